What follows belongs to an exercise in optimizing a design on an open flow for a short achievable clock period and few clock cycles per item; a production flow would make more cautious choices. At most, simulation tests tie the RTL to the original design; equivalence was not proved. Runs are listed by start time; runs that overlapped did not see each other's results, and the first one shown may already differ from the original design. The series may have gaps, and a smaller design here may also do less where the tests do not look. No functional check of the RTL was part of runs 3 and 5. Power figures rest on the tool's default switching activity, not on a simulated workload.

## config.mk

```make
export PLATFORM = sky130hd
export DESIGN_NAME = mrx_top
export DESIGN_NICKNAME = mrx_top
export VERILOG_FILES = /design/flow/design.v
export SDC_FILE = /design/flow/constraint.sdc
export NUM_CORES = 4
export LEC_CHECK = 0
export CAP_MARGIN = 20
export CORE_MARGIN = 2
export CORE_UTILIZATION = 40
export SLEW_MARGIN = 20
```

## constraint.sdc

```tcl
create_clock -name core_clock -period 5.0 [get_ports {clk}]
set_input_delay 1.0000 -clock core_clock [delete_from_list [all_inputs] [get_ports {clk}]]
set_output_delay 1.0000 -clock core_clock [all_outputs]
set_load 0.01 [all_outputs]
```

## design.v

```verilog
`default_nettype none
package chan_pkg;
    typedef logic [7:0] byte_t;
    localparam int BUF_DEPTH = 16;
    typedef logic [4:0] cnt_t;       
    typedef logic [7:0] trig_t;      
    localparam int TICK_DIV_DEFAULT = 500;
endpackage
`default_nettype wire
`default_nettype none
package frame_pkg;
    localparam logic [7:0] HDR0     = 8'h24;
    localparam logic [7:0] HDR1     = 8'h46;
    localparam logic [7:0] HDR2     = 8'h54;
    localparam logic [7:0] HDR3     = 8'h43;
    localparam logic [7:0] END_BYTE = 8'hFE;
    typedef logic [15:0] crc_t;
    localparam crc_t CRC_INIT = 16'hFFFF;
    localparam crc_t CRC_POLY = 16'hA001;
    localparam logic [2:0] PACE_STROBE = 3'd4;
    localparam logic [2:0] PACE_DONE   = 3'd5;
    typedef enum logic [3:0] {
        ST_IDLE, ST_HDR0, ST_HDR1, ST_HDR2, ST_HDR3, ST_LEN,
        ST_CHAN, ST_DATA, ST_CRC_LO, ST_CRC_HI, ST_END
    } frame_state_e;
endpackage
`default_nettype wire
`timescale 1ns/100ps
`default_nettype none
module tick_gen #(
    parameter int TICK_DIV = chan_pkg::TICK_DIV_DEFAULT
) (
    input  logic clk,
    input  logic rst_n,
    output logic tick
);
    localparam int CW = (TICK_DIV > 1) ? $clog2(TICK_DIV) : 1;
    logic [CW-1:0] div_cnt;
    always_ff @(posedge clk or negedge rst_n) begin
        if (!rst_n) begin
            div_cnt <= '0;
            tick    <= 1'b0;
        end else if (div_cnt == CW'(TICK_DIV - 1)) begin
            div_cnt <= '0;
            tick    <= 1'b1;     
        end else begin
            div_cnt <= div_cnt + 1'b1;
            tick    <= 1'b0;
        end
    end
endmodule
`default_nettype wire
`timescale 1ns/100ps
`default_nettype none
module rx_channel_buf (
    input  logic  clk,
    input  logic  rst_n,
    input  logic  tick,
    input  chan_pkg::byte_t wr_data,
    input  logic  wr_en,
    input  chan_pkg::trig_t timer_trig,
    input  logic  granted,
    input  logic  pop,
    output chan_pkg::byte_t head,
    output chan_pkg::cnt_t  count,
    output logic  ready
);
    localparam int AW = $clog2(chan_pkg::BUF_DEPTH);
    chan_pkg::byte_t         mem [chan_pkg::BUF_DEPTH];
    logic [AW-1:0] wr_ptr;
    logic [AW-1:0] rd_ptr;
    chan_pkg::trig_t         idle_cnt;
    logic          full;
    logic          push;
    logic          do_pop;
    assign full   = (count == chan_pkg::cnt_t'(chan_pkg::BUF_DEPTH));
    assign push   = wr_en && !full;      
    assign do_pop = pop && (count != '0);
    always_ff @(posedge clk) begin
        if (push) begin
            mem[wr_ptr] <= wr_data;
        end
    end
    assign head = mem[rd_ptr];
    always_ff @(posedge clk or negedge rst_n) begin
        if (!rst_n) begin
            wr_ptr <= '0;
            rd_ptr <= '0;
            count  <= '0;
        end else begin
            if (push) begin
                wr_ptr <= wr_ptr + 1'b1;
            end
            if (do_pop) begin
                rd_ptr <= rd_ptr + 1'b1;
            end
            case ({push, do_pop})
                2'b10:   count <= count + 1'b1;
                2'b01:   count <= count - 1'b1;
                default: count <= count;
            endcase
        end
    end
    always_ff @(posedge clk or negedge rst_n) begin
        if (!rst_n) begin
            idle_cnt <= '0;
        end else if (wr_en || granted) begin
            idle_cnt <= '0;
        end else if (tick && (idle_cnt < timer_trig)) begin
            idle_cnt <= idle_cnt + 1'b1;
        end
    end
    assign ready = (count != '0) && ((idle_cnt >= timer_trig) || full);
endmodule
`default_nettype wire
`timescale 1ns/100ps
`default_nettype none
module channel_select #(
    parameter int NUM_CHAN = 4
) (
    input  logic                  clk,
    input  logic                  rst_n,
    input  logic [NUM_CHAN-1:0]   ready,
    input  chan_pkg::byte_t [NUM_CHAN-1:0]  heads,
    input  chan_pkg::cnt_t [NUM_CHAN-1:0]   counts,
    input  logic                  grant,
    input  logic                  pop,
    output logic                  any_ready,
    output chan_pkg::byte_t                 sel_chan,
    output chan_pkg::cnt_t                  sel_count,
    output chan_pkg::byte_t                 sel_data,
    output logic [NUM_CHAN-1:0]   pop_vec,
    output logic [NUM_CHAN-1:0]   granted_vec
);
    localparam int CHW = (NUM_CHAN > 1) ? $clog2(NUM_CHAN) : 1;
    logic [CHW-1:0] pri_idx;
    logic [CHW-1:0] chan_q;
    always_comb begin
        pri_idx = '0;
        for (int i = NUM_CHAN - 1; i >= 0; i--) begin
            if (ready[i]) begin
                pri_idx = CHW'(i);
            end
        end
    end
    assign any_ready = |ready;
    assign sel_count = counts[pri_idx];     
    assign sel_chan  = chan_pkg::byte_t'(chan_q);
    always_ff @(posedge clk or negedge rst_n) begin
        if (!rst_n) begin
            chan_q <= '0;
        end else if (grant) begin
            chan_q <= pri_idx;
        end
    end
    always_ff @(posedge clk) begin
        sel_data <= heads[chan_q];
    end
    always_comb begin
        pop_vec             = '0;
        granted_vec         = '0;
        pop_vec[chan_q]     = pop;
        granted_vec[pri_idx] = grant;    
    end
endmodule
`default_nettype wire
`timescale 1ns/100ps
`default_nettype none
module crc16_calc (
    input  logic  clk,
    input  logic  rst_n,
    input  logic  clear,
    input  logic  en,
    input  chan_pkg::byte_t data_in,
    output frame_pkg::crc_t  crc
);
    frame_pkg::crc_t crc_next;
    always_comb begin
        crc_next = crc ^ {8'h00, data_in};
        for (int i = 0; i < 8; i++) begin
            if (crc_next[0]) begin
                crc_next = (crc_next >> 1) ^ frame_pkg::CRC_POLY;
            end else begin
                crc_next = crc_next >> 1;
            end
        end
    end
    always_ff @(posedge clk or negedge rst_n) begin
        if (!rst_n) begin
            crc <= frame_pkg::CRC_INIT;
        end else if (clear) begin
            crc <= frame_pkg::CRC_INIT;
        end else if (en) begin
            crc <= crc_next;
        end
    end
endmodule
`default_nettype wire
`timescale 1ns/100ps
`default_nettype none
module frame_fsm (
    input  logic  clk,
    input  logic  rst_n,
    input  logic  any_ready,
    input  chan_pkg::byte_t sel_chan,
    input  chan_pkg::cnt_t  sel_count,
    input  chan_pkg::byte_t sel_data,
    input  frame_pkg::crc_t  crc_value,
    input  logic  tx_busy,
    output logic  grant,
    output logic  pop,
    output logic  crc_clear,
    output logic  crc_en,
    output chan_pkg::byte_t crc_byte,
    output chan_pkg::byte_t tx_data,
    output logic  tx_strobe
);
    frame_pkg::frame_state_e state;
    frame_pkg::frame_state_e state_nxt;
    logic [2:0]   pace;
    chan_pkg::cnt_t         len;
    chan_pkg::cnt_t         sent;
    logic         fire;
    logic         done;
    assign fire = (state != frame_pkg::ST_IDLE) && (pace == frame_pkg::PACE_STROBE) && !tx_busy;
    assign done = (state != frame_pkg::ST_IDLE) && (pace == frame_pkg::PACE_DONE);
    assign grant     = (state == frame_pkg::ST_IDLE) && any_ready;
    assign crc_clear = grant;                
    assign tx_strobe = fire;
    assign pop       = fire && (state == frame_pkg::ST_DATA);
    assign crc_en    = pop;
    assign crc_byte  = sel_data;
    always_comb begin
        case (state)
            frame_pkg::ST_HDR0:   tx_data = frame_pkg::HDR0;
            frame_pkg::ST_HDR1:   tx_data = frame_pkg::HDR1;
            frame_pkg::ST_HDR2:   tx_data = frame_pkg::HDR2;
            frame_pkg::ST_HDR3:   tx_data = frame_pkg::HDR3;
            frame_pkg::ST_LEN:    tx_data = chan_pkg::byte_t'(len);
            frame_pkg::ST_CHAN:   tx_data = sel_chan + 8'd1;    
            frame_pkg::ST_DATA:   tx_data = sel_data;
            frame_pkg::ST_CRC_LO: tx_data = crc_value[7:0];
            frame_pkg::ST_CRC_HI: tx_data = crc_value[15:8];
            frame_pkg::ST_END:    tx_data = frame_pkg::END_BYTE;
            default:   tx_data = 8'h00;
        endcase
    end
    always_comb begin
        state_nxt = state;
        case (state)
            frame_pkg::ST_IDLE: begin
                if (any_ready) begin
                    state_nxt = frame_pkg::ST_HDR0;
                end
            end
            frame_pkg::ST_HDR0:   if (done) state_nxt = frame_pkg::ST_HDR1;
            frame_pkg::ST_HDR1:   if (done) state_nxt = frame_pkg::ST_HDR2;
            frame_pkg::ST_HDR2:   if (done) state_nxt = frame_pkg::ST_HDR3;
            frame_pkg::ST_HDR3:   if (done) state_nxt = frame_pkg::ST_LEN;
            frame_pkg::ST_LEN:    if (done) state_nxt = frame_pkg::ST_CHAN;
            frame_pkg::ST_CHAN:   if (done) state_nxt = frame_pkg::ST_DATA;
            frame_pkg::ST_DATA: begin
                if (done && (sent + 1'b1 == len)) begin
                    state_nxt = frame_pkg::ST_CRC_LO;   
                end
            end
            frame_pkg::ST_CRC_LO: if (done) state_nxt = frame_pkg::ST_CRC_HI;
            frame_pkg::ST_CRC_HI: if (done) state_nxt = frame_pkg::ST_END;
            frame_pkg::ST_END:    if (done) state_nxt = frame_pkg::ST_IDLE;
            default:   state_nxt = frame_pkg::ST_IDLE;
        endcase
    end
    always_ff @(posedge clk or negedge rst_n) begin
        if (!rst_n) begin
            state <= frame_pkg::ST_IDLE;
            pace  <= '0;
            len   <= '0;
            sent  <= '0;
        end else begin
            state <= state_nxt;
            if (state == frame_pkg::ST_IDLE) begin
                pace <= '0;
                sent <= '0;
                if (any_ready) begin
                    len <= sel_count;
                end
            end else if (done) begin
                pace <= '0;
            end else if (tx_busy) begin
                pace <= '0;          
            end else begin
                pace <= pace + 1'b1;
            end
            if ((state == frame_pkg::ST_DATA) && done) begin
                sent <= sent + 1'b1;
            end
        end
    end
endmodule
`default_nettype wire
`timescale 1ns/100ps
`default_nettype none
module mrx_top #(
    parameter int NUM_CHAN = 4,
    parameter int TICK_DIV = chan_pkg::TICK_DIV_DEFAULT
) (
    input  logic                  clk,
    input  logic                  rst_n,
    input  chan_pkg::byte_t [NUM_CHAN-1:0]  rx_data,
    input  logic [NUM_CHAN-1:0]   rx_valid,
    input  chan_pkg::trig_t [NUM_CHAN-1:0]  timer_trig,
    input  logic                  tx_busy,
    output chan_pkg::byte_t                 tx_data,
    output logic                  tx_strobe
);
    logic                 tick;
    logic [NUM_CHAN-1:0]  ready;
    chan_pkg::byte_t [NUM_CHAN-1:0] heads;
    chan_pkg::cnt_t [NUM_CHAN-1:0]  counts;
    logic [NUM_CHAN-1:0]  pop_vec;
    logic [NUM_CHAN-1:0]  granted_vec;
    logic                 any_ready;
    chan_pkg::byte_t                sel_chan;
    chan_pkg::cnt_t                 sel_count;
    chan_pkg::byte_t                sel_data;
    logic                 grant;
    logic                 pop;
    logic                 crc_clear;
    logic                 crc_en;
    chan_pkg::byte_t                crc_byte;
    frame_pkg::crc_t      crc_value;
    tick_gen #(.TICK_DIV(TICK_DIV)) u_tick (.clk(clk), .rst_n(rst_n), .tick(tick));
    for (genvar i = 0; i < NUM_CHAN; i++) begin : g_chan
        rx_channel_buf u_buf (
            .clk        (clk),
            .rst_n      (rst_n),
            .tick       (tick),
            .wr_data    (rx_data[i]),
            .wr_en      (rx_valid[i]),
            .timer_trig (timer_trig[i]),
            .granted    (granted_vec[i]),
            .pop        (pop_vec[i]),
            .head       (heads[i]),
            .count      (counts[i]),
            .ready      (ready[i])
        );
    end
    channel_select #(.NUM_CHAN(NUM_CHAN)) u_sel (
        .clk(clk), .rst_n(rst_n), .ready(ready), .heads(heads), .counts(counts),
        .grant(grant), .pop(pop), .any_ready(any_ready), .sel_chan(sel_chan),
        .sel_count(sel_count), .sel_data(sel_data), .pop_vec(pop_vec),
        .granted_vec(granted_vec)
    );
    crc16_calc u_crc (
        .clk(clk), .rst_n(rst_n), .clear(crc_clear), .en(crc_en),
        .data_in(crc_byte), .crc(crc_value)
    );
    frame_fsm u_fsm (
        .clk(clk), .rst_n(rst_n), .any_ready(any_ready), .sel_chan(sel_chan),
        .sel_count(sel_count), .sel_data(sel_data), .crc_value(crc_value),
        .tx_busy(tx_busy), .grant(grant), .pop(pop), .crc_clear(crc_clear),
        .crc_en(crc_en), .crc_byte(crc_byte), .tx_data(tx_data), .tx_strobe(tx_strobe)
    );
endmodule
`default_nettype wire
```

## run.sh

```bash
#!/bin/bash
# synth_recipe.tcl (not shown) runs the flow's synth.tcl, then flattens the netlist and writes it again
# the make line also repeats each setting of config.mk as NAME=value (left out here)
make -C /OpenROAD-flow-scripts/flow DESIGN_CONFIG=/design/flow/config.mk WORK_HOME=/design/flow/orfs CLKGATE_MAP_FILE= SYNTH_SCRIPT=/design/flow/synth_recipe.tcl finish
```

==> summary.md, run 1 <==
| Metric | Value |
|---|---|
| Worst-skew pair later-pin latency | 0.62 ns |
| Die ar. | between 70000 and 80000 um2 |
| Proportion of synthesized area in mux cells | 0.126 |
| Final slew viol count | 0 |
| TritonCTS clock tree | built |
| First drt pass iteration count | 5 |
| P&R area growth vs syn | 14.3% |
| CTS hold repair buffers | 0 |
| Buffer count from post-CTS setup fixing | 0 |
| Yosys Warn Count | 5 |
| Routed wire length | about 60 mm |
| Accumulated negative setup slack | 0 ns |
| Avg WL per Cell | approximately 21 um |
| Share of the synthesized area in compound gates (AO/OA/AOI/OAI) | 0.0516 |
| Iteration-0 DRC count of the detailed router | around 1200 |
| Final hold viol count | 0 |
| Xor and xnor area share after synthesis | 0.0336 |
| Vias | between 15000 and 20000 |
| Io pins | 80 |
| Power share of the sequential group | 0.466 |
| Most used cells in the layout excluding fill and tap cells | sky130_fd_sc_hd__edfxtp_1, sky130_fd_sc_hd__mux4_2, sky130_fd_sc_hd__dfrtp_1 |
| Library cells used by synthesis | a little under 70 |
| Most used flip-flop cell after synthesis | sky130_fd_sc_hd__edfxtp_1 |
| # DRC | 0 |
| Summed area of non-filler cells in the final layout | 32500 um2 |
| Total power of the final layout | 15.0 mW |
| Critical Path AT | between 3 and 4 ns |
| Clk network pwr share | 0.336 |
| Area of the placeable core | approximately 70000 um2 |
| Global-route wire length before repair | roughly 95 mm |
| Combinational share of power | 0.199 |
| Clock transition at path regs | 0.06 ns |
| Switch Pwr | between 4 and 5 mW |
| Clock tree skew after final layout | approximately 0.021 ns |
| Max Buffers Root-to-Sink | 3 |
| Syn Std Cell Area | between 20000 and 30000 um2 |
| Seq cells post-synth | roughly 650 |
| Setup violation total in the final timing report | 0 |
| # Max-Cap Violations | 0 |
| Most common cell after layout, fill and taps aside | sky130_fd_sc_hd__edfxtp_1 |
| Number of filler cells placed in the layout | 6094 |
| Largest net degree at the start of global routing | 86 |
| Measured slew at the worst slew-check pin | between 1 and 1.5 ns |
| Vias in the first global route | about 16000 |
| Synthesized Nets | between 1500 and 2000 |
| Number of buffers inserted during clock tree synthesis | a little over 70 |
| Sort of element at the start of the critical path | flip-flop |
| Initial antenna violation count | 3 |
| Run status | finished clean |
| H-tree levels | 3 |
| Util after Layout | 0.463 |
| Fraction of the mapped netlist area in adder cells | 0.0381 |
| PortBufs | just under 80 |
| Share of the clock period used by the worst path after layout | 0.892 |
| Standard-cell row count | 97 |
| Height of the die | 270 um |
| Areal power density over the cells | around 460 nW/um2 |
| Antenna-violating nets left | 0 |
| Total congestion overflow after global routing | 0 |
| Nets | around 2000 |
| Data required, critical path | roughly 4 ns |
| FF+latch area | about 19000 um2 |
| DP Area | slightly above 30000 um2 |
| Capturing element type of the critical path | output port |
| HPWL Detailed | 41.0 mm |
| Fraction of layout cells with a size suffix above 1 | 0.166 |
| Initial Util | 0.405 |
| Number of synthesized flops with an enable pin | 512 |
| Cell leakage power | 11.2 nW |
| Share of synthesized area occupied by flip-flops and latches | 0.661 |
| Post-cts resize count | 0 |
| Worst relative slew slack | 0.312 |
| Unrepaired setup endpoints after global routing | no |
| Design internal power | 10.6 mW |
| Switching fraction of total power | 0.291 |
| Chip width | about 270 um |
| Clock Sinks | ~650 |
| Avg Synthesized Cell Area | 15.9 um2 |
| Path category of the worst min-delay check | input pin to async pin |
| Maximum vdd drop | around 0.00031 V |
| Fin crit period | about 4.5 ns |
| Worst-path maximum fanout | 15 |
| Area of the multi-input gates | between 8000 and 9000 um2 |
| Crit Path Class | flip-flop to output port |
| Simple-Gate Fraction of Synth Area | 0.0652 |
| Via-per-instance ratio | 5.32 |
| Global placer's final weighted congestion | a little over 0.8 |
| Largest family of logic cells by synthesized area | multiplexers |
| Top achievable clock speed | 224 MHz |
| Gate Count Post-Synth | 1783 |
| Ys async rst share | 0.199 |
| Overall global routing resource usage | 0.169 |
| Worst hold slack after final layout | 0.457 ns |
| Root Buffer | sky130_fd_sc_hd__clkbuf_16 |
==> area by class of cell <==
cell class | instances | area share
sequential | 649 | 0.579
multi-input combinational | 988 | 0.276
clock buffer | 96 | 0.0599
tap | 940 | 0.0362
timing repair buffer | 112 | 0.0320
clock inverter | 33 | 0.00925
inverter | 65 | 0.00752
antenna | 1 | 0.0000771
==> power by group through the flow <==
| stage | Sequential, mW | Clock, mW | Combinational (mW) |
|---|---|---|---|
| 3_5_place_dp | 7.09 | 0 | 2.98 |
| 3_3_place_gp | 7.06 | 0 | 2.91 |
| 6_report | 6.99 | 5.04 | 2.98 |
| 4_1_cts | 6.99 | 5.17 | 3.00 |
| 2_1_floorplan | 6.87 | 0 | 2.11 |
| 5_1_grt | 7.07 | 5.37 | 3.28 |
==> metal layers <==
layer	track usage	vias to the layer above	routed length (um)
li1	-	7069	-
met4	0.0568	0	1370
met2	0.266	372	28700
met5	0	-	0
met1	0.236	7816	27400
met3	0.0336	81	3440
==> synth_stat cells (40+ instances only) <==
library cell               number  area share
sky130_fd_sc_hd__dfrtp_1      113        0.10
sky130_fd_sc_hd__xnor2_1       68       0.021
sky130_fd_sc_hd__nand2_1       98       0.013
sky130_fd_sc_hd__xor2_1        41       0.013
sky130_fd_sc_hd__a21oi_1       68       0.012
sky130_fd_sc_hd__ha_1          80       0.035
sky130_fd_sc_hd__o21ai_0       59       0.010
sky130_fd_sc_hd__edfxtp_1     512        0.54
sky130_fd_sc_hd__inv_1         65      0.0086
sky130_fd_sc_hd__mux4_2       116       0.092
sky130_fd_sc_hd__clkbuf_1      40      0.0053
sky130_fd_sc_hd__mux2i_1       45       0.016
sky130_fd_sc_hd__nor2_1       105       0.014
==> critical path: stages, from the launching register on <==
cell and delay, ns:
sky130_fd_sc_hd__dfrtp_1 0.63, sky130_fd_sc_hd__inv_1 0.16, sky130_fd_sc_hd__nor2_1 0.48, sky130_fd_sc_hd__a21oi_1 0.14, sky130_fd_sc_hd__nor2_1 0.10, sky130_fd_sc_hd__a21oi_1 0.05
sky130_fd_sc_hd__o21ai_0 0.60, sky130_fd_sc_hd__clkdlybuf4s50_1 0.68
==> sequential cells by signal (all words and copies together), names as in the netlist <==
register,cells
u_fsm.state,4
g_chan.u_buf.rd_ptr,16
g_chan.u_buf.count,20
g_chan.u_buf.wr_ptr,16
g_chan.u_buf.mem,512
g_chan.u_buf.idle_cnt,32
u_sel.sel_data,8
u_tick.div_cnt,9
u_fsm.pace,3
u_fsm.sent,5
u_sel.chan_q,2
u_crc.crc,16
u_fsm.len,5
u_tick.tick,1
==> cell families (layout without fill, tap and decap cells) <==
kind of cell | Yosys count | count (layout)
AND/OR/NAND/NOR | 368 | 368
buffers and inverters | 146 | 306
AO/OA/AOI/OAI | 235 | 235
multiplexers | 192 | 192
other | 0 | 1
XOR/XNOR | 109 | 109
flip-flops | 649 | 649
adder cells (fa/ha/maj) | 84 | 84
==> worst paths after layout <==
check	from	to	slack [ns]	depth (start not counted)
worst max-delay path	u_fsm.state[3]$_DFFE_PN0P_	tx_data[6]	0.54	7
worst min-delay path	rst_n	g_chan[2].u_buf.idle_cnt[3]$_DFFE_PN0P_	0.46	1
worst max register to register	u_fsm.state[2]$_DFFE_PN0P_	g_chan[1].u_buf.count[4]$_DFFE_PN0P_	1.30	15
worst min register to register	u_tick.div_cnt[0]$_DFF_PN0_	u_tick.div_cnt[0]$_DFF_PN0_	0.49	1
max in group asynchronous	rst_n	u_crc.crc[3]$_DFFE_PN1P_	3.60	2
min in group core_clock	u_tick.div_cnt[0]$_DFF_PN0_	u_tick.div_cnt[0]$_DFF_PN0_	0.49	1
==> metrics by stage <==
stage / setup slack [ns] / std cells
after detailed placement: 0.425 / 2754
after global routing: 0.336 / 2884
after global placement: 0.550 / 2754
final: 0.540 / 2884
after floorplan: 1.39 / 1783
after CTS: 0.509 / 2883
Testbench counts, summed over its fixed seeds: cycles 243,996, bytes 17,682.
==> run 2: changes to the inputs <==
==> design.v (replaced) <==
`default_nettype none
package chan_pkg;
    typedef logic [7:0] byte_t;
    localparam int BUF_DEPTH = 16;
    typedef logic [4:0] cnt_t;       
    typedef logic [7:0] trig_t;      
    localparam int TICK_DIV_DEFAULT = 500;
endpackage
`default_nettype wire
`default_nettype none
package frame_pkg;
    localparam logic [7:0] HDR0     = 8'h24;
    localparam logic [7:0] HDR1     = 8'h46;
    localparam logic [7:0] HDR2     = 8'h54;
    localparam logic [7:0] HDR3     = 8'h43;
    localparam logic [7:0] END_BYTE = 8'hFE;
    typedef logic [15:0] crc_t;
    localparam crc_t CRC_INIT = 16'hFFFF;
    localparam crc_t CRC_POLY = 16'hA001;
    localparam int NX_HDR1  = 0;
    localparam int NX_HDR2  = 1;
    localparam int NX_HDR3  = 2;
    localparam int NX_LEN   = 3;
    localparam int NX_CHAN  = 4;
    localparam int NX_DATA  = 5;
    localparam int NX_CRCLO = 6;
    localparam int NX_CRCHI = 7;
    localparam int NX_END   = 8;
    localparam int NX_DONE  = 9;     
    localparam int NX_W     = 10;
endpackage
`default_nettype wire
`timescale 1ns/100ps
`default_nettype none
module tick_gen #(
    parameter int TICK_DIV = chan_pkg::TICK_DIV_DEFAULT
) (
    input  logic clk,
    input  logic rst_n,
    output logic tick
);
    localparam int CW = (TICK_DIV > 1) ? $clog2(TICK_DIV) : 1;
    logic [CW-1:0] div_cnt;
    always_ff @(posedge clk or negedge rst_n) begin
        if (!rst_n) begin
            div_cnt <= '0;
            tick    <= 1'b0;
        end else if (div_cnt == CW'(TICK_DIV - 1)) begin
            div_cnt <= '0;
            tick    <= 1'b1;     
        end else begin
            div_cnt <= div_cnt + 1'b1;
            tick    <= 1'b0;
        end
    end
endmodule
`default_nettype wire
`timescale 1ns/100ps
`default_nettype none
module rx_channel_buf (
    input  logic  clk,
    input  logic  rst_n,
    input  logic  tick,
    input  chan_pkg::byte_t wr_data,
    input  logic  wr_en,
    input  chan_pkg::trig_t timer_trig,
    input  logic  granted,       
    input  logic  pop,           
    input  logic  sent,          
    output chan_pkg::byte_t head,
    output chan_pkg::cnt_t  count,
    output logic  full,
    output logic  full_nxt,
    output frame_pkg::crc_t crc,
    output logic  ready
);
    localparam int D = chan_pkg::BUF_DEPTH;
    chan_pkg::byte_t mem [D];
    logic [D-1:0]    occ;        
    chan_pkg::trig_t idle_cnt;
    logic            nz;
    logic            push;
    chan_pkg::cnt_t  count_nxt;
    frame_pkg::crc_t crc_c;
    frame_pkg::crc_t crc_f;
    assign push = wr_en && !full;        
    assign head = mem[0];
    always_comb begin
        count_nxt = count;
        case ({push, sent})
            2'b10:   count_nxt = count + 1'b1;
            2'b01:   count_nxt = count - 1'b1;
            default: count_nxt = count;
        endcase
    end
    assign full_nxt = (count_nxt == chan_pkg::cnt_t'(D));
    always_ff @(posedge clk or negedge rst_n) begin
        if (!rst_n) begin
            count <= '0;
            full  <= 1'b0;
            nz    <= 1'b0;
            occ   <= '0;
        end else begin
            count <= count_nxt;
            full  <= full_nxt;
            nz    <= (count_nxt != '0);
            case ({push, pop})
                2'b10:   occ <= {occ[D-2:0], 1'b1};
                2'b01:   occ <= {1'b0, occ[D-1:1]};
                default: occ <= occ;
            endcase
        end
    end
    always_ff @(posedge clk) begin
        for (int i = 0; i < D; i++) begin
            if (pop) begin
                if (push && occ[i] && (i == D - 1 || !occ[(i + 1) % D])) begin
                    mem[i] <= wr_data;
                end else if (i < D - 1) begin
                    mem[i] <= mem[(i + 1) % D];
                end
            end else if (push && !occ[i] && (i == 0 || occ[(i + D - 1) % D])) begin
                mem[i] <= wr_data;
            end
        end
    end
    crc16_calc u_crc_c (.crc_in(crc),               .data_in(wr_data), .crc_out(crc_c));
    crc16_calc u_crc_f (.crc_in(frame_pkg::CRC_INIT), .data_in(wr_data), .crc_out(crc_f));
    always_ff @(posedge clk or negedge rst_n) begin
        if (!rst_n) begin
            crc <= frame_pkg::CRC_INIT;
        end else if (granted) begin
            crc <= push ? crc_f : frame_pkg::CRC_INIT;
        end else if (push) begin
            crc <= crc_c;
        end
    end
    always_ff @(posedge clk or negedge rst_n) begin
        if (!rst_n) begin
            idle_cnt <= '0;
        end else if (wr_en || granted) begin
            idle_cnt <= '0;
        end else if (tick && (idle_cnt < timer_trig)) begin
            idle_cnt <= idle_cnt + 1'b1;
        end
    end
    assign ready = nz && ((idle_cnt >= timer_trig) || full);
endmodule
`default_nettype wire
`timescale 1ns/100ps
`default_nettype none
module channel_select #(
    parameter int NUM_CHAN = 4
) (
    input  logic [NUM_CHAN-1:0]   ready,
    input  chan_pkg::cnt_t [NUM_CHAN-1:0]   counts,
    input  frame_pkg::crc_t [NUM_CHAN-1:0]  crcs,
    output logic                  any_ready,
    output logic [NUM_CHAN-1:0]   pri_vec,
    output chan_pkg::byte_t                 pri_chan,
    output chan_pkg::cnt_t                  pri_count,
    output frame_pkg::crc_t                 pri_crc
);
    always_comb begin
        pri_vec = '0;
        for (int i = NUM_CHAN - 1; i >= 0; i--) begin
            if (ready[i]) begin
                pri_vec = '0;
                pri_vec[i] = 1'b1;
            end
        end
    end
    always_comb begin
        pri_chan  = '0;
        pri_count = '0;
        pri_crc   = '0;
        for (int i = 0; i < NUM_CHAN; i++) begin
            pri_chan  = pri_chan  | ({8{pri_vec[i]}}  & chan_pkg::byte_t'(i + 1));
            pri_count = pri_count | ({5{pri_vec[i]}}  & counts[i]);
            pri_crc   = pri_crc   | ({16{pri_vec[i]}} & crcs[i]);
        end
    end
    assign any_ready = |ready;
endmodule
`default_nettype wire
`timescale 1ns/100ps
`default_nettype none
module crc16_calc (
    input  frame_pkg::crc_t  crc_in,
    input  chan_pkg::byte_t  data_in,
    output frame_pkg::crc_t  crc_out
);
    always_comb begin
        crc_out = crc_in ^ {8'h00, data_in};
        for (int i = 0; i < 8; i++) begin
            if (crc_out[0]) begin
                crc_out = (crc_out >> 1) ^ frame_pkg::CRC_POLY;
            end else begin
                crc_out = crc_out >> 1;
            end
        end
    end
endmodule
`default_nettype wire
`timescale 1ns/100ps
`default_nettype none
module frame_fsm #(
    parameter int NUM_CHAN = 4
) (
    input  logic  clk,
    input  logic  rst_n,
    input  logic  any_ready,
    input  logic [NUM_CHAN-1:0] pri_vec,
    input  chan_pkg::byte_t pri_chan,
    input  chan_pkg::cnt_t  pri_count,
    input  frame_pkg::crc_t pri_crc,
    input  chan_pkg::byte_t [NUM_CHAN-1:0] heads,
    input  logic  any_full_nxt,
    input  logic  tx_busy,
    output logic  [NUM_CHAN-1:0] granted_vec,
    output logic  [NUM_CHAN-1:0] pop_vec,
    output logic  [NUM_CHAN-1:0] sent_vec,
    output chan_pkg::byte_t tx_data,
    output logic  tx_strobe
);
    logic                       busy_q;      
    logic                       due;
    logic [frame_pkg::NX_W-1:0] nx;
    logic [NUM_CHAN-1:0]        gsel;
    chan_pkg::byte_t            len_b;
    chan_pkg::byte_t            chan_b;
    frame_pkg::crc_t            crc_q;
    chan_pkg::cnt_t             left;        
    logic                       last;        
    logic                       out_pay;     
    logic                       grant;
    logic                       strobe;
    logic                       busy_nxt;
    chan_pkg::byte_t            head_g;
    chan_pkg::byte_t            data_nxt;
    assign strobe    = due && !tx_busy;
    assign tx_strobe = strobe;
    assign grant     = !busy_q && any_ready;
    assign granted_vec = grant ? pri_vec : '0;
    assign pop_vec     = (strobe && nx[frame_pkg::NX_DATA]) ? gsel : '0;
    assign sent_vec    = (strobe && out_pay) ? gsel : '0;
    always_comb begin
        head_g = '0;
        for (int i = 0; i < NUM_CHAN; i++) begin
            head_g = head_g | ({8{gsel[i]}} & heads[i]);
        end
    end
    always_comb begin
        data_nxt = ({8{nx[frame_pkg::NX_HDR1]}}  & frame_pkg::HDR1)
                 | ({8{nx[frame_pkg::NX_HDR2]}}  & frame_pkg::HDR2)
                 | ({8{nx[frame_pkg::NX_HDR3]}}  & frame_pkg::HDR3)
                 | ({8{nx[frame_pkg::NX_LEN]}}   & len_b)
                 | ({8{nx[frame_pkg::NX_CHAN]}}  & chan_b)
                 | ({8{nx[frame_pkg::NX_DATA]}}  & head_g)
                 | ({8{nx[frame_pkg::NX_CRCLO]}} & crc_q[7:0])
                 | ({8{nx[frame_pkg::NX_CRCHI]}} & crc_q[15:8])
                 | ({8{nx[frame_pkg::NX_END]}}   & frame_pkg::END_BYTE)
                 | ({8{nx[frame_pkg::NX_DONE]}}  & frame_pkg::HDR0);
    end
    assign busy_nxt = grant || (busy_q && !(strobe && nx[frame_pkg::NX_DONE]));
    always_ff @(posedge clk or negedge rst_n) begin
        if (!rst_n) begin
            busy_q  <= 1'b0;
            due     <= 1'b0;
            tx_data <= frame_pkg::HDR0;
            nx      <= frame_pkg::NX_W'(1) << frame_pkg::NX_HDR1;
            out_pay <= 1'b0;
            gsel    <= '0;
            len_b   <= '0;
            chan_b  <= '0;
            crc_q   <= '0;
            left    <= '0;
            last    <= 1'b0;
        end else begin
            busy_q <= busy_nxt;
            due    <= busy_nxt || any_full_nxt;
            if (grant) begin
                gsel   <= pri_vec;
                len_b  <= chan_pkg::byte_t'(pri_count);
                chan_b <= pri_chan;
                crc_q  <= pri_crc;
                left   <= pri_count;
                last   <= (pri_count == chan_pkg::cnt_t'(1));
            end
            if (strobe) begin
                tx_data <= data_nxt;
                out_pay <= nx[frame_pkg::NX_DATA];
                if (nx[frame_pkg::NX_DATA]) begin
                    left <= left - 1'b1;
                    last <= (left == chan_pkg::cnt_t'(2));
                    if (last) begin
                        nx <= frame_pkg::NX_W'(1) << frame_pkg::NX_CRCLO;
                    end
                end else if (nx[frame_pkg::NX_DONE]) begin
                    nx <= frame_pkg::NX_W'(1) << frame_pkg::NX_HDR1;
                end else begin
                    nx <= nx << 1;
                end
            end
        end
    end
endmodule
`default_nettype wire
`timescale 1ns/100ps
`default_nettype none
module mrx_top #(
    parameter int NUM_CHAN = 4,
    parameter int TICK_DIV = chan_pkg::TICK_DIV_DEFAULT
) (
    input  logic                  clk,
    input  logic                  rst_n,
    input  chan_pkg::byte_t [NUM_CHAN-1:0]  rx_data,
    input  logic [NUM_CHAN-1:0]   rx_valid,
    input  chan_pkg::trig_t [NUM_CHAN-1:0]  timer_trig,
    input  logic                  tx_busy,
    output chan_pkg::byte_t                 tx_data,
    output logic                  tx_strobe
);
    logic                 tick;
    logic [NUM_CHAN-1:0]  ready;
    logic [NUM_CHAN-1:0]  full;
    logic [NUM_CHAN-1:0]  full_nxt;
    chan_pkg::byte_t [NUM_CHAN-1:0] heads;
    chan_pkg::cnt_t [NUM_CHAN-1:0]  counts;
    frame_pkg::crc_t [NUM_CHAN-1:0] crcs;
    logic [NUM_CHAN-1:0]  pop_vec;
    logic [NUM_CHAN-1:0]  sent_vec;
    logic [NUM_CHAN-1:0]  granted_vec;
    logic [NUM_CHAN-1:0]  pri_vec;
    logic                 any_ready;
    chan_pkg::byte_t      pri_chan;
    chan_pkg::cnt_t       pri_count;
    frame_pkg::crc_t      pri_crc;
    tick_gen #(.TICK_DIV(TICK_DIV)) u_tick (.clk(clk), .rst_n(rst_n), .tick(tick));
    for (genvar i = 0; i < NUM_CHAN; i++) begin : g_chan
        rx_channel_buf u_buf (
            .clk        (clk),
            .rst_n      (rst_n),
            .tick       (tick),
            .wr_data    (rx_data[i]),
            .wr_en      (rx_valid[i]),
            .timer_trig (timer_trig[i]),
            .granted    (granted_vec[i]),
            .pop        (pop_vec[i]),
            .sent       (sent_vec[i]),
            .head       (heads[i]),
            .count      (counts[i]),
            .full       (full[i]),
            .full_nxt   (full_nxt[i]),
            .crc        (crcs[i]),
            .ready      (ready[i])
        );
    end
    channel_select #(.NUM_CHAN(NUM_CHAN)) u_sel (
        .ready(ready), .counts(counts), .crcs(crcs), .any_ready(any_ready),
        .pri_vec(pri_vec), .pri_chan(pri_chan), .pri_count(pri_count), .pri_crc(pri_crc)
    );
    frame_fsm #(.NUM_CHAN(NUM_CHAN)) u_fsm (
        .clk(clk), .rst_n(rst_n), .any_ready(any_ready), .pri_vec(pri_vec),
        .pri_chan(pri_chan), .pri_count(pri_count), .pri_crc(pri_crc), .heads(heads),
        .any_full_nxt(|full_nxt), .tx_busy(tx_busy), .granted_vec(granted_vec),
        .pop_vec(pop_vec), .sent_vec(sent_vec), .tx_data(tx_data), .tx_strobe(tx_strobe)
    );
endmodule
`default_nettype wire
==> run 2 against run 1 <==
Net effect:
- still clean on timing, DRC and antenna
- first-iteration DRC count is 21% higher
- non-clock buffer count is 35 higher
- global-route usage is 0.48 points higher
- die area up 30%
- hold slack worse by 0.029 ns
- clock power rose by 18%
- via count up 44%
- clock skew shrank 0.0049 ns
- worst setup slack better by 0.62 ns
- combinational power rose by 130%
- cell count up 43%
- critical path type is now input pin to flip-flop
- largest cell class unchanged
- largest power group unchanged
==> summary.md, run 2 <==
| Metric | Value |
|---|---|
| Accumulated negative setup slack | 0 ns |
| Most used flip-flop cell after synthesis | sky130_fd_sc_hd__edfxtp_1 |
| Design internal power | ~16 mW |
| Most common cell after layout, fill and taps aside | sky130_fd_sc_hd__edfxtp_1 |
| Top achievable clock speed | ~260 MHz |
| Max Buffers Root-to-Sink | 3 |
| Routed wire length | 81.8 mm |
| TritonCTS clock tree | built |
| Total power of the final layout | approximately 23 mW |
| Share of the clock period used by the worst path after layout | 0.768 |
| Global placer's final weighted congestion | roughly 0.88 |
| Final slew viol count | 0 |
| # Max-Cap Violations | 0 |
| Final hold viol count | 0 |
| Critical Path AT | about 4.4 ns |
| Sort of element at the start of the critical path | input pin |
| Antenna-violating nets left | 0 |
| Switch Pwr | 7.91 mW |
| Post-synth top cells | sky130_fd_sc_hd__edfxtp_1, sky130_fd_sc_hd__mux2_2, sky130_fd_sc_hd__nand2_1, sky130_fd_sc_hd__dfrtp_1, sky130_fd_sc_hd__inv_1 |
| Share of synthesized area occupied by flip-flops and latches | 0.587 |
| Fin crit period | just under 4 ns |
| Switching fraction of total power | 0.338 |
| Seq cells post-synth | 764 |
| Number of synthesized flops with an enable pin | roughly 510 |
| Avg Synthesized Cell Area | roughly 13 um2 |
| Capturing element type of the critical path | flip-flop |
| Die ar. | ~95000 um2 |
| Setup violation total in the final timing report | 0 |
| Worst relative slew slack | 0.240 |
| Buffer count from post-CTS setup fixing | 0 |
| Syn Std Cell Area | roughly 37000 um2 |
| Avg WL per Cell | 19.9 um |
| Data required, critical path | 5.51 ns |
| Max reg flops | a little over 500 |
| Run status | finished clean |
| Clock Sinks | approximately 760 |
| Most used cells in the layout excluding fill and tap cells | sky130_fd_sc_hd__edfxtp_1, sky130_fd_sc_hd__mux2_2, sky130_fd_sc_hd__nand2_1 |
| Yosys Warn Count | 6 |
| Dominant cell type by area after synthesis | sky130_fd_sc_hd__edfxtp_1 |
| Root Buffer | sky130_fd_sc_hd__clkbuf_16 |
| Iteration-0 DRC count of the detailed router | approximately 1400 |
| Initial Util | 0.404 |
| Non-Filler Instances | about 4100 |
| H-tree levels | 3 |
| Path category of the worst min-delay check | input pin to async pin |
| Unrepaired setup endpoints after global routing | no |
| P&R area growth vs syn | 13.6% |
| Via-per-instance ratio | 5.37 |
| Number of antenna diodes | 0 |
| Post-cts resize count | 0 |
| Crit Path Class | input pin to flip-flop |
| Leading registers by flop count | g_chan.u_buf.mem: 512 flops, g_chan.u_buf.crc: 64 flops, g_chan.u_buf.occ: 64 flops |
| Clk network pwr share | 0.254 |
| Ys async rst share | 0.330 |
| Number of buffers inserted during clock tree synthesis | slightly above 80 |
| Global-route wire length before repair | 131 mm |
| Gate Count Post-Synth | 2800 |
| HPWL Detailed | between 50 and 60 mm |
| Cell leakage power | 15.2 nW |
| Number of placed cells counting well taps | about 4000 |
| Vias in the first global route | approximately 23000 |
| Io pins | 80 |
| Yosys top cell area share | 0.415 |
| Area of the placeable core | slightly above 90000 um2 |
| Power share of the sequential group | 0.451 |
| Worst-skew pair later-pin latency | between 0.6 and 0.7 ns |
| Combinational share of power | 0.296 |
| Areal power density over the cells | around 560 nW/um2 |
| Nets | between 2000 and 3000 |
| Height of the die | a little over 300 um |
| First drt pass iteration count | 8 |
| Library cells used by synthesis | 75 |
| Synthesized Nets | 2934 |
| Clock transition at path regs | approximately 0.060 ns |
| CTS hold repair buffers | 0 |
| Initial antenna violation count | 0 |
| Register bank with the most flops | g_chan.u_buf.mem |
| PortBufs | just under 80 |
| Top post-synthesis cells by area | sky130_fd_sc_hd__edfxtp_1, sky130_fd_sc_hd__mux2_2, sky130_fd_sc_hd__dfrtp_1 |
| Clock tree skew after final layout | ~0.016 ns |
| Vias | between 20000 and 25000 |
| Measured slew at the worst slew-check pin | around 1.1 ns |
| Overall global routing resource usage | 0.174 |
| Total congestion overflow after global routing | 0 |
| Most instantiated library cell after synthesis | sky130_fd_sc_hd__edfxtp_1 |
| # DRC | 0 |
| Largest net degree at the start of global routing | 110 |
| Chip width | between 300 and 400 um |
| Maximum vdd drop | around 0.00026 V |
| Fraction of layout cells with a size suffix above 1 | 0.303 |
| Worst-path maximum fanout | 15 |
| Standard-cell row count | 111 |
==> run 2: cell count changes after synthesis, sizes merged, moves of 72 or more <==
cell | before | now
mux2 | 19 | 480
mux4 | 128 | 0
nand2 | 98 | 219
clkbuf | 40 | 127
dfrtp | 113 | 185
==> run 2: routing by layer <==
layer,vias up,part of all wire,track usage
met5,-,0,0
met4,0,0.022,0.0556
met3,121,0.039,0.0239
met2,404,0.49,0.293
met1,11200,0.45,0.232
li1,10400,-,-
==> run 2: kinds of logic (layout without fill, tap and decap cells) <==
family	count (synthesis)	after routing	synth area share
flops	764	764	0.587
mux	542	542	0.163
simple gates	475	475	0.0581
compound gates	468	468	0.0938
buf+inv	303	433	0.0323
xor+xnor	185	185	0.0437
fa+ha+maj	63	63	0.0221
==> run 2: power groups by stage <==
stage / combinational [mW] / clock (mW) / sequential [mW]
2_1_floorplan: 5.40 / 0 / 9.97
3_3_place_gp: 6.54 / 0 / 10.6
3_5_place_dp: 6.79 / 0 / 10.6
4_1_cts: 6.84 / 6.10 / 10.5
5_1_grt: 7.67 / 6.36 / 10.7
6_report: 6.92 / 5.94 / 10.5
==> run 2: final timing paths <==
check	from	end	slack, ns	cells past startpoint
setup reg to reg	g_chan[1].u_buf.idle_cnt[5]$_DFFE_PN0P_	u_fsm.last$_DFF_PN0_	1.62	9
hold reg to reg	u_fsm.tx_data[5]$_DFFE_PN1P_	u_fsm.tx_data[5]$_DFFE_PN1P_	0.48	2
min in group core_clock	u_fsm.tx_data[5]$_DFFE_PN1P_	u_fsm.tx_data[5]$_DFFE_PN1P_	0.48	2
max in group asynchronous	rst_n	g_chan[3].u_buf.count[0]$_DFF_PN0_	3.35	2
hold / removal	rst_n	g_chan[1].u_buf.occ[7]$_DFFE_PN0P_	0.43	1
setup / recovery	tx_busy	u_fsm.due$_DFF_PN0_	1.16	16
==> run 2: through the flow <==
step / util / hold WS (ns) / area [um2] / setup WS [ns]
after detailed placement: 0.428 / 0.475 / 39300 / 0.560
after global routing: 0.459 / 0.500 / 42100 / 0.999
after floorplan: - / 0.438 / 37100 / 0.837
final: 0.459 / 0.429 / 42100 / 1.16
after global placement: 0.428 / 0.464 / 39200 / 0.578
after CTS: 0.457 / 0.445 / 41900 / 1.24
==> run 2: area by class of cell <==
| cell class | count | area [um2] |
|---|---|---|
| Clock inverter | 42 | 390 |
| Sequential cell | 764 | 21800 |
| Fill cell | 8088 | 49600 |
| Clock buffer | 109 | 2210 |
| Multi-Input combinational cell | 1733 | 14400 |
| Tap cell | 1186 | 1480 |
| Inverter | 135 | 507 |
| Timing Repair Buffer | 147 | 1320 |
==> run 2: worst max-delay path, cell delays in order <==
cell and delay, ns:
sky130_fd_sc_hd__clkdlybuf4s50_1 0.47, sky130_fd_sc_hd__nand2b_1 0.19, sky130_fd_sc_hd__inv_1 0.20, sky130_fd_sc_hd__buf_4 0.25, sky130_fd_sc_hd__and3_1 0.20, sky130_fd_sc_hd__ha_1 0.23, sky130_fd_sc_hd__inv_1 0.11, sky130_fd_sc_hd__fa_1 0.41
sky130_fd_sc_hd__inv_1 0.07, sky130_fd_sc_hd__a21o_1 0.10, sky130_fd_sc_hd__a21oi_1 0.07, sky130_fd_sc_hd__xnor2_1 0.14, sky130_fd_sc_hd__nor2_1 0.07, sky130_fd_sc_hd__xnor2_1 0.24, sky130_fd_sc_hd__o22ai_1 0.18, sky130_fd_sc_hd__or4_1 0.43
Testbench counts for the RTL of run 2, summed over its fixed seeds: cycles 153,438, bytes 17,682.
==> run 3: changes to the inputs <==
--- a/design.v
+++ b/design.v
@@ -66,3 +66,3 @@
     input  chan_pkg::trig_t timer_trig,
-    input  logic  granted,       
+    input  logic  granted_q,     
     input  logic  pop,           
@@ -70,6 +70,6 @@
     output chan_pkg::byte_t head,
-    output chan_pkg::cnt_t  count,
+    output chan_pkg::cnt_t  count_q,     
+    output logic  one_q,                 
     output logic  full,
     output logic  full_nxt,
-    output frame_pkg::crc_t crc,
     output logic  ready
@@ -79,29 +79,44 @@
     logic [D-1:0]    occ;        
+    chan_pkg::cnt_t  count;
     chan_pkg::trig_t idle_cnt;
     logic            nz;
+    logic            one;        
+    logic            c15;        
     logic            push;
-    chan_pkg::cnt_t  count_nxt;
-    frame_pkg::crc_t crc_c;
-    frame_pkg::crc_t crc_f;
+    logic            inc;
+    logic            dec;
+    chan_pkg::cnt_t  count_p1;
+    chan_pkg::cnt_t  count_m1;
     assign push = wr_en && !full;        
     assign head = mem[0];
-    always_comb begin
-        count_nxt = count;
-        case ({push, sent})
-            2'b10:   count_nxt = count + 1'b1;
-            2'b01:   count_nxt = count - 1'b1;
-            default: count_nxt = count;
-        endcase
-    end
-    assign full_nxt = (count_nxt == chan_pkg::cnt_t'(D));
+    assign inc      = push && !sent;
+    assign dec      = sent && !push;
+    assign count_p1 = count + 1'b1;
+    assign count_m1 = count - 1'b1;
+    assign full_nxt = !sent && (full || (c15 && wr_en));
     always_ff @(posedge clk or negedge rst_n) begin
         if (!rst_n) begin
-            count <= '0;
-            full  <= 1'b0;
-            nz    <= 1'b0;
-            occ   <= '0;
+            count   <= '0;
+            full    <= 1'b0;
+            nz      <= 1'b0;
+            one     <= 1'b0;
+            c15     <= 1'b0;
+            occ     <= '0;
+            count_q <= '0;
+            one_q   <= 1'b0;
         end else begin
-            count <= count_nxt;
-            full  <= full_nxt;
-            nz    <= (count_nxt != '0);
+            count_q <= count;
+            one_q   <= one;
+            full    <= full_nxt;
+            if (inc) begin
+                count <= count_p1;
+                nz    <= 1'b1;
+                one   <= (count == '0);
+                c15   <= (count == chan_pkg::cnt_t'(D - 2));
+            end else if (dec) begin
+                count <= count_m1;
+                nz    <= (count != chan_pkg::cnt_t'(1));
+                one   <= (count == chan_pkg::cnt_t'(2));
+                c15   <= full;
+            end
             case ({push, pop})
@@ -118,4 +133,4 @@
                     mem[i] <= wr_data;
-                end else if (i < D - 1) begin
-                    mem[i] <= mem[(i + 1) % D];
+                end else begin
+                    mem[i] <= (i < D - 1) ? mem[(i + 1) % D] : mem[i];
                 end
@@ -126,13 +141,2 @@
     end
-    crc16_calc u_crc_c (.crc_in(crc),               .data_in(wr_data), .crc_out(crc_c));
-    crc16_calc u_crc_f (.crc_in(frame_pkg::CRC_INIT), .data_in(wr_data), .crc_out(crc_f));
-    always_ff @(posedge clk or negedge rst_n) begin
-        if (!rst_n) begin
-            crc <= frame_pkg::CRC_INIT;
-        end else if (granted) begin
-            crc <= push ? crc_f : frame_pkg::CRC_INIT;
-        end else if (push) begin
-            crc <= crc_c;
-        end
-    end
     always_ff @(posedge clk or negedge rst_n) begin
@@ -140,4 +144,6 @@
             idle_cnt <= '0;
-        end else if (wr_en || granted) begin
+        end else if (wr_en) begin
             idle_cnt <= '0;
+        end else if (granted_q) begin
+            idle_cnt <= chan_pkg::trig_t'(tick && (timer_trig != '0));
         end else if (tick && (idle_cnt < timer_trig)) begin
@@ -155,9 +161,4 @@
     input  logic [NUM_CHAN-1:0]   ready,
-    input  chan_pkg::cnt_t [NUM_CHAN-1:0]   counts,
-    input  frame_pkg::crc_t [NUM_CHAN-1:0]  crcs,
     output logic                  any_ready,
-    output logic [NUM_CHAN-1:0]   pri_vec,
-    output chan_pkg::byte_t                 pri_chan,
-    output chan_pkg::cnt_t                  pri_count,
-    output frame_pkg::crc_t                 pri_crc
+    output logic [NUM_CHAN-1:0]   pri_vec
 );
@@ -172,12 +173,2 @@
     end
-    always_comb begin
-        pri_chan  = '0;
-        pri_count = '0;
-        pri_crc   = '0;
-        for (int i = 0; i < NUM_CHAN; i++) begin
-            pri_chan  = pri_chan  | ({8{pri_vec[i]}}  & chan_pkg::byte_t'(i + 1));
-            pri_count = pri_count | ({5{pri_vec[i]}}  & counts[i]);
-            pri_crc   = pri_crc   | ({16{pri_vec[i]}} & crcs[i]);
-        end
-    end
     assign any_ready = |ready;
@@ -188,13 +179,17 @@
 module crc16_calc (
-    input  frame_pkg::crc_t  crc_in,
-    input  chan_pkg::byte_t  data_in,
-    output frame_pkg::crc_t  crc_out
+    input  logic  clk,
+    input  logic  rst_n,
+    input  logic  clear,
+    input  logic  en,
+    input  chan_pkg::byte_t data_in,
+    output frame_pkg::crc_t  crc
 );
+    frame_pkg::crc_t crc_next;
     always_comb begin
-        crc_out = crc_in ^ {8'h00, data_in};
+        crc_next = crc ^ {8'h00, data_in};
         for (int i = 0; i < 8; i++) begin
-            if (crc_out[0]) begin
-                crc_out = (crc_out >> 1) ^ frame_pkg::CRC_POLY;
+            if (crc_next[0]) begin
+                crc_next = (crc_next >> 1) ^ frame_pkg::CRC_POLY;
             end else begin
-                crc_out = crc_out >> 1;
+                crc_next = crc_next >> 1;
             end
@@ -202,2 +197,11 @@
     end
+    always_ff @(posedge clk or negedge rst_n) begin
+        if (!rst_n) begin
+            crc <= frame_pkg::CRC_INIT;
+        end else if (clear) begin
+            crc <= frame_pkg::CRC_INIT;
+        end else if (en) begin
+            crc <= crc_next;
+        end
+    end
 endmodule
@@ -213,11 +217,14 @@
     input  logic [NUM_CHAN-1:0] pri_vec,
-    input  chan_pkg::byte_t pri_chan,
-    input  chan_pkg::cnt_t  pri_count,
-    input  frame_pkg::crc_t pri_crc,
+    input  chan_pkg::cnt_t [NUM_CHAN-1:0] counts_q,
+    input  logic [NUM_CHAN-1:0] ones_q,
     input  chan_pkg::byte_t [NUM_CHAN-1:0] heads,
+    input  frame_pkg::crc_t crc_value,
     input  logic  any_full_nxt,
     input  logic  tx_busy,
-    output logic  [NUM_CHAN-1:0] granted_vec,
+    output logic  [NUM_CHAN-1:0] granted_q,
     output logic  [NUM_CHAN-1:0] pop_vec,
     output logic  [NUM_CHAN-1:0] sent_vec,
+    output logic  crc_clear,
+    output logic  crc_en,
+    output chan_pkg::byte_t head_g,
     output chan_pkg::byte_t tx_data,
@@ -226,2 +233,3 @@
     logic                       busy_q;      
+    logic                       gjust;       
     logic                       due;
@@ -231,3 +239,2 @@
     chan_pkg::byte_t            chan_b;
-    frame_pkg::crc_t            crc_q;
     chan_pkg::cnt_t             left;        
@@ -238,4 +245,6 @@
     logic                       busy_nxt;
-    chan_pkg::byte_t            head_g;
     chan_pkg::byte_t            data_nxt;
+    chan_pkg::cnt_t             len_g;
+    logic                       one_g;
+    chan_pkg::byte_t            chan_g;
     assign strobe    = due && !tx_busy;
@@ -243,9 +252,17 @@
     assign grant     = !busy_q && any_ready;
-    assign granted_vec = grant ? pri_vec : '0;
-    assign pop_vec     = (strobe && nx[frame_pkg::NX_DATA]) ? gsel : '0;
-    assign sent_vec    = (strobe && out_pay) ? gsel : '0;
+    assign granted_q = gjust ? gsel : '0;
+    assign pop_vec   = (strobe && nx[frame_pkg::NX_DATA]) ? gsel : '0;
+    assign sent_vec  = (strobe && out_pay) ? gsel : '0;
+    assign crc_clear = !busy_q;
+    assign crc_en    = strobe && nx[frame_pkg::NX_DATA];
     always_comb begin
         head_g = '0;
+        len_g  = '0;
+        one_g  = 1'b0;
+        chan_g = '0;
         for (int i = 0; i < NUM_CHAN; i++) begin
             head_g = head_g | ({8{gsel[i]}} & heads[i]);
+            len_g  = len_g  | ({5{gsel[i]}} & counts_q[i]);
+            one_g  = one_g  | (gsel[i] & ones_q[i]);
+            chan_g = chan_g | ({8{gsel[i]}} & chan_pkg::byte_t'(i + 1));
         end
@@ -259,4 +276,4 @@
                  | ({8{nx[frame_pkg::NX_DATA]}}  & head_g)
-                 | ({8{nx[frame_pkg::NX_CRCLO]}} & crc_q[7:0])
-                 | ({8{nx[frame_pkg::NX_CRCHI]}} & crc_q[15:8])
+                 | ({8{nx[frame_pkg::NX_CRCLO]}} & crc_value[7:0])
+                 | ({8{nx[frame_pkg::NX_CRCHI]}} & crc_value[15:8])
                  | ({8{nx[frame_pkg::NX_END]}}   & frame_pkg::END_BYTE)
@@ -265,2 +282,9 @@
     assign busy_nxt = grant || (busy_q && !(strobe && nx[frame_pkg::NX_DONE]));
+    always_ff @(posedge clk) begin
+        if (strobe) begin
+            tx_data <= data_nxt;
+        end else if (!busy_q) begin
+            tx_data <= frame_pkg::HDR0;
+        end
+    end
     always_ff @(posedge clk or negedge rst_n) begin
@@ -268,4 +292,4 @@
             busy_q  <= 1'b0;
+            gjust   <= 1'b0;
             due     <= 1'b0;
-            tx_data <= frame_pkg::HDR0;
             nx      <= frame_pkg::NX_W'(1) << frame_pkg::NX_HDR1;
@@ -275,3 +299,2 @@
             chan_b  <= '0;
-            crc_q   <= '0;
             left    <= '0;
@@ -281,12 +304,13 @@
             due    <= busy_nxt || any_full_nxt;
+            gjust  <= grant;
             if (grant) begin
-                gsel   <= pri_vec;
-                len_b  <= chan_pkg::byte_t'(pri_count);
-                chan_b <= pri_chan;
-                crc_q  <= pri_crc;
-                left   <= pri_count;
-                last   <= (pri_count == chan_pkg::cnt_t'(1));
+                gsel <= pri_vec;
+            end
+            if (gjust) begin
+                len_b  <= chan_pkg::byte_t'(len_g);
+                chan_b <= chan_g;
+                left   <= len_g;
+                last   <= one_g;
             end
             if (strobe) begin
-                tx_data <= data_nxt;
                 out_pay <= nx[frame_pkg::NX_DATA];
@@ -328,12 +352,13 @@
     chan_pkg::byte_t [NUM_CHAN-1:0] heads;
-    chan_pkg::cnt_t [NUM_CHAN-1:0]  counts;
-    frame_pkg::crc_t [NUM_CHAN-1:0] crcs;
+    chan_pkg::cnt_t [NUM_CHAN-1:0]  counts_q;
+    logic [NUM_CHAN-1:0]  ones_q;
     logic [NUM_CHAN-1:0]  pop_vec;
     logic [NUM_CHAN-1:0]  sent_vec;
-    logic [NUM_CHAN-1:0]  granted_vec;
+    logic [NUM_CHAN-1:0]  granted_q;
     logic [NUM_CHAN-1:0]  pri_vec;
     logic                 any_ready;
-    chan_pkg::byte_t      pri_chan;
-    chan_pkg::cnt_t       pri_count;
-    frame_pkg::crc_t      pri_crc;
+    logic                 crc_clear;
+    logic                 crc_en;
+    chan_pkg::byte_t      head_g;
+    frame_pkg::crc_t      crc_value;
     tick_gen #(.TICK_DIV(TICK_DIV)) u_tick (.clk(clk), .rst_n(rst_n), .tick(tick));
@@ -347,3 +372,3 @@
             .timer_trig (timer_trig[i]),
-            .granted    (granted_vec[i]),
+            .granted_q  (granted_q[i]),
             .pop        (pop_vec[i]),
@@ -351,6 +376,6 @@
             .head       (heads[i]),
-            .count      (counts[i]),
+            .count_q    (counts_q[i]),
+            .one_q      (ones_q[i]),
             .full       (full[i]),
             .full_nxt   (full_nxt[i]),
-            .crc        (crcs[i]),
             .ready      (ready[i])
@@ -359,4 +384,7 @@
     channel_select #(.NUM_CHAN(NUM_CHAN)) u_sel (
-        .ready(ready), .counts(counts), .crcs(crcs), .any_ready(any_ready),
-        .pri_vec(pri_vec), .pri_chan(pri_chan), .pri_count(pri_count), .pri_crc(pri_crc)
+        .ready(ready), .any_ready(any_ready), .pri_vec(pri_vec)
+    );
+    crc16_calc u_crc (
+        .clk(clk), .rst_n(rst_n), .clear(crc_clear), .en(crc_en),
+        .data_in(head_g), .crc(crc_value)
     );
@@ -364,5 +392,6 @@
         .clk(clk), .rst_n(rst_n), .any_ready(any_ready), .pri_vec(pri_vec),
-        .pri_chan(pri_chan), .pri_count(pri_count), .pri_crc(pri_crc), .heads(heads),
-        .any_full_nxt(|full_nxt), .tx_busy(tx_busy), .granted_vec(granted_vec),
-        .pop_vec(pop_vec), .sent_vec(sent_vec), .tx_data(tx_data), .tx_strobe(tx_strobe)
+        .counts_q(counts_q), .ones_q(ones_q), .heads(heads), .crc_value(crc_value),
+        .any_full_nxt(|full_nxt), .tx_busy(tx_busy), .granted_q(granted_q),
+        .pop_vec(pop_vec), .sent_vec(sent_vec), .crc_clear(crc_clear), .crc_en(crc_en),
+        .head_g(head_g), .tx_data(tx_data), .tx_strobe(tx_strobe)
     );
--- a/config.mk
+++ b/config.mk
@@ -7,2 +7,3 @@
 export LEC_CHECK = 0
+export ABC_CLOCK_PERIOD_IN_PS = 2000
 export CAP_MARGIN = 20
@@ -10,2 +11,3 @@
 export CORE_UTILIZATION = 40
+export SETUP_SLACK_MARGIN = 3.0
 export SLEW_MARGIN = 20
==> run 3 against run 2 <==
Net effect:
- routed wire length is 5.7% lower
- via count fell by 6.0%
- maximum frequency rose by 57%
- clock power increased by 7.6%
- hold slack got worse by 0.049 ns
- critical endpoint is now tx_strobe
- count of clock-buffer cells in the layout fell by 11
- clock skew is 0.0060 ns higher
- worst setup slack gained 1.4 ns
- first-iteration DRC count shrank 14%
- sequential share of layout area shrank 7.5 points
- critical path depth shrank 12
==> summary.md, run 3 <==
| Metric | Value |
|---|---|
| Yosys top cell area share | 0.460 |
| Worst-path maximum fanout | 2 |
| Share of the clock period used by the worst path after layout | 0.490 |
| Critical Path AT | between 1 and 1.5 ns |
| # Max-Cap Violations | 0 |
| Worst-skew pair later-pin latency | between 0.6 and 0.7 ns |
| CTS hold repair buffers | 0 |
| Maximum vdd drop | 0.000311 V |
| Unrepaired setup endpoints after global routing | yes |
| Nets | 2861 |
| Final hold viol count | 0 |
| Max Buffers Root-to-Sink | 3 |
| Die ar. | roughly 87000 um2 |
| Dominant cell type by area after synthesis | sky130_fd_sc_hd__edfxtp_1 |
| Crit Path Class | input pin to output port |
| Chip width | ~300 um |
| Height of the die | approximately 300 um |
| Overall global routing resource usage | 0.172 |
| Util after Layout | 0.567 |
| Gate Count Post-Synth | about 2400 |
| Global-route wire length before repair | ~120 mm |
| # DRC | 0 |
| Capturing element type of the critical path | output port |
| Io pins | 80 |
| Top post-synthesis cells by area | sky130_fd_sc_hd__edfxtp_1, sky130_fd_sc_hd__mux2_2, sky130_fd_sc_hd__dfrtp_1 |
| Standard-cell row count | approximately 110 |
| Most used cells in the layout excluding fill and tap cells | sky130_fd_sc_hd__edfxtp_1, sky130_fd_sc_hd__mux2_4, sky130_fd_sc_hd__dfrtp_1 |
| Setup violation total in the final timing report | 0 |
| Run status | finished clean |
| First drt pass iteration count | 5 |
| Number of synthesized flops with an enable pin | 520 |
| Antenna-violating nets left | 0 |
| Syn Std Cell Area | ~34000 um2 |
| Post-synth top cells | sky130_fd_sc_hd__edfxtp_1, sky130_fd_sc_hd__mux2_2, sky130_fd_sc_hd__dfrtp_1, sky130_fd_sc_hd__nand2_1, sky130_fd_sc_hd__inv_1 |
| Most instantiated library cell after synthesis | sky130_fd_sc_hd__edfxtp_1 |
| Library cells used by synthesis | 65 |
| Cell leakage power | around 18 nW |
| Initial antenna violation count | 0 |
| Data required, critical path | 4.00 ns |
| Top achievable clock speed | 408 MHz |
| Vias in the first global route | around 22000 |
| Largest net degree at the start of global routing | 95 |
| Total congestion overflow after global routing | 0 |
| TritonCTS clock tree | built |
| Number of buffers inserted during clock tree synthesis | a little over 80 |
| Final slew viol count | 0 |
| Areal power density over the cells | about 460 nW/um2 |
| Yosys Warn Count | 6 |
| Global placer's final weighted congestion | between 0.8 and 0.9 |
| Iteration-0 DRC count of the detailed router | 1197 |
| Vias | about 21000 |
| Max reg flops | approximately 500 |
| Area of the placeable core | between 80000 and 90000 um2 |
| Synthesized Nets | between 2000 and 3000 |
| Most common cell after layout, fill and taps aside | sky130_fd_sc_hd__edfxtp_1 |
| Share of synthesized area occupied by flip-flops and latches | 0.619 |
| Seq cells post-synth | 734 |
| P&R area growth vs syn | 40.0% |
| Fin crit period | 2.45 ns |
| H-tree levels | 3 |
| PortBufs | between 70 and 80 |
| Via-per-instance ratio | 5.30 |
| Sort of element at the start of the critical path | input pin |
| Avg WL per Cell | just under 20 um |
| Register bank with the most flops | g_chan.u_buf.mem |
| Number of antenna diodes | 0 |
| Root Buffer | sky130_fd_sc_hd__clkbuf_16 |
| Clock transition at path regs | ~0.06 ns |
| Clock Sinks | around 730 |
| Leading registers by flop count | g_chan.u_buf.mem: 512 flops, g_chan.u_buf.occ: 64 flops, g_chan.u_buf.idle_cnt: 32 flops |
| Measured slew at the worst slew-check pin | 0.961 ns |
| Ys async rst share | 0.292 |
| Most used flip-flop cell after synthesis | sky130_fd_sc_hd__edfxtp_1 |
| Number of filler cells placed in the layout | 6407 |
| Avg Synthesized Cell Area | between 10 and 15 um2 |
| Path category of the worst min-delay check | input pin to async pin |
| Initial Util | 0.405 |
| Fraction of layout cells with a size suffix above 1 | 0.474 |
| Cell count of the worst reg-to-reg path | 8 |
| Routed wire length | between 70 and 80 mm |
| Clock tree skew after final layout | roughly 0.022 ns |
| Worst relative slew slack | 0.359 |
| Accumulated negative setup slack | 0 ns |
| HPWL Detailed | roughly 46 mm |
## run 3: changes by cell type after synthesis, moves of 19 or more
cell,before,now
sky130_fd_sc_hd__xnor2_1,122,23
sky130_fd_sc_hd__nand2_1,214,160
sky130_fd_sc_hd__nor2_1,112,61
sky130_fd_sc_hd__dfstp_2,67,17
sky130_fd_sc_hd__clkbuf_1,127,95
sky130_fd_sc_hd__a21oi_1,88,63
sky130_fd_sc_hd__xor2_1,63,38
sky130_fd_sc_hd__a22o_1,26,7
## run 3: cell type report
class,instances,area (um2),share of cell area
multi-input combinational,1419,16800,0.353
clock buffer,98,2250,0.0473
inverter,124,638,0.0134
timing repair buffer,362,4790,0.101
tap,1134,1420,0.0299
clock inverter,51,611,0.0129
sequential,734,21000,0.442
## run 3: repair_timing
action,in CTS,in global routing
setup endpoints to repair,1167,1095
cloned,10,4
pin swaps,100,74
resized for setup,408,372
setup buffers,178,78
## run 3: power breakdown
part	total [mW]	internal (mW)	switching [mW]
sequential	9.04	7.89	1.15
combinational	6.45	3.45	3.00
clock	6.39	3.92	2.47
total	21.9	15.3	6.62
## run 3: kinds of logic (layout without fill, tap and decap cells)
group	count (synthesis)	after routing	share of synthesized area
AOI/OAI and AO/OA	383	383	0.0808
xor gates and xnor gates	67	67	0.0196
adders and majority gates	67	67	0.0247
buffers and inverters	237	635	0.0271
DFF	734	734	0.619
muxes	551	551	0.180
and+or+nand+nor	349	351	0.0487
## run 3: path summary, 6_finish.rpt
path / from / endpoint / slack [ns]
setup / recovery: tx_busy / tx_strobe / 2.55
hold / removal: rst_n / g_chan[1].u_buf.idle_cnt[7]$_DFFE_PN0P_ / 0.38
setup reg to reg: u_fsm.gsel[2]$_DFFE_PN0P_ / u_crc.crc[15]$_DFFE_PN1P_ / 2.68
hold reg to reg: g_chan[3].u_buf.one$_DFFE_PN0P_ / g_chan[3].u_buf.one_q$_DFF_PN0_ / 0.39
max in group asynchronous: rst_n / u_crc.crc[7]$_DFFE_PN1P_ / 3.52
min in group core_clock: g_chan[3].u_buf.one$_DFFE_PN0P_ / g_chan[3].u_buf.one_q$_DFF_PN0_ / 0.39
## run 3: worst max-delay path, stage by stage
cell and delay [ns]:
sky130_fd_sc_hd__buf_6 0.09, sky130_fd_sc_hd__nand2b_4 0.18, sky130_fd_sc_hd__inv_12 0.08, sky130_fd_sc_hd__buf_6 0.10
## run 3: metrics by stage
stage | std cells | power (mW) | hold WS, ns | setup WS [ns] | cell area, um2
after floorplan | 2388 | 12.6 | 0.352 | 2.33 | 37400
after global placement | 3503 | 13.5 | 0.362 | 1.14 | 38800
after detailed placement | 3503 | 13.7 | 0.374 | 1.13 | 38800
after CTS | 3840 | 21.2 | 0.390 | 2.57 | 45500
after global routing | 3922 | 22.9 | 0.398 | 2.53 | 47500
final | 3922 | 21.9 | 0.380 | 2.55 | 47500
## run 3: metal layers
layer	up-vias	track usage	routed length, um
met3	125	0.0265	2650
met2	340	0.296	38600
met5	-	0	0
met1	10600	0.225	34000
met4	0	0.0513	1940
li1	9707	-	-
==> run 4: changes to the inputs <==
--- a/design.v
+++ b/design.v
@@ -66,3 +66,3 @@
     input  chan_pkg::trig_t timer_trig,
-    input  logic  granted_q,     
+    input  logic  granted,       
     input  logic  pop,           
@@ -70,6 +70,7 @@
     output chan_pkg::byte_t head,
-    output chan_pkg::cnt_t  count_q,     
-    output logic  one_q,                 
+    output chan_pkg::cnt_t  count,
     output logic  full,
     output logic  full_nxt,
+    output logic  one,           
+    output frame_pkg::crc_t crc,
     output logic  ready
@@ -79,6 +80,4 @@
     logic [D-1:0]    occ;        
-    chan_pkg::cnt_t  count;
     chan_pkg::trig_t idle_cnt;
     logic            nz;
-    logic            one;        
     logic            c15;        
@@ -87,4 +86,7 @@
     logic            dec;
+    chan_pkg::cnt_t  count_nxt;
     chan_pkg::cnt_t  count_p1;
     chan_pkg::cnt_t  count_m1;
+    frame_pkg::crc_t crc_c;
+    frame_pkg::crc_t crc_f;
     assign push = wr_en && !full;        
@@ -95,2 +97,3 @@
     assign count_m1 = count - 1'b1;
+    assign count_nxt = inc ? count_p1 : (dec ? count_m1 : count);
     assign full_nxt = !sent && (full || (c15 && wr_en));
@@ -98,24 +101,19 @@
         if (!rst_n) begin
-            count   <= '0;
-            full    <= 1'b0;
-            nz      <= 1'b0;
-            one     <= 1'b0;
-            c15     <= 1'b0;
-            occ     <= '0;
-            count_q <= '0;
-            one_q   <= 1'b0;
+            count <= '0;
+            full  <= 1'b0;
+            nz    <= 1'b0;
+            c15   <= 1'b0;
+            one   <= 1'b0;
+            occ   <= '0;
         end else begin
-            count_q <= count;
-            one_q   <= one;
-            full    <= full_nxt;
+            count <= count_nxt;
+            full  <= full_nxt;
             if (inc) begin
-                count <= count_p1;
-                nz    <= 1'b1;
-                one   <= (count == '0);
-                c15   <= (count == chan_pkg::cnt_t'(D - 2));
+                nz  <= 1'b1;
+                c15 <= (count == chan_pkg::cnt_t'(D - 2));
+                one <= (count == '0);
             end else if (dec) begin
-                count <= count_m1;
-                nz    <= (count != chan_pkg::cnt_t'(1));
-                one   <= (count == chan_pkg::cnt_t'(2));
-                c15   <= full;
+                nz  <= (count != chan_pkg::cnt_t'(1));
+                c15 <= full;
+                one <= (count == chan_pkg::cnt_t'(2));
             end
@@ -141,2 +139,13 @@
     end
+    crc16_calc u_crc_c (.crc_in(crc),               .data_in(wr_data), .crc_out(crc_c));
+    crc16_calc u_crc_f (.crc_in(frame_pkg::CRC_INIT), .data_in(wr_data), .crc_out(crc_f));
+    always_ff @(posedge clk or negedge rst_n) begin
+        if (!rst_n) begin
+            crc <= frame_pkg::CRC_INIT;
+        end else if (granted) begin
+            crc <= push ? crc_f : frame_pkg::CRC_INIT;
+        end else if (push) begin
+            crc <= crc_c;
+        end
+    end
     always_ff @(posedge clk or negedge rst_n) begin
@@ -144,6 +153,4 @@
             idle_cnt <= '0;
-        end else if (wr_en) begin
+        end else if (wr_en || granted) begin
             idle_cnt <= '0;
-        end else if (granted_q) begin
-            idle_cnt <= chan_pkg::trig_t'(tick && (timer_trig != '0));
         end else if (tick && (idle_cnt < timer_trig)) begin
@@ -161,4 +168,11 @@
     input  logic [NUM_CHAN-1:0]   ready,
+    input  chan_pkg::cnt_t [NUM_CHAN-1:0]   counts,
+    input  frame_pkg::crc_t [NUM_CHAN-1:0]  crcs,
+    input  logic [NUM_CHAN-1:0]   ones,
     output logic                  any_ready,
-    output logic [NUM_CHAN-1:0]   pri_vec
+    output logic [NUM_CHAN-1:0]   pri_vec,
+    output chan_pkg::byte_t                 pri_chan,
+    output chan_pkg::cnt_t                  pri_count,
+    output frame_pkg::crc_t                 pri_crc,
+    output logic                  pri_one
 );
@@ -173,3 +187,14 @@
     end
+    always_comb begin
+        pri_chan  = '0;
+        pri_count = '0;
+        pri_crc   = '0;
+        for (int i = 0; i < NUM_CHAN; i++) begin
+            pri_chan  = pri_chan  | ({8{pri_vec[i]}}  & chan_pkg::byte_t'(i + 1));
+            pri_count = pri_count | ({5{pri_vec[i]}}  & counts[i]);
+            pri_crc   = pri_crc   | ({16{pri_vec[i]}} & crcs[i]);
+        end
+    end
     assign any_ready = |ready;
+    assign pri_one   = |(pri_vec & ones);
 endmodule
@@ -179,17 +204,13 @@
 module crc16_calc (
-    input  logic  clk,
-    input  logic  rst_n,
-    input  logic  clear,
-    input  logic  en,
-    input  chan_pkg::byte_t data_in,
-    output frame_pkg::crc_t  crc
+    input  frame_pkg::crc_t  crc_in,
+    input  chan_pkg::byte_t  data_in,
+    output frame_pkg::crc_t  crc_out
 );
-    frame_pkg::crc_t crc_next;
     always_comb begin
-        crc_next = crc ^ {8'h00, data_in};
+        crc_out = crc_in ^ {8'h00, data_in};
         for (int i = 0; i < 8; i++) begin
-            if (crc_next[0]) begin
-                crc_next = (crc_next >> 1) ^ frame_pkg::CRC_POLY;
+            if (crc_out[0]) begin
+                crc_out = (crc_out >> 1) ^ frame_pkg::CRC_POLY;
             end else begin
-                crc_next = crc_next >> 1;
+                crc_out = crc_out >> 1;
             end
@@ -197,11 +218,2 @@
     end
-    always_ff @(posedge clk or negedge rst_n) begin
-        if (!rst_n) begin
-            crc <= frame_pkg::CRC_INIT;
-        end else if (clear) begin
-            crc <= frame_pkg::CRC_INIT;
-        end else if (en) begin
-            crc <= crc_next;
-        end
-    end
 endmodule
@@ -217,14 +229,12 @@
     input  logic [NUM_CHAN-1:0] pri_vec,
-    input  chan_pkg::cnt_t [NUM_CHAN-1:0] counts_q,
-    input  logic [NUM_CHAN-1:0] ones_q,
+    input  chan_pkg::byte_t pri_chan,
+    input  chan_pkg::cnt_t  pri_count,
+    input  frame_pkg::crc_t pri_crc,
+    input  logic  pri_one,
     input  chan_pkg::byte_t [NUM_CHAN-1:0] heads,
-    input  frame_pkg::crc_t crc_value,
     input  logic  any_full_nxt,
     input  logic  tx_busy,
-    output logic  [NUM_CHAN-1:0] granted_q,
+    output logic  [NUM_CHAN-1:0] granted_vec,
     output logic  [NUM_CHAN-1:0] pop_vec,
     output logic  [NUM_CHAN-1:0] sent_vec,
-    output logic  crc_clear,
-    output logic  crc_en,
-    output chan_pkg::byte_t head_g,
     output chan_pkg::byte_t tx_data,
@@ -233,3 +243,2 @@
     logic                       busy_q;      
-    logic                       gjust;       
     logic                       due;
@@ -239,2 +248,3 @@
     chan_pkg::byte_t            chan_b;
+    frame_pkg::crc_t            crc_q;
     chan_pkg::cnt_t             left;        
@@ -245,6 +255,4 @@
     logic                       busy_nxt;
+    chan_pkg::byte_t            head_g;
     chan_pkg::byte_t            data_nxt;
-    chan_pkg::cnt_t             len_g;
-    logic                       one_g;
-    chan_pkg::byte_t            chan_g;
     assign strobe    = due && !tx_busy;
@@ -252,17 +260,9 @@
     assign grant     = !busy_q && any_ready;
-    assign granted_q = gjust ? gsel : '0;
-    assign pop_vec   = (strobe && nx[frame_pkg::NX_DATA]) ? gsel : '0;
-    assign sent_vec  = (strobe && out_pay) ? gsel : '0;
-    assign crc_clear = !busy_q;
-    assign crc_en    = strobe && nx[frame_pkg::NX_DATA];
+    assign granted_vec = grant ? pri_vec : '0;
+    assign pop_vec     = (strobe && nx[frame_pkg::NX_DATA]) ? gsel : '0;
+    assign sent_vec    = (strobe && out_pay) ? gsel : '0;
     always_comb begin
         head_g = '0;
-        len_g  = '0;
-        one_g  = 1'b0;
-        chan_g = '0;
         for (int i = 0; i < NUM_CHAN; i++) begin
             head_g = head_g | ({8{gsel[i]}} & heads[i]);
-            len_g  = len_g  | ({5{gsel[i]}} & counts_q[i]);
-            one_g  = one_g  | (gsel[i] & ones_q[i]);
-            chan_g = chan_g | ({8{gsel[i]}} & chan_pkg::byte_t'(i + 1));
         end
@@ -276,4 +276,4 @@
                  | ({8{nx[frame_pkg::NX_DATA]}}  & head_g)
-                 | ({8{nx[frame_pkg::NX_CRCLO]}} & crc_value[7:0])
-                 | ({8{nx[frame_pkg::NX_CRCHI]}} & crc_value[15:8])
+                 | ({8{nx[frame_pkg::NX_CRCLO]}} & crc_q[7:0])
+                 | ({8{nx[frame_pkg::NX_CRCHI]}} & crc_q[15:8])
                  | ({8{nx[frame_pkg::NX_END]}}   & frame_pkg::END_BYTE)
@@ -292,3 +292,2 @@
             busy_q  <= 1'b0;
-            gjust   <= 1'b0;
             due     <= 1'b0;
@@ -299,2 +298,3 @@
             chan_b  <= '0;
+            crc_q   <= '0;
             left    <= '0;
@@ -304,11 +304,9 @@
             due    <= busy_nxt || any_full_nxt;
-            gjust  <= grant;
             if (grant) begin
-                gsel <= pri_vec;
-            end
-            if (gjust) begin
-                len_b  <= chan_pkg::byte_t'(len_g);
-                chan_b <= chan_g;
-                left   <= len_g;
-                last   <= one_g;
+                gsel   <= pri_vec;
+                len_b  <= chan_pkg::byte_t'(pri_count);
+                chan_b <= pri_chan;
+                crc_q  <= pri_crc;
+                left   <= pri_count;
+                last   <= pri_one;
             end
@@ -351,14 +349,15 @@
     logic [NUM_CHAN-1:0]  full_nxt;
+    logic [NUM_CHAN-1:0]  ones;
+    logic                 pri_one;
     chan_pkg::byte_t [NUM_CHAN-1:0] heads;
-    chan_pkg::cnt_t [NUM_CHAN-1:0]  counts_q;
-    logic [NUM_CHAN-1:0]  ones_q;
+    chan_pkg::cnt_t [NUM_CHAN-1:0]  counts;
+    frame_pkg::crc_t [NUM_CHAN-1:0] crcs;
     logic [NUM_CHAN-1:0]  pop_vec;
     logic [NUM_CHAN-1:0]  sent_vec;
-    logic [NUM_CHAN-1:0]  granted_q;
+    logic [NUM_CHAN-1:0]  granted_vec;
     logic [NUM_CHAN-1:0]  pri_vec;
     logic                 any_ready;
-    logic                 crc_clear;
-    logic                 crc_en;
-    chan_pkg::byte_t      head_g;
-    frame_pkg::crc_t      crc_value;
+    chan_pkg::byte_t      pri_chan;
+    chan_pkg::cnt_t       pri_count;
+    frame_pkg::crc_t      pri_crc;
     tick_gen #(.TICK_DIV(TICK_DIV)) u_tick (.clk(clk), .rst_n(rst_n), .tick(tick));
@@ -372,3 +371,3 @@
             .timer_trig (timer_trig[i]),
-            .granted_q  (granted_q[i]),
+            .granted    (granted_vec[i]),
             .pop        (pop_vec[i]),
@@ -376,6 +375,7 @@
             .head       (heads[i]),
-            .count_q    (counts_q[i]),
-            .one_q      (ones_q[i]),
+            .count      (counts[i]),
             .full       (full[i]),
             .full_nxt   (full_nxt[i]),
+            .one        (ones[i]),
+            .crc        (crcs[i]),
             .ready      (ready[i])
@@ -384,7 +384,4 @@
     channel_select #(.NUM_CHAN(NUM_CHAN)) u_sel (
-        .ready(ready), .any_ready(any_ready), .pri_vec(pri_vec)
-    );
-    crc16_calc u_crc (
-        .clk(clk), .rst_n(rst_n), .clear(crc_clear), .en(crc_en),
-        .data_in(head_g), .crc(crc_value)
+        .ready(ready), .counts(counts), .crcs(crcs), .ones(ones), .any_ready(any_ready),
+        .pri_vec(pri_vec), .pri_chan(pri_chan), .pri_count(pri_count), .pri_crc(pri_crc), .pri_one(pri_one)
     );
@@ -392,6 +389,5 @@
         .clk(clk), .rst_n(rst_n), .any_ready(any_ready), .pri_vec(pri_vec),
-        .counts_q(counts_q), .ones_q(ones_q), .heads(heads), .crc_value(crc_value),
-        .any_full_nxt(|full_nxt), .tx_busy(tx_busy), .granted_q(granted_q),
-        .pop_vec(pop_vec), .sent_vec(sent_vec), .crc_clear(crc_clear), .crc_en(crc_en),
-        .head_g(head_g), .tx_data(tx_data), .tx_strobe(tx_strobe)
+        .pri_chan(pri_chan), .pri_count(pri_count), .pri_crc(pri_crc), .pri_one(pri_one), .heads(heads),
+        .any_full_nxt(|full_nxt), .tx_busy(tx_busy), .granted_vec(granted_vec),
+        .pop_vec(pop_vec), .sent_vec(sent_vec), .tx_data(tx_data), .tx_strobe(tx_strobe)
     );
==> run 4 against run 3 <==
Net effect:
- still clean
- die area up 10%
- via count up 18%
- critical endpoint is now g_chan[3].u_buf.idle_cnt[5]$_DFFE_PN0P_
- largest power group unchanged
- combinational power down 21%
==> summary.md, run 4 <==
| Metric | Value |
|---|---|
| Total power of the final layout | slightly above 20 mW |
| Global-route wire length before repair | 149 mm |
| Vias in the first global route | roughly 26000 |
| Yosys Warn Count | 6 |
| Clock tree skew after final layout | between 0.03 and 0.04 ns |
| Total congestion overflow after global routing | 0 |
| Most instantiated library cell after synthesis | sky130_fd_sc_hd__edfxtp_1 |
| Max reg flops | 512 |
| Number of synthesized flops with an enable pin | 520 |
| Root Buffer | sky130_fd_sc_hd__clkbuf_16 |
| Leading registers by flop count | g_chan.u_buf.mem: 512 flops, g_chan.u_buf.crc: 64 flops, g_chan.u_buf.occ: 64 flops |
| Library cells used by synthesis | 70 |
| Vias | between 20000 and 25000 |
| Crit Path Class | input pin to flip-flop |
| Top achievable clock speed | between 300 and 400 MHz |
| Gate Count Post-Synth | 2847 |
| Share of the clock period used by the worst path after layout | 0.517 |
| Most common cell after layout, fill and taps aside | sky130_fd_sc_hd__edfxtp_1 |
| Antenna-violating nets left | 0 |
| Non-Filler Instances | 4475 |
| First drt pass iteration count | 6 |
| Path category of the worst min-delay check | input pin to async pin |
| # Max-Cap Violations | 0 |
| Measured slew at the worst slew-check pin | 0.995 ns |
| Io pins | 80 |
| Fraction of the mapped netlist area in adder cells | 0.0224 |
| Yosys top cell area share | 0.416 |
| Nets | approximately 3300 |
| Proportion of synthesized area in mux cells | 0.163 |
| Number of buffers inserted during clock tree synthesis | between 80 and 90 |
| Maximum vdd drop | around 0.00026 V |
| P&R area growth vs syn | 38.0% |
| Xor and xnor area share after synthesis | 0.0411 |
| Worst relative slew slack | 0.334 |
| Top post-synthesis cells by area | sky130_fd_sc_hd__edfxtp_1, sky130_fd_sc_hd__mux2_2, sky130_fd_sc_hd__dfrtp_1 |
| Most used cells in the layout excluding fill and tap cells | sky130_fd_sc_hd__edfxtp_1, sky130_fd_sc_hd__mux2_4, sky130_fd_sc_hd__dfrtp_1 |
| Final slew viol count | 0 |
| Seq cells post-synth | 772 |
| Cell leakage power | 19.0 nW |
| Iteration-0 DRC count of the detailed router | 1628 |
| Unrepaired setup endpoints after global routing | yes |
| Via-per-instance ratio | approximately 5.5 |
| Switch Pwr | 6.63 mW |
| Initial antenna violation count | 1 |
| Area of the placeable core | around 93000 um2 |
| Worst-skew pair later-pin latency | approximately 0.66 ns |
| CTS hold repair buffers | 0 |
| Clk network pwr share | 0.306 |
| Fraction of layout cells with a size suffix above 1 | 0.468 |
| Clock transition at path regs | roughly 0.06 ns |
| Max Buffers Root-to-Sink | 3 |
| Final hold viol count | 0 |
| Avg WL per Cell | 21.2 um |
| H-tree levels | 3 |
| Overall global routing resource usage | 0.197 |
| PnR worst setup slack | 2.42 ns |
| Design internal power | ~14 mW |
| Number of antenna diodes | 0 |
| Accumulated negative setup slack | 0 ns |
| Largest family of logic cells by synthesized area | multiplexers |
| Clock Sinks | a little under 800 |
| Initial Util | 0.403 |
| Fin crit period | approximately 2.6 ns |
| Ys async rst share | 0.326 |
| Share of the synthesized area in compound gates (AO/OA/AOI/OAI) | 0.0978 |
| Setup violation total in the final timing report | 0 |
| Syn Std Cell Area | between 30000 and 40000 um2 |
| Global placer's final weighted congestion | 0.910 |
| Data required, critical path | around 5.5 ns |
| TritonCTS clock tree | built |
| Sort of element at the start of the critical path | input pin |
| Routed wire length | around 95 mm |
| HPWL Detailed | approximately 57 mm |
| Simple-Gate Fraction of Synth Area | 0.0577 |
| Capturing element type of the critical path | flip-flop |
| Most used flip-flop cell after synthesis | sky130_fd_sc_hd__edfxtp_1 |
| # DRC | 0 |
| Dominant cell type by area after synthesis | sky130_fd_sc_hd__edfxtp_1 |
| Largest net degree at the start of global routing | between 90 and 100 |
| Util after Layout | 0.556 |
| Worst-path maximum fanout | 8 |
| PortBufs | 79 |
| Chip width | around 310 um |
| Worst hold slack after final layout | roughly 0.40 ns |
| Avg Synthesized Cell Area | about 13 um2 |
| Combinational share of power | 0.250 |
| Power share of the sequential group | 0.444 |
| Summed area of non-filler cells in the final layout | a little over 50000 um2 |
| Die ar. | roughly 96000 um2 |
| Switching fraction of total power | 0.327 |
| Height of the die | 310 um |
| Number of placed cells counting well taps | about 4100 |
| DP Area | between 40000 and 50000 um2 |
| Areal power density over the cells | between 300 and 400 nW/um2 |
| Post-synth top cells | sky130_fd_sc_hd__edfxtp_1, sky130_fd_sc_hd__mux2_2, sky130_fd_sc_hd__dfrtp_1, sky130_fd_sc_hd__nand2_1, sky130_fd_sc_hd__clkbuf_1 |
| Critical Path AT | 3.10 ns |
| Standard-cell row count | approximately 110 |
| Synthesized Nets | 2985 |
| Share of synthesized area occupied by flip-flops and latches | 0.587 |
| Run status | finished clean |
| Register bank with the most flops | g_chan.u_buf.mem |
| Post-placement setup slack | around 0.74 ns |
## run 4: cell count changes after synthesis, moves of 21 or more
cell,delta
sky130_fd_sc_hd__a2bb2oi_1,+26
sky130_fd_sc_hd__o21ai_0,+37
sky130_fd_sc_hd__nor2_1,+54
sky130_fd_sc_hd__clkbuf_1,+38
sky130_fd_sc_hd__nand3_1,+23
sky130_fd_sc_hd__xor2_1,+21
sky130_fd_sc_hd__dfstp_2,+48
sky130_fd_sc_hd__nand2_1,+24
sky130_fd_sc_hd__xnor2_1,+94
sky130_fd_sc_hd__a21oi_1,+34
## run 4: metal layers
metal	wire length, um	track usage	vias up
met4	3030	0.0731	0
met3	4200	0.0291	165
met5	0	0	-
met1	41300	0.262	12500
met2	46400	0.328	622
li1	-	-	11200
## run 4: critical path: stages
cell,delay (ns)
sky130_fd_sc_hd__buf_8,0.10
sky130_fd_sc_hd__inv_8,0.04
sky130_fd_sc_hd__ha_4,0.19
sky130_fd_sc_hd__a211oi_2,0.20
sky130_fd_sc_hd__nor2_2,0.07
sky130_fd_sc_hd__o31a_1,0.26
sky130_fd_sc_hd__or3_4,0.47
sky130_fd_sc_hd__or3_4,0.50
sky130_fd_sc_hd__nand2b_4,0.19
sky130_fd_sc_hd__nor2_1,0.05
## run 4: path summary, 6_finish.rpt
path | start | endpoint | slack [ns] | depth (start not counted)
min | rst_n | g_chan[3].u_buf.occ[6]$_DFFE_PN0P_ | 0.40 | 1
max reg2reg | g_chan[0].u_buf.idle_cnt[0]$_DFFE_PN0P_ | g_chan[3].u_buf.idle_cnt[5]$_DFFE_PN0P_ | 2.45 | 10
max | timer_trig[13] | g_chan[3].u_buf.idle_cnt[5]$_DFFE_PN0P_ | 2.42 | 10
min in group core_clock | u_tick.div_cnt[0]$_DFF_PN0_ | u_tick.div_cnt[0]$_DFF_PN0_ | 0.48 | 1
min reg2reg | u_tick.div_cnt[0]$_DFF_PN0_ | u_tick.div_cnt[0]$_DFF_PN0_ | 0.48 | 1
max in group asynchronous | rst_n | g_chan[1].u_buf.idle_cnt[5]$_DFFE_PN0P_ | 3.46 | 2
## run 4: area by class of cell
cell class	count	area (um2)
Clock buffer	95	2160
Clock inverter	59	571
Fill cell	7244	41300
Inverter	131	634
Multi-Input combinational cell	1783	20000
Sequential cell	772	22000
Tap cell	1254	1570
Timing Repair Buffer	380	4790
Timing Repair inverter	1	8.76
## run 4: logic make-up after synthesis
| logic type | after synthesis |
|---|---|
| and+or+nand+nor | 468 |
| DFF | 772 |
| buffers and inverters | 304 |
| muxes | 549 |
| adders and majority gates | 67 |
| xor gates and xnor gates | 176 |
| AOI/OAI and AO/OA | 511 |
## run 4: repair_timing
action,in CTS,in global routing
endpoints found under the setup margin,1230,1174
cloned,23,3
setup buffers,206,33
gates resized for setup,462,152
pin swaps,142,84
## run 4: power by group through the flow
stage,Combinational [mW],Sequential [mW],Clock (mW)
after floorplan,3.39,8.56,0
after detailed placement,4.02,9.01,0
after CTS,4.81,8.94,6.32
final,5.07,9.01,6.20
after global placement,3.88,8.99,0
after global routing,5.49,9.10,6.58
Testbench counts for the RTL of run 4, summed over its fixed seeds: cycles 153,438, bytes 17,682.
==> run 5: changes to the inputs <==
--- a/design.v
+++ b/design.v
@@ -66,3 +66,3 @@
     input  chan_pkg::trig_t timer_trig,
-    input  logic  granted,       
+    input  logic  granted_q,     
     input  logic  pop,           
@@ -70,7 +70,6 @@
     output chan_pkg::byte_t head,
-    output chan_pkg::cnt_t  count,
+    output chan_pkg::cnt_t  count_q,     
+    output logic  one_q,                 
     output logic  full,
     output logic  full_nxt,
-    output logic  one,           
-    output frame_pkg::crc_t crc,
     output logic  ready
@@ -80,4 +79,6 @@
     logic [D-1:0]    occ;        
+    chan_pkg::cnt_t  count;
     chan_pkg::trig_t idle_cnt;
     logic            nz;
+    logic            one;        
     logic            c15;        
@@ -86,7 +87,4 @@
     logic            dec;
-    chan_pkg::cnt_t  count_nxt;
     chan_pkg::cnt_t  count_p1;
     chan_pkg::cnt_t  count_m1;
-    frame_pkg::crc_t crc_c;
-    frame_pkg::crc_t crc_f;
     assign push = wr_en && !full;        
@@ -97,3 +95,2 @@
     assign count_m1 = count - 1'b1;
-    assign count_nxt = inc ? count_p1 : (dec ? count_m1 : count);
     assign full_nxt = !sent && (full || (c15 && wr_en));
@@ -101,19 +98,24 @@
         if (!rst_n) begin
-            count <= '0;
-            full  <= 1'b0;
-            nz    <= 1'b0;
-            c15   <= 1'b0;
-            one   <= 1'b0;
-            occ   <= '0;
+            count   <= '0;
+            full    <= 1'b0;
+            nz      <= 1'b0;
+            one     <= 1'b0;
+            c15     <= 1'b0;
+            occ     <= '0;
+            count_q <= '0;
+            one_q   <= 1'b0;
         end else begin
-            count <= count_nxt;
-            full  <= full_nxt;
+            count_q <= count;
+            one_q   <= one;
+            full    <= full_nxt;
             if (inc) begin
-                nz  <= 1'b1;
-                c15 <= (count == chan_pkg::cnt_t'(D - 2));
-                one <= (count == '0);
+                count <= count_p1;
+                nz    <= 1'b1;
+                one   <= (count == '0);
+                c15   <= (count == chan_pkg::cnt_t'(D - 2));
             end else if (dec) begin
-                nz  <= (count != chan_pkg::cnt_t'(1));
-                c15 <= full;
-                one <= (count == chan_pkg::cnt_t'(2));
+                count <= count_m1;
+                nz    <= (count != chan_pkg::cnt_t'(1));
+                one   <= (count == chan_pkg::cnt_t'(2));
+                c15   <= full;
             end
@@ -139,13 +141,2 @@
     end
-    crc16_calc u_crc_c (.crc_in(crc),               .data_in(wr_data), .crc_out(crc_c));
-    crc16_calc u_crc_f (.crc_in(frame_pkg::CRC_INIT), .data_in(wr_data), .crc_out(crc_f));
-    always_ff @(posedge clk or negedge rst_n) begin
-        if (!rst_n) begin
-            crc <= frame_pkg::CRC_INIT;
-        end else if (granted) begin
-            crc <= push ? crc_f : frame_pkg::CRC_INIT;
-        end else if (push) begin
-            crc <= crc_c;
-        end
-    end
     always_ff @(posedge clk or negedge rst_n) begin
@@ -153,4 +144,6 @@
             idle_cnt <= '0;
-        end else if (wr_en || granted) begin
+        end else if (wr_en) begin
             idle_cnt <= '0;
+        end else if (granted_q) begin
+            idle_cnt <= chan_pkg::trig_t'(tick && (timer_trig != '0));
         end else if (tick && (idle_cnt < timer_trig)) begin
@@ -168,11 +161,4 @@
     input  logic [NUM_CHAN-1:0]   ready,
-    input  chan_pkg::cnt_t [NUM_CHAN-1:0]   counts,
-    input  frame_pkg::crc_t [NUM_CHAN-1:0]  crcs,
-    input  logic [NUM_CHAN-1:0]   ones,
     output logic                  any_ready,
-    output logic [NUM_CHAN-1:0]   pri_vec,
-    output chan_pkg::byte_t                 pri_chan,
-    output chan_pkg::cnt_t                  pri_count,
-    output frame_pkg::crc_t                 pri_crc,
-    output logic                  pri_one
+    output logic [NUM_CHAN-1:0]   pri_vec
 );
@@ -187,14 +173,3 @@
     end
-    always_comb begin
-        pri_chan  = '0;
-        pri_count = '0;
-        pri_crc   = '0;
-        for (int i = 0; i < NUM_CHAN; i++) begin
-            pri_chan  = pri_chan  | ({8{pri_vec[i]}}  & chan_pkg::byte_t'(i + 1));
-            pri_count = pri_count | ({5{pri_vec[i]}}  & counts[i]);
-            pri_crc   = pri_crc   | ({16{pri_vec[i]}} & crcs[i]);
-        end
-    end
     assign any_ready = |ready;
-    assign pri_one   = |(pri_vec & ones);
 endmodule
@@ -204,13 +179,19 @@
 module crc16_calc (
-    input  frame_pkg::crc_t  crc_in,
-    input  chan_pkg::byte_t  data_in,
-    output frame_pkg::crc_t  crc_out
+    input  logic  clk,
+    input  logic  rst_n,
+    input  logic  clear,
+    input  logic  en,
+    input  chan_pkg::byte_t data_in,
+    output frame_pkg::crc_t  crc
 );
+    frame_pkg::crc_t crc_next;
+    chan_pkg::byte_t data_q;
+    logic            en_q;
     always_comb begin
-        crc_out = crc_in ^ {8'h00, data_in};
+        crc_next = crc ^ {8'h00, data_q};
         for (int i = 0; i < 8; i++) begin
-            if (crc_out[0]) begin
-                crc_out = (crc_out >> 1) ^ frame_pkg::CRC_POLY;
+            if (crc_next[0]) begin
+                crc_next = (crc_next >> 1) ^ frame_pkg::CRC_POLY;
             end else begin
-                crc_out = crc_out >> 1;
+                crc_next = crc_next >> 1;
             end
@@ -218,2 +199,21 @@
     end
+    always_ff @(posedge clk) begin
+        if (en) begin
+            data_q <= data_in;
+        end
+    end
+    always_ff @(posedge clk or negedge rst_n) begin
+        if (!rst_n) begin
+            en_q <= 1'b0;
+        end else begin
+            en_q <= en;
+        end
+    end
+    always_ff @(posedge clk) begin
+        if (clear) begin
+            crc <= frame_pkg::CRC_INIT;
+        end else if (en_q) begin
+            crc <= crc_next;
+        end
+    end
 endmodule
@@ -229,12 +229,14 @@
     input  logic [NUM_CHAN-1:0] pri_vec,
-    input  chan_pkg::byte_t pri_chan,
-    input  chan_pkg::cnt_t  pri_count,
-    input  frame_pkg::crc_t pri_crc,
-    input  logic  pri_one,
+    input  chan_pkg::cnt_t [NUM_CHAN-1:0] counts_q,
+    input  logic [NUM_CHAN-1:0] ones_q,
     input  chan_pkg::byte_t [NUM_CHAN-1:0] heads,
+    input  frame_pkg::crc_t crc_value,
     input  logic  any_full_nxt,
     input  logic  tx_busy,
-    output logic  [NUM_CHAN-1:0] granted_vec,
+    output logic  [NUM_CHAN-1:0] granted_q,
     output logic  [NUM_CHAN-1:0] pop_vec,
     output logic  [NUM_CHAN-1:0] sent_vec,
+    output logic  crc_clear,
+    output logic  crc_en,
+    output chan_pkg::byte_t head_g,
     output chan_pkg::byte_t tx_data,
@@ -243,2 +245,3 @@
     logic                       busy_q;      
+    logic                       gjust;       
     logic                       due;
@@ -248,3 +251,2 @@
     chan_pkg::byte_t            chan_b;
-    frame_pkg::crc_t            crc_q;
     chan_pkg::cnt_t             left;        
@@ -252,2 +254,11 @@
     logic                       out_pay;     
+    logic                       due_o;       
+    chan_pkg::cnt_t             fleft;       
+    logic                       fleft_nz;
+    logic                       fetch;
+    logic                       take;
+    chan_pkg::byte_t            q0;          
+    chan_pkg::byte_t            q1;
+    logic                       q0_v;
+    logic                       q1_v;
     logic                       grant;
@@ -255,14 +266,26 @@
     logic                       busy_nxt;
-    chan_pkg::byte_t            head_g;
     chan_pkg::byte_t            data_nxt;
+    chan_pkg::cnt_t             len_g;
+    logic                       one_g;
+    chan_pkg::byte_t            chan_g;
     assign strobe    = due && !tx_busy;
-    assign tx_strobe = strobe;
+    assign tx_strobe = due_o && !tx_busy;
     assign grant     = !busy_q && any_ready;
-    assign granted_vec = grant ? pri_vec : '0;
-    assign pop_vec     = (strobe && nx[frame_pkg::NX_DATA]) ? gsel : '0;
-    assign sent_vec    = (strobe && out_pay) ? gsel : '0;
+    assign granted_q = gjust ? gsel : '0;
+    assign fetch     = fleft_nz && !(q0_v && q1_v);
+    assign take      = strobe && nx[frame_pkg::NX_DATA];
+    assign pop_vec   = fetch ? gsel : '0;
+    assign sent_vec  = (strobe && out_pay) ? gsel : '0;
+    assign crc_clear = !busy_q;
+    assign crc_en    = fetch;
     always_comb begin
         head_g = '0;
+        len_g  = '0;
+        one_g  = 1'b0;
+        chan_g = '0;
         for (int i = 0; i < NUM_CHAN; i++) begin
             head_g = head_g | ({8{gsel[i]}} & heads[i]);
+            len_g  = len_g  | ({5{gsel[i]}} & counts_q[i]);
+            one_g  = one_g  | (gsel[i] & ones_q[i]);
+            chan_g = chan_g | ({8{gsel[i]}} & chan_pkg::byte_t'(i + 1));
         end
@@ -275,5 +298,5 @@
                  | ({8{nx[frame_pkg::NX_CHAN]}}  & chan_b)
-                 | ({8{nx[frame_pkg::NX_DATA]}}  & head_g)
-                 | ({8{nx[frame_pkg::NX_CRCLO]}} & crc_q[7:0])
-                 | ({8{nx[frame_pkg::NX_CRCHI]}} & crc_q[15:8])
+                 | ({8{nx[frame_pkg::NX_DATA]}}  & q0)
+                 | ({8{nx[frame_pkg::NX_CRCLO]}} & crc_value[7:0])
+                 | ({8{nx[frame_pkg::NX_CRCHI]}} & crc_value[15:8])
                  | ({8{nx[frame_pkg::NX_END]}}   & frame_pkg::END_BYTE)
@@ -282,4 +305,6 @@
     assign busy_nxt = grant || (busy_q && !(strobe && nx[frame_pkg::NX_DONE]));
-    always_ff @(posedge clk) begin
-        if (strobe) begin
+    always_ff @(posedge clk or negedge rst_n) begin
+        if (!rst_n) begin
+            tx_data <= '0;
+        end else if (strobe) begin
             tx_data <= data_nxt;
@@ -289,2 +314,12 @@
     end
+    always_ff @(posedge clk) begin
+        if (take) begin
+            q0 <= q1_v ? q1 : head_g;
+        end else if (!q0_v) begin
+            q0 <= head_g;
+        end
+        if (fetch && q0_v) begin
+            q1 <= head_g;
+        end
+    end
     always_ff @(posedge clk or negedge rst_n) begin
@@ -292,3 +327,9 @@
             busy_q  <= 1'b0;
+            gjust   <= 1'b0;
             due     <= 1'b0;
+            due_o   <= 1'b0;
+            fleft   <= '0;
+            fleft_nz <= 1'b0;
+            q0_v    <= 1'b0;
+            q1_v    <= 1'b0;
             nx      <= frame_pkg::NX_W'(1) << frame_pkg::NX_HDR1;
@@ -298,3 +339,2 @@
             chan_b  <= '0;
-            crc_q   <= '0;
             left    <= '0;
@@ -304,9 +344,27 @@
             due    <= busy_nxt || any_full_nxt;
+            due_o  <= any_full_nxt || grant ||
+                      (busy_q && !(strobe && nx[frame_pkg::NX_DONE] && busy_q));
+            if (take) begin
+                q0_v <= q1_v || fetch;
+                q1_v <= 1'b0;
+            end else begin
+                q0_v <= q0_v || fetch;
+                q1_v <= q1_v || (fetch && q0_v);
+            end
+            gjust  <= grant;
             if (grant) begin
-                gsel   <= pri_vec;
-                len_b  <= chan_pkg::byte_t'(pri_count);
-                chan_b <= pri_chan;
-                crc_q  <= pri_crc;
-                left   <= pri_count;
-                last   <= pri_one;
+                gsel <= pri_vec;
+            end
+            if (gjust) begin
+                fleft    <= len_g;
+                fleft_nz <= 1'b1;
+            end else if (fetch) begin
+                fleft    <= fleft - 1'b1;
+                fleft_nz <= (fleft != chan_pkg::cnt_t'(1));
+            end
+            if (gjust) begin
+                len_b  <= chan_pkg::byte_t'(len_g);
+                chan_b <= chan_g;
+                left   <= len_g;
+                last   <= one_g;
             end
@@ -349,15 +407,14 @@
     logic [NUM_CHAN-1:0]  full_nxt;
-    logic [NUM_CHAN-1:0]  ones;
-    logic                 pri_one;
     chan_pkg::byte_t [NUM_CHAN-1:0] heads;
-    chan_pkg::cnt_t [NUM_CHAN-1:0]  counts;
-    frame_pkg::crc_t [NUM_CHAN-1:0] crcs;
+    chan_pkg::cnt_t [NUM_CHAN-1:0]  counts_q;
+    logic [NUM_CHAN-1:0]  ones_q;
     logic [NUM_CHAN-1:0]  pop_vec;
     logic [NUM_CHAN-1:0]  sent_vec;
-    logic [NUM_CHAN-1:0]  granted_vec;
+    logic [NUM_CHAN-1:0]  granted_q;
     logic [NUM_CHAN-1:0]  pri_vec;
     logic                 any_ready;
-    chan_pkg::byte_t      pri_chan;
-    chan_pkg::cnt_t       pri_count;
-    frame_pkg::crc_t      pri_crc;
+    logic                 crc_clear;
+    logic                 crc_en;
+    chan_pkg::byte_t      head_g;
+    frame_pkg::crc_t      crc_value;
     tick_gen #(.TICK_DIV(TICK_DIV)) u_tick (.clk(clk), .rst_n(rst_n), .tick(tick));
@@ -371,3 +428,3 @@
             .timer_trig (timer_trig[i]),
-            .granted    (granted_vec[i]),
+            .granted_q  (granted_q[i]),
             .pop        (pop_vec[i]),
@@ -375,7 +432,6 @@
             .head       (heads[i]),
-            .count      (counts[i]),
+            .count_q    (counts_q[i]),
+            .one_q      (ones_q[i]),
             .full       (full[i]),
             .full_nxt   (full_nxt[i]),
-            .one        (ones[i]),
-            .crc        (crcs[i]),
             .ready      (ready[i])
@@ -384,4 +440,7 @@
     channel_select #(.NUM_CHAN(NUM_CHAN)) u_sel (
-        .ready(ready), .counts(counts), .crcs(crcs), .ones(ones), .any_ready(any_ready),
-        .pri_vec(pri_vec), .pri_chan(pri_chan), .pri_count(pri_count), .pri_crc(pri_crc), .pri_one(pri_one)
+        .ready(ready), .any_ready(any_ready), .pri_vec(pri_vec)
+    );
+    crc16_calc u_crc (
+        .clk(clk), .rst_n(rst_n), .clear(crc_clear), .en(crc_en),
+        .data_in(head_g), .crc(crc_value)
     );
@@ -389,5 +448,6 @@
         .clk(clk), .rst_n(rst_n), .any_ready(any_ready), .pri_vec(pri_vec),
-        .pri_chan(pri_chan), .pri_count(pri_count), .pri_crc(pri_crc), .pri_one(pri_one), .heads(heads),
-        .any_full_nxt(|full_nxt), .tx_busy(tx_busy), .granted_vec(granted_vec),
-        .pop_vec(pop_vec), .sent_vec(sent_vec), .tx_data(tx_data), .tx_strobe(tx_strobe)
+        .counts_q(counts_q), .ones_q(ones_q), .heads(heads), .crc_value(crc_value),
+        .any_full_nxt(|full_nxt), .tx_busy(tx_busy), .granted_q(granted_q),
+        .pop_vec(pop_vec), .sent_vec(sent_vec), .crc_clear(crc_clear), .crc_en(crc_en),
+        .head_g(head_g), .tx_data(tx_data), .tx_strobe(tx_strobe)
     );
==> run 5 against run 4 <==
Net effect:
- first-iteration DRC count decreased by 37%
- sequential share of layout area up 7.6 points
- sequential cell count fell by 4
- hold slack got worse by 0.025 ns
- largest cell class unchanged
- critical path depth is 7 lower
- utilization shrank 5.2 points
- non-clock buffer count fell by 198
- largest power group unchanged
- critical path type is now input pin to output port
- register-to-register slack gained 0.46 ns
- synthesized cell count shrank 12%
- cell area decreased by 16%
- die area fell by 7.3%
- global-route usage decreased by 3.2 points
==> summary.md, run 5 <==
| Metric | Value |
|---|---|
| Run status | finished clean |
| Post-synth top cells | sky130_fd_sc_hd__edfxtp_1, sky130_fd_sc_hd__mux2_2, sky130_fd_sc_hd__nand2_1, sky130_fd_sc_hd__dfrtp_1, sky130_fd_sc_hd__o21ai_0 |
| Die ar. | approximately 89000 um2 |
| Critical Path AT | about 1.3 ns |
| Accumulated negative setup slack | 0 ns |
| Most frequent cell on the critical path | sky130_fd_sc_hd__buf_6 |
| Top achievable clock speed | ~430 MHz |
| Final slew viol count | 0 |
| Top post-synthesis cells by area | sky130_fd_sc_hd__edfxtp_1, sky130_fd_sc_hd__mux2_2, sky130_fd_sc_hd__dfrtp_1 |
| Synthesized Nets | between 2000 and 3000 |
| Gate Count Post-Synth | ~2500 |
| Overall global routing resource usage | 0.165 |
| Chip width | between 200 and 300 um |
| # Max-Cap Violations | 0 |
| Yosys top cell area share | 0.464 |
| Number of synthesized flops with an enable pin | roughly 540 |
| Number of antenna diodes | 0 |
| Number of placed cells counting well taps | around 3600 |
| Vias | slightly above 20000 |
| Total congestion overflow after global routing | 0 |
| Nets | between 2000 and 3000 |
| Ordered list of cells on the worst path | buf_6, nor2b_4, buf_6 |
| Critical path buffers and inverters | 2 |
| Largest net degree at the start of global routing | about 120 |
| Worst-path maximum fanout | 4 |
| Measured slew at the worst slew-check pin | between 0.9 and 1 ns |
| Areal power density over the cells | about 510 nW/um2 |
| Library cells used by synthesis | 66 |
| Clock Sinks | approximately 770 |
| Maximum vdd drop | about 0.00029 V |
| Ys async rst share | 0.281 |
| Iteration-0 DRC count of the detailed router | approximately 1000 |
| Area of the placeable core | 86300 um2 |
| Crit Path Class | input pin to output port |
| Seq cells post-synth | roughly 770 |
| Syn Std Cell Area | 34700 um2 |
| Cell leakage power | roughly 17 nW |
| HPWL Detailed | roughly 48 mm |
| Dominant cell type by area after synthesis | sky130_fd_sc_hd__edfxtp_1 |
| Most used flip-flop cell after synthesis | sky130_fd_sc_hd__edfxtp_1 |
| Data required, critical path | 4.00 ns |
| Most instantiated library cell after synthesis | sky130_fd_sc_hd__edfxtp_1 |
| Worst-skew pair later-pin latency | roughly 0.64 ns |
| Fin crit period | 2.32 ns |
| Standard-cell row count | around 110 |
| Via-per-instance ratio | between 5 and 6 |
| Max reg flops | ~500 |
| Clock tree skew after final layout | ~0.023 ns |
| Path category of the worst min-delay check | flip-flop to flip-flop |
| Cell type of the slowest stage on the worst timing path | sky130_fd_sc_hd__buf_6 |
| Global placer's final weighted congestion | ~0.81 |
| Height of the die | between 200 and 300 um |
| Root Buffer | sky130_fd_sc_hd__clkbuf_16 |
| Peak per-stage delay on the critical path | around 0.12 ns |
| P&R area growth vs syn | 25.3% |
| Share of the clock period used by the worst path after layout | 0.465 |
| H-tree levels | 3 |
| Vias in the first global route | between 20000 and 25000 |
| Register bank with the most flops | g_chan.u_buf.mem |
| Most used cells in the layout excluding fill and tap cells | sky130_fd_sc_hd__edfxtp_1, sky130_fd_sc_hd__mux2_4, sky130_fd_sc_hd__nand2_1 |
| Top cell family by delay on the critical path | buffers and inverters |
| Share of synthesized area occupied by flip-flops and latches | 0.628 |
| First drt pass iteration count | 5 |
| Non-Filler Instances | slightly below 4000 |
| Sort of element at the start of the critical path | input pin |
| PortBufs | 79 |
| Clock transition at path regs | 0.06 ns |
| TritonCTS clock tree | built |
| Avg Synthesized Cell Area | approximately 14 um2 |
| Fraction of layout cells with a size suffix above 1 | 0.379 |
| Routed wire length | between 70 and 80 mm |
| Number of buffers inserted during clock tree synthesis | 86 |
| Leading registers by flop count | g_chan.u_buf.mem: 512 flops, g_chan.u_buf.occ: 64 flops, g_chan.u_buf.idle_cnt: 32 flops |
| # DRC | 0 |
| Capturing element type of the critical path | output port |
| Antenna-violating nets left | 0 |
| Final hold viol count | 0 |
| Global-route wire length before repair | about 120 mm |
| Unrepaired setup endpoints after global routing | yes |
| Most common cell after layout, fill and taps aside | sky130_fd_sc_hd__edfxtp_1 |
| Avg WL per Cell | 19.2 um |
| Util after Layout | 0.504 |
| Io pins | 80 |
| Setup violation total in the final timing report | 0 |
| Yosys Warn Count | 6 |
| Initial antenna violation count | 0 |
| Max Buffers Root-to-Sink | 3 |
| Worst relative slew slack | 0.369 |
| Initial Util | 0.402 |
==> run 5: cell count changes after synthesis, sizes merged, moves of 55 or more <==
cell,delta
nand2,+86
xnor2,-75
dfstp,-64
inv,-55
o31ai,-68
nand3b,+59
==> run 5: layout make-up <==
class                           instances  area, um2
Fill cell                            7119      42800
Sequential cell                       768      21800
Clock buffer                          111       2290
Tap cell                             1155       1450
Multi-Input combinational cell       1545      15200
Clock inverter                         48        465
Timing Repair Buffer                  182       1850
Timing Repair inverter                  3       41.3
Inverter                               76        418
==> run 5: worst paths after layout <==
| kind | startpoint | to | slack (ns) | cells past startpoint |
|---|---|---|---|---|
| max | tx_busy | tx_strobe | 2.68 | 3 |
| min | g_chan[1].u_buf.one$_DFFE_PN0P_ | g_chan[1].u_buf.one_q$_DFF_PN0_ | 0.37 | 0 |
| min reg2reg | g_chan[1].u_buf.one$_DFFE_PN0P_ | g_chan[1].u_buf.one_q$_DFF_PN0_ | 0.37 | 0 |
| min in group asynchronous | rst_n | g_chan[2].u_buf.idle_cnt[2]$_DFFE_PN0P_ | 0.44 | 1 |
| max reg2reg | u_fsm.gsel[1]$_DFFE_PN0P_ | g_chan[1].u_buf.count[3]$_DFFE_PN0P_ | 2.91 | 6 |
| max in group asynchronous | rst_n | g_chan[3].u_buf.count_q[4]$_DFF_PN0_ | 3.53 | 2 |
==> run 5: cell families (layout without fill, tap and decap cells) <==
family / after synthesis / in the layout / share of synthesized area
AOI/OAI and AO/OA: 313 / 313 / 0.0557
and+or+nand+nor: 542 / 543 / 0.0754
xor gates and xnor gates: 64 / 64 / 0.0178
adders and majority gates: 69 / 69 / 0.0249
DFF: 768 / 768 / 0.628
muxes: 556 / 556 / 0.178
buffers and inverters: 183 / 420 / 0.0199
==> run 5: metrics by stage <==
stage          hold slack [ns]  cell area (um2)  total power [mW]  setup slack [ns]
2_1_floorplan            0.352            37300              14.0              2.38
3_3_place_gp             0.367            39000              15.2              1.53
6_report                 0.374            43500              22.0              2.68
3_5_place_dp             0.368            39000              15.4              1.55
4_1_cts                  0.373            42800              22.0              2.63
5_1_grt                  0.386            43500              23.2              2.64
==> run 5: worst register-to-register path: stages (launching register included) <==
cell,delay (ns)
sky130_fd_sc_hd__dfrtp_2,0.51
sky130_fd_sc_hd__buf_4,0.35
sky130_fd_sc_hd__nand3_1,0.19
sky130_fd_sc_hd__ha_4,0.24
sky130_fd_sc_hd__or4_1,0.42
sky130_fd_sc_hd__a21oi_2,0.14
sky130_fd_sc_hd__xor2_1,0.15
==> run 5: per-layer routing <==
layer  vias up  routed length (um)  GRT usage
li1       9659                   -          -
met5         -                   0          0
met1     10400               33600      0.218
met4         0                1660     0.0452
met3       120                2070     0.0241
met2       278               37300      0.285
==> run 5: timing repair <==
action / 4_1_cts / 5_1_grt
cloned: 3 / 3
setup endpoints to repair: 1172 / 413
hold buffers: 0 / 0
pin swaps: 40 / 36
endpoints found under the hold margin: 0 / 0
resized for setup: 231 / 118
setup buffers: 56 / 36
==> run 5: power breakdown <==
group	switching, mW	internal [mW]
logic	3.10	3.06
registers	1.05	8.69
clock network	2.60	3.52
total	6.75	15.3
==> run 6: changes to the inputs <==
--- a/design.v
+++ b/design.v
@@ -187,6 +187,4 @@
     frame_pkg::crc_t crc_next;
-    chan_pkg::byte_t data_q;
-    logic            en_q;
     always_comb begin
-        crc_next = crc ^ {8'h00, data_q};
+        crc_next = crc ^ {8'h00, data_in};
         for (int i = 0; i < 8; i++) begin
@@ -199,18 +197,8 @@
     end
-    always_ff @(posedge clk) begin
-        if (en) begin
-            data_q <= data_in;
-        end
-    end
     always_ff @(posedge clk or negedge rst_n) begin
         if (!rst_n) begin
-            en_q <= 1'b0;
-        end else begin
-            en_q <= en;
-        end
-    end
-    always_ff @(posedge clk) begin
-        if (clear) begin
             crc <= frame_pkg::CRC_INIT;
-        end else if (en_q) begin
+        end else if (clear) begin
+            crc <= frame_pkg::CRC_INIT;
+        end else if (en) begin
             crc <= crc_next;
==> run 6 against run 5 <==
Net effect:
- via count fell by 0.17%
- maximum frequency rose by 0.89%
- non-clock buffer count rose by 27
- combinational power rose by 18%
- critical endpoint unchanged
- clock skew fell by 0.0046 ns
- register-to-register slack got worse by 0.20 ns
- routed wire length fell by 0.72%
- global-route usage fell by 0.11 points
- cell area rose by 0.38%
- still clean on timing, DRC and antenna
- area after synthesis fell by 0.36%
- clock power fell by 3.6%
- critical path type unchanged
==> summary.md, run 6 <==
| Metric | Value |
|---|---|
| Yosys top cell area share | 0.458 |
| Chip width | a little under 300 um |
| Number of synthesized flops with an enable pin | between 500 and 600 |
| Most used flip-flop cell after synthesis | sky130_fd_sc_hd__edfxtp_1 |
| Worst relative slew slack | 0.385 |
| # Max-Cap Violations | 0 |
| Most used cells in the layout excluding fill and tap cells | sky130_fd_sc_hd__edfxtp_1, sky130_fd_sc_hd__mux2_4, sky130_fd_sc_hd__dfrtp_1 |
| Standard-cell row count | about 110 |
| H-tree levels | 3 |
| Run status | finished clean |
| Nets | 2799 |
| Global-route wire length before repair | between 100 and 150 mm |
| Overall global routing resource usage | 0.164 |
| Antenna-violating nets left | 0 |
| Number of buffers inserted during clock tree synthesis | 83 |
| Final slew viol count | 0 |
| Vias in the first global route | between 20000 and 25000 |
| Measured slew at the worst slew-check pin | between 0.9 and 1 ns |
| Top post-synthesis cells by area | sky130_fd_sc_hd__edfxtp_1, sky130_fd_sc_hd__mux2_2, sky130_fd_sc_hd__dfrtp_1 |
| Unrepaired setup endpoints after global routing | yes |
| Initial Util | 0.405 |
| PortBufs | 79 |
| Height of the die | just under 300 um |
| Areal power density over the cells | around 520 nW/um2 |
| Sort of element at the start of the critical path | input pin |
| Capturing element type of the critical path | output port |
| Most common cell after layout, fill and taps aside | sky130_fd_sc_hd__edfxtp_1 |
| Clock tree skew after final layout | 0.0179 ns |
| Data required, critical path | 4.00 ns |
| Io pins | 80 |
| P&R area growth vs syn | 26.2% |
| Avg Synthesized Cell Area | ~14 um2 |
| Crit Path Class | input pin to output port |
| Syn Std Cell Area | approximately 35000 um2 |
| Library cells used by synthesis | between 60 and 70 |
| Total congestion overflow after global routing | 0 |
| Iteration-0 DRC count of the detailed router | roughly 1200 |
| Ys async rst share | 0.304 |
| Share of the clock period used by the worst path after layout | 0.461 |
| First drt pass iteration count | 5 |
| Leading registers by flop count | g_chan.u_buf.mem: 512 flops, g_chan.u_buf.occ: 64 flops, g_chan.u_buf.idle_cnt: 32 flops |
| Via-per-instance ratio | around 5.3 |
| Post-synth top cells | sky130_fd_sc_hd__edfxtp_1, sky130_fd_sc_hd__mux2_2, sky130_fd_sc_hd__nand2_1, sky130_fd_sc_hd__dfrtp_1, sky130_fd_sc_hd__o21ai_0 |
| Dominant cell type by area after synthesis | sky130_fd_sc_hd__edfxtp_1 |
| Setup violation total in the final timing report | 0 |
| HPWL Detailed | about 48 mm |
| Avg WL per Cell | ~19 um |
| Largest net degree at the start of global routing | approximately 110 |
| Fin crit period | 2.30 ns |
| Clock transition at path regs | 0.06 ns |
| Non-Filler Instances | 3873 |
| Share of synthesized area occupied by flip-flops and latches | 0.626 |
| Number of placed cells counting well taps | about 3600 |
| Register bank with the most flops | g_chan.u_buf.mem |
| Maximum vdd drop | 0.000538 V |
| Accumulated negative setup slack | 0 ns |
| Vias | 20400 |
| Synthesized Nets | between 2000 and 3000 |
| Seq cells post-synth | 759 |
| Clock Sinks | roughly 760 |
| Critical Path AT | about 1.3 ns |
| Yosys Warn Count | 6 |
| Max Buffers Root-to-Sink | 3 |
| Cell leakage power | around 17 nW |
| Die ar. | between 80000 and 90000 um2 |
| Max reg flops | ~500 |
| Path category of the worst min-delay check | flip-flop to flip-flop |
| Most instantiated library cell after synthesis | sky130_fd_sc_hd__edfxtp_1 |
| Number of antenna diodes | 0 |
| Gate Count Post-Synth | ~2500 |
| Area of the placeable core | roughly 85000 um2 |
| Final hold viol count | 0 |
| # DRC | 0 |
| Routed wire length | roughly 74 mm |
| Global placer's final weighted congestion | 0.845 |
| Fraction of layout cells with a size suffix above 1 | 0.398 |
| Worst-path maximum fanout | 2 |
| Root Buffer | sky130_fd_sc_hd__clkbuf_16 |
| TritonCTS clock tree | built |
| Top achievable clock speed | 434 MHz |
| Worst hold slack after final layout | around 0.39 ns |
| Worst-skew pair later-pin latency | between 0.6 and 0.7 ns |
| Initial antenna violation count | 0 |
-- run 6: cell types whose count changed after synthesis, sizes merged, moves of 6 or more --
cell    previous run  this run
nand3             21        27
a22oi             34        28
nor3              12         6
xor2              20        43
a21oi             75        60
xnor2             42        22
dfxtp             16         0
dfstp              1        17
a21o              11        19
edfxtp           536       528
o211ai             8        16
-- run 6: stage by stage --
stage | util | total power, mW | worst slack [ns] | area, um2
CTS | 0.498 | 22.6 | 2.67 | 42500
global route | 0.511 | 24.1 | 2.63 | 43700
finish | 0.511 | 22.9 | 2.70 | 43700
detailed placement | 0.452 | 15.9 | 1.41 | 38600
floorplan | - | 14.4 | 2.32 | 37000
global placement | 0.452 | 15.7 | 1.35 | 38600
-- run 6: path summary, 6_finish.rpt --
check                           slack, ns                               to                            start  cells after the start
worst min register to register       0.39  g_chan[2].u_buf.one_q$_DFF_PN0_  g_chan[2].u_buf.one$_DFFE_PN0P_                      0
max in group asynchronous            3.52         u_crc.crc[2]$_DFFE_PN1P_                            rst_n                      2
worst max register to register       2.71         u_crc.crc[0]$_DFFE_PN1P_        u_fsm.gsel[0]$_DFFE_PN0P_                      8
worst min-delay path                 0.39  g_chan[2].u_buf.one_q$_DFF_PN0_  g_chan[2].u_buf.one$_DFFE_PN0P_                      0
worst max-delay path                 2.70                        tx_strobe                          tx_busy                      3
min in group asynchronous            0.43      u_tick.div_cnt[6]$_DFF_PN0_                            rst_n                      1
-- run 6: cells by family (layout without fill, tap and decap cells) --
logic type | after synthesis | in the layout | share of synthesized area
AOI/OAI and AO/OA | 302 | 302 | 0.0562
muxes | 552 | 552 | 0.177
xor gates and xnor gates | 66 | 66 | 0.0180
buffers and inverters | 189 | 442 | 0.0215
DFF | 759 | 759 | 0.626
adders and majority gates | 69 | 69 | 0.0250
and+or+nand+nor | 538 | 539 | 0.0761
-- run 6: timing repair --
item                       4_1_cts  5_1_grt
gates resized for setup        291      170
gates cloned                     1        4
pin swaps                       88       65
setup buffers                   70       46
hold endpoints to repair         0        0
setup endpoints to repair     1187      411
hold buffers                     0        0
-- run 6: area by class of cell --
| class | instances | area (um2) |
|---|---|---|
| fillers | 7057 | 41700 |
| flip-flops and latches | 759 | 21700 |
| multi-input cells | 1528 | 15300 |
| clock buffers | 118 | 2300 |
| repair buffers | 209 | 2150 |
| well taps | 1144 | 1430 |
| inverters | 77 | 444 |
| clock inverters | 37 | 337 |
| repair inverters | 1 | 16.3 |
-- run 6: per-layer routing --
layer / track usage / vias to the layer above / wire length (um)
li1: - / 9585 / -
met1: 0.219 / 10400 / 33100
met2: 0.281 / 321 / 37200
met3: 0.0235 / 95 / 2590
met4: 0.0450 / 0 / 1300
met5: 0 / - / 0
-- run 6: power by group --
part | switching, mW | total (mW) | internal (mW)
Combinational | 3.65 | 7.27 | 3.62
Clock | 2.51 | 5.90 | 3.39
Sequential | 1.05 | 9.73 | 8.68
-- run 6: critical path: stages --
cell                      delay, ns
sky130_fd_sc_hd__buf_8         0.10
sky130_fd_sc_hd__nor2b_4       0.10
sky130_fd_sc_hd__buf_6         0.10
Testbench counts for the RTL of run 6, summed over its fixed seeds: cycles 153,438, bytes 17,682.

==> port drivers added, routing unchanged <==
The flow's constraints put no driver on any port. The routed layouts listed below were extracted and timed again, unchanged, in two steps.
Step 1 assumes that a clkbuf_16 drives the clock port and a buf_2 every other input.
Step 2 times the ports against the registers' clock, not the clock port: input delays grow and output delays shrink by t, the midpoint of the rising clock arrivals with the driver on.
a / b / c = no drivers / after step 1 / after step 2; a / b = the first two.
run	shift t [ns]	setup WS [ns]	hold slack, ns	worst register clock-pin slew, ns
run 1	0.676	0.540 / 0.473 / 0.422	0.457 / 0.434 / 0.490	0.06 / 0.06
run 2	0.700	1.158 / 1.201 / 0.502	0.429 / 0.415 / 0.482	0.07 / 0.07
run 3	0.673	2.550 / 2.513 / 1.963	0.380 / 0.374 / 0.387	0.06 / 0.06
run 4	0.705	2.415 / 2.428 / 1.723	0.398 / 0.388 / 0.480	0.07 / 0.07
run 5	0.695	2.676 / 2.623 / 2.251	0.374 / 0.374 / 0.374	0.06 / 0.06
run 6	0.688	2.697 / 2.656 / 2.141	0.385 / 0.385 / 0.385	0.06 / 0.06
After both steps every run listed still meets setup and hold. The setup slack of run 4, which loses most, moves by +0.013 ns with the drivers and by -0.692 ns with both steps.
